This is an optimization exercise on Yosys and OpenROAD, whose aim is a short achievable clock period and few clock cycles, not a production implementation.
At most, simulation tests tie the RTL to the original design; equivalence was not proved.
Runs are listed by start time; runs that overlapped did not see each other's results, and the first one shown may already differ from the original design.
Some runs may be left out. An edit can pass the tests and still lose a function that they never use.
Only the layout flow was run in runs 1 to 3, 5 to 8, 11 and 12; the RTL was not checked for function there.
Power and IR drop assume default switching activity.

--- design/flow/run.sh ---
#!/bin/bash
# synth_recipe.tcl (not shown) runs the flow's synth.tcl, then flattens the netlist and writes it again
# the make line also repeats each setting of config.mk as NAME=value (left out here)
make -C /OpenROAD-flow-scripts/flow DESIGN_CONFIG=/design/flow/config.mk WORK_HOME=/design/flow/orfs CLKGATE_MAP_FILE= SYNTH_SCRIPT=/design/flow/synth_recipe.tcl finish
--- design/flow/design.v ---
`default_nettype none
package bsr_pkg;
    typedef enum logic [3:0] {
        IDLE,          
        ROW_PTR_LO,    
        ROW_PTR_HI,    
        CHECK_EMPTY,   
        COL_IDX,       
        LOAD_INIT,     
        LOAD,          
        LOAD_DRAIN,    
        SEND,          
        WAIT_DONE,     
        NEXT_BLOCK,    
        NEXT_ROW,      
        FINISH         
    } sched_state_e;
endpackage
`default_nettype wire
`timescale 1ns/100ps
`default_nettype none
module bsr_scheduler_top (
    input  wire logic                       clk,
    input  wire logic                       rst_n,
    input  wire logic                       start,
    input  wire logic [16-1:0]      cfg_num_block_rows,
    output logic                            row_ptr_rd_en,
    output logic [16-1:0]           row_ptr_rd_addr,
    input  wire logic [32-1:0]      row_ptr_rd_data,
    output logic                            col_idx_rd_en,
    output logic [32-1:0]           col_idx_rd_addr,
    input  wire logic [16-1:0]      col_idx_rd_data,
    output logic                            block_rd_en,
    output logic [32-1:0]           block_rd_addr,
    input  wire logic [8-1:0]     block_rd_data,
    output logic                            systolic_valid,
    output logic [64*8-1:0] systolic_block,
    output logic [16-1:0]           systolic_block_row,
    output logic [16-1:0]           systolic_block_col,
    input  wire logic                       systolic_ready,
    input  wire logic                       systolic_done,
    output logic                            done,
    output logic                            busy,
    output logic [32-1:0]           blocks_processed
);
    logic                   rd_on;       
    logic                   run;         
    logic                   done_r;
    logic                   init;        
    logic                   init_ok;     
    logic [16-1:0]  num_rows;
    logic [16-1:0]  w_row;       
    logic [16-1:0]  rp_addr;     
    logic                   rp_good;     
    logic [32-1:0]  w_end;       
    logic                   w_end_v;
    logic [32-1:0]  w_blk;       
    logic                   w_fin;       
    logic                   l_act;
    logic [32-1:0]  rd_addr;     
    logic [32-1:0]  prev_addr;   
    logic                   prev_v;
    logic [32-1:0]  fill_blk;    
    logic                   full;        
    logic                   valid_r;
    logic                   in_array;
    logic [32-1:0]  count;
    logic [8-1:0] blk_mem [64];
    wire start_acc = start && !run && !done_r;
    wire handover  = valid_r && systolic_ready;
    wire rejected  = prev_v && full && !handover;
    wire accept    = l_act && prev_v && !rejected;
    wire last_byte = accept && (prev_addr[6-1:0] == 6'(64 - 1));
    wire w_eq      = (w_end == w_blk);
    wire w_has     = w_end_v && !w_eq;            
    wire w_step    = run && !init && w_end_v && w_eq && !w_fin;
    wire w_last    = (rp_addr == num_rows);
    wire offer     = w_has && (last_byte || (full && !valid_r));
    wire finish    = w_fin && !valid_r && (!in_array || systolic_done);
    always_ff @(posedge clk or negedge rst_n) begin
        if (!rst_n) begin
            rd_on     <= 1'b0;
            run       <= 1'b0;
            done_r    <= 1'b0;
            init      <= 1'b0;
            init_ok   <= 1'b0;
            num_rows  <= '0;
            w_row     <= '0;
            rp_addr   <= '0;
            rp_good   <= 1'b0;
            w_end     <= '0;
            w_end_v   <= 1'b0;
            w_blk     <= '0;
            w_fin     <= 1'b0;
            l_act     <= 1'b0;
            rd_addr   <= '0;
            prev_addr <= '0;
            prev_v    <= 1'b0;
            fill_blk  <= '0;
            full      <= 1'b0;
            valid_r   <= 1'b0;
            in_array  <= 1'b0;
            count     <= '0;
        end else begin
            rd_on   <= 1'b1;
            rp_good <= 1'b1;
            done_r  <= 1'b0;
            if (start_acc) begin
                run      <= 1'b1;
                init     <= 1'b1;
                init_ok  <= rd_on;             
                num_rows <= cfg_num_block_rows;
                w_row    <= '0;
                rp_addr  <= rd_on ? 16'(1) : '0;
                rp_good  <= 1'b0;
                w_end_v  <= 1'b0;
                w_fin    <= 1'b0;
                l_act    <= 1'b0;
                prev_v   <= 1'b0;
                full     <= 1'b0;
                valid_r  <= 1'b0;
                in_array <= 1'b0;
                count    <= '0;
            end else if (run) begin
                if (init) begin
                    if (init_ok) begin
                        init      <= 1'b0;
                        w_blk     <= row_ptr_rd_data;
                        fill_blk  <= row_ptr_rd_data;
                        rd_addr   <= {row_ptr_rd_data[32-6-1:0],
                                      6'(0)};
                        l_act     <= 1'b1;
                        prev_v    <= 1'b0;
                    end else begin
                        init_ok <= 1'b1;
                        rp_addr <= 16'(1);
                        rp_good <= 1'b0;
                    end
                end else begin
                    if (!w_end_v) begin
                        if (rp_good) begin
                            w_end   <= row_ptr_rd_data;
                            w_end_v <= 1'b1;
                        end
                    end else if (w_step) begin
                        if (w_last) begin
                            w_fin <= 1'b1;
                        end else begin
                            w_row   <= w_row + 1'b1;
                            rp_addr <= rp_addr + 1'b1;
                            rp_good <= 1'b0;
                            w_end_v <= 1'b0;
                        end
                    end
                    if (offer) w_blk <= w_blk + 1'b1;
                    if (rejected) begin
                        rd_addr <= prev_addr;      
                        prev_v  <= 1'b0;
                    end else begin
                        prev_addr <= rd_addr;
                        rd_addr   <= rd_addr + 1'b1;
                        prev_v    <= 1'b1;
                    end
                    if (last_byte) begin
                        full     <= 1'b1;
                        fill_blk <= fill_blk + 1'b1;
                    end
                    if (offer) valid_r <= 1'b1;
                    if (handover) begin
                        valid_r  <= 1'b0;
                        full     <= 1'b0;
                        in_array <= 1'b1;
                        count    <= count + 1'b1;
                    end else if (systolic_done) begin
                        in_array <= 1'b0;
                    end
                    if (finish) begin
                        run     <= 1'b0;
                        done_r  <= 1'b1;
                        rp_addr <= '0;             
                        l_act   <= 1'b0;
                    end
                end
            end
        end
    end
    always_ff @(posedge clk) begin
        if (accept) blk_mem[prev_addr[6-1:0]] <= block_rd_data;
        if (last_byte) systolic_block_col <= col_idx_rd_data;   
        if (offer) systolic_block_row <= w_row;
    end
    always_comb begin
        for (int k = 0; k < 64; k++) begin
            systolic_block[k*8 +: 8] = blk_mem[k];
        end
    end
    assign row_ptr_rd_en    = rd_on;
    assign row_ptr_rd_addr  = rp_addr;
    assign col_idx_rd_en    = rd_on;
    assign col_idx_rd_addr  = fill_blk;
    assign block_rd_en      = rd_on;
    assign block_rd_addr    = rd_addr;
    assign systolic_valid   = valid_r;
    assign done             = done_r;
    assign busy             = run;
    assign blocks_processed = count;
endmodule
`default_nettype wire
--- design/flow/constraint.sdc ---
create_clock -name core_clock -period 5.0 [get_ports {clk}]
set_input_delay 1.0000 -clock core_clock [delete_from_list [all_inputs] [get_ports {clk}]]
set_output_delay 1.0000 -clock core_clock [all_outputs]
set_load 0.01 [all_outputs]
--- design/flow/config.mk ---
export PLATFORM = sky130hd
export DESIGN_NAME = bsr_scheduler_top
export DESIGN_NICKNAME = bsr_scheduler_top
export VERILOG_FILES = /design/flow/design.v
export SDC_FILE = /design/flow/constraint.sdc
export NUM_CORES = 4
export LEC_CHECK = 0
export CAP_MARGIN = 20
export CORE_MARGIN = 2
export CORE_UTILIZATION = 40
export SLEW_MARGIN = 20
==> results of run 1 <==
## per-stage QoR
stage	std cells	cell area, sq um	util (%)	hold slack (ns)	worst slack [ns]
after floorplan	2134	30500	-	0.434	2.37
after global placement	3794	39000	51.6	0.446	1.15
after detailed placement	3794	39000	51.6	0.464	1.03
after CTS	3949	41900	55.3	0.471	1.72
after global routing	3949	41900	55.3	0.484	1.49
final	3949	41900	55.3	0.394	1.75
## metal layers
metal	vias to the layer above	global-route usage, %
li1	9552	-
met1	11209	33.6
met2	999	46.9
met3	165	5.26
met4	0	8.57
met5	-	0
## worst register-to-register path, cell delays in order, from the launching register on
cell,delay [ns]
dfrtp_1,0.64
buf_4,0.41
nand2_1,0.43
nand2_1,0.86
buf_4,0.38
o221ai_1,0.17
o2bb2a_1,0.26
## layout make-up
cell class | count | area (sq um)
flip-flops and latches | 797 | 22700
repair buffers | 780 | 7690
clock inverters | 47 | 631
fillers | 6206 | 33800
well taps | 978 | 1220
clock buffers | 108 | 2230
multi-input cells | 1212 | 7350
inverters | 27 | 101
## power breakdown
group	internal, mW	switching, mW	leakage [nW]
logic	1.50	1.75	5.62
registers	7.76	0.852	8.05
clock network	3.78	2.68	1.39
total	13.0	5.28	15.1
## cells by family after synthesis
| family | count (synthesis) | synth area share (%) |
|---|---|---|
| buf+inv | 125 | 1.69 |
| fa+ha+maj | 6 | 0.246 |
| mux | 80 | 2.88 |
| flops | 797 | 74.3 |
| compound gates | 389 | 7.96 |
| xor+xnor | 83 | 2.41 |
| other cells | 1 | 0.0123 |
| simple gates | 653 | 10.5 |
## registers in the layout, indices dropped and copies added, names as in the netlist, 16 cells and up
register            count
rp_addr                16
rd_addr                32
systolic_block_col     16
w_row                  16
num_rows               16
count                  32
fill_blk               32
blk_mem               512
w_blk                  32
systolic_block_row     16
w_end                  32
prev_addr              32
## worst max-delay path by stage
stage / slack (ns) / start / to / cells after the start
after CTS: 1.72 / systolic_ready / blk_mem[20][6]$_DFFE_PP_ / 5
final: 1.75 / systolic_ready / systolic_block_row[11]$_DFFE_PP_ / 9
after global placement: 1.15 / systolic_ready / blk_mem[20][7]$_DFFE_PP_ / 5
after global routing: 1.49 / systolic_ready / blk_mem[20][2]$_DFFE_PP_ / 5
after floorplan: 2.37 / systolic_ready / w_blk[15]$_DFFE_PN0P_ / 10
after detailed placement: 1.03 / systolic_ready / blk_mem[20][3]$_DFFE_PP_ / 5
## cell usage in the layout, fill, tap and decap left out, types with 20 or more instances in the layout
master           netlist  layout
nor2_1               181     181
nand4_1               47      47
nand2_1              176     176
a21oi_1              118     118
buf_4                  2      44
nor3_1                29      29
or3_1                 33      33
a31oi_1               20      20
and3_1                35      35
dfrtp_1              253     252
xnor2_1               46      46
clkbuf_1              59      20
clkbuf_16              0      84
o21ai_0              100     100
clkdlybuf4s50_1        0     729
mux2_2                63      63
inv_1                 24      24
edfxtp_1             544     544
xor2_1                36      36
nand3_1               68      68
==> summary.txt, run 1 <==
Synthesis
  – Synth Register Bits: 797
  – Synth Warn #: 1
  – Post-synth top area share: 53.5%
  – Post-synth EDFFs: 544
  – Yosys cell types: 81
  – Most frequent cell after synthesis: edfxtp_1
  – Post-Syn Nets: 2,217
  – Syn Inst Count: 2,134
  – Post-synthesis cell area: 0.0305 sq mm
  – Syn avg cell area: 14.3 sq um
  – Sequential share of the synthesized area: 74.3%
  – Post-synth top cells: edfxtp_1, dfrtp_1, nor2_1
  – Ranking of synthesized cells by area: edfxtp_1, dfrtp_1, mux2_2, nor2_1, nand2_1
  – Ys async rst share: 31.7%
  – Synth area leader: edfxtp_1
  – Post-synth top flop: edfxtp_1

CTS
  – CTS max path bufs: 3
  – # H-tree levels: 3
  – Clock-pin slew on the worst setup and hold paths: 0.06 ns
  – Setup Buffers After CTS: 0
  – Post-CTS sizing: 0
  – TritonCTS clock tree: built
  – CTS Root Cell: clkbuf_16
  – Cts hold-fix bufs: 0
  – Skew-Pair Late Insertion Delay: 0.65 ns
  – CTS buffer count: 84
  – Sinks on Clock Net: 797

Run status
  – Outcome: finished clean

Routing
  – Wirelength per Cell: 27.4 um
  – Via count: 21,925
  – Vias per cell: 5.55
  – Top sig layer: met4
  – Iteration-0 DRC Markers: 2,012
  – DRT met1 WL: 41,700 um
  – Met2 routed WL: 55,300 um
  – Post-route ant nets: 0
  – WL met3: 7760 um
  – DRC: 0
  – Initial DRT Pass Iterations: 5
  – Drt total wl: 108,000 um

Floorplan
  – Ports: 739
  – Core Box Area: 0.0757 sq mm
  – Initial core utilization: 40.3%
  – Die area: 0.0785 sq mm
  – Chip Width: 280 um
  – Num rows: 101
  – Die height: 280 um

Critical path
  – Crit-path max cell delay: 0.61 ns
  – Crit path capture type: flip-flop
  – Worst path arrival time: 3.56 ns
  – R2R Path End: w_blk[20]$_DFFE_PN0P_
  – Most frequent CP cell: inv_2
  – Reg-to-Reg Start: run$_DFF_PN0_
  – Crit-path cells: clkdlybuf4s50_1 -> a21boi_2 -> nor2_2 -> nand2_2 -> inv_2 -> o21ai_1 -> a21o_1 -> inv_2 -> buf_4
  – CP Launch Type: input pin
  – Crit path buffers/inverters: 4
  – CP delay by family, top: buffers and inverters
  – Flop2flop setup slack: 1.80 ns
  – Worst Reg-to-Reg Cells: 6
  – Max FO, Critical Path: 34
  – CP Data Required Time: 5.31 ns
  – Slowest cell on crit path: clkdlybuf4s50_1
  – Kind of critical path: in -> reg

Power and ir drop
  – P per Cell Area: 437 mW/mm^2
  – Final Power: 18.3 mW
  – VDD IR max: 0.259 mV
  – Leak pwr: 15.1 nW

Global route
  – Largest net degree at the start of global routing: 115
  – Gr ovfl total: 0
  – First-pass GRT wire length: 153,000 um
  – Initial antenna violation count: 2
  – Number of global-route vias before repair: 21,132
  – GRT Total Usage: 26.8%

Worst hold path
  – Hold Crit Class: in -> async

STA
  – Final Skew: 0.0306 ns
  – Maximum clock frequency: 308 MHz
  – Crit path time final: 3.25 ns
  – Post-Route Setup TNS: 0 ns
  – Final Slew Violations: 0
  – Setup violations, final: 0
  – RSZ-0062 raised after global routing: false
  – Final period util: 65.0%
  – Final hold vios: 0
  – Max_slew headroom: 23.3%
  – Worst-Margin Slew: 1.15 ns

Finish
  – Nets: 2,985
  – Antenna Cells: 0
  – Area grow syn2layout: 37.3%
  – Layout cell share with drive strength beyond 1: 8.85%

Run
  – # Max-Cap Violations: 0

Placed design
  – GPL Wtd Cong: 0.862
  – HPWL Detailed: 75,900 um
  – # port buffers: 738
==> run 2: changes to the inputs <==
--- a/design/flow/config.mk
+++ b/design/flow/config.mk
@@ -5,7 +5,9 @@
 export SDC_FILE = /design/flow/constraint.sdc
 export NUM_CORES = 4
 export LEC_CHECK = 0
+export ABC_CLOCK_PERIOD_IN_PS = 1800
 export CAP_MARGIN = 20
 export CORE_MARGIN = 2
 export CORE_UTILIZATION = 40
+export SETUP_SLACK_MARGIN = 3.2
 export SLEW_MARGIN = 20
==> summary.txt, run 2 <==
Placed design
  – GPL Wtd Cong: 0.867
  – # port buffers: 738
  – Post-Place Setup Slack: 1.09 ns
  – HPWL Detailed: 73,300 um

Power and ir drop
  – Leak pwr: 19.2 nW
  – Internal power: 15.1 mW
  – Register share of total power: 39.4%
  – Clock Power Share: 31.2%
  – P per Cell Area: 452 mW/mm^2
  – Logic pwr share: 29.4%
  – Switch Pwr: 6.70 mW
  – Sw Share: 30.7%
  – VDD IR max: 0.353 mV

Global route
  – Gr ovfl total: 0
  – Largest net degree at the start of global routing: 114
  – First-pass GRT wire length: 170,000 um
  – GRT Total Usage: 29.7%
  – Initial antenna violation count: 0
  – Number of global-route vias before repair: 23,633

Critical path
  – Crit-path max cell delay: 0.50 ns
  – Crit path buffers/inverters: 3
  – CP Launch Type: flip-flop
  – Worst path arrival time: 3.12 ns
  – Flop2flop setup slack: 2.45 ns
  – Slowest cell on crit path: or4_1
  – Max FO, Critical Path: 10
  – Kind of critical path: reg -> reg
  – R2R Path End: w_row[11]$_DFFE_PN0P_
  – Reg-to-Reg Start: w_end[25]$_DFFE_PN0P_
  – CP Data Required Time: 5.57 ns
  – Worst Reg-to-Reg Cells: 9
  – Crit path capture type: flip-flop
  – Crit-path cells: xnor2_2 -> nand4_1 -> nor4_4 -> buf_6 -> nand4_1 -> buf_6 -> buf_12 -> or4_1 -> a21oi_2
  – CP delay by family, top: simple AND/OR/NAND/NOR gates

CTS
  – CTS max path bufs: 3
  – CTS buffer count: 85
  – TritonCTS clock tree: built
  – Clock-pin slew on the worst setup and hold paths: 0.06 ns
  – # H-tree levels: 3
  – Sinks on Clock Net: 797
  – Cts hold-fix bufs: 0
  – Skew-Pair Late Insertion Delay: 0.65 ns
  – CTS Root Cell: clkbuf_16

STA
  – Setup violations, final: 0
  – RSZ-0062 raised after global routing: true
  – Worst-Margin Slew: 0.966 ns
  – Final worst slack: 2.45 ns
  – Final Slew Violations: 0
  – Max_slew headroom: 35.6%
  – Final period util: 51.1%
  – Maximum clock frequency: 392 MHz
  – Post-Route Setup TNS: 0 ns
  – Final hold vios: 0
  – Final Skew: 0.0372 ns
  – Crit path time final: 2.55 ns

Routing
  – Iteration-0 DRC Markers: 2,798
  – Initial DRT Pass Iterations: 5
  – Vias per cell: 5.62
  – DRC: 0
  – Drt total wl: 124,000 um
  – Wirelength per Cell: 28.0 um
  – Via count: 24,798
  – Post-route ant nets: 0

Finish
  – Layout cell share with drive strength beyond 1: 53.6%
  – Most frequent cells in the layout: edfxtp_1, buf_2, buf_6
  – Nets: 3,445
  – Area grow syn2layout: 58.2%
  – Most common cell after layout, fill and taps aside: edfxtp_1
  – Antenna Cells: 0
  – Max reg flops: 512

Synthesis
  – Ys async rst share: 31.7%
  – Post-synth top flop: edfxtp_1
  – Synth area leader: edfxtp_1
  – Syn avg cell area: 14.3 sq um
  – Sequential share of the synthesized area: 74.3%
  – Syn Inst Count: 2,134
  – Most frequent cell after synthesis: edfxtp_1
  – Post-synth top cells: edfxtp_1, dfrtp_1, nor2_1
  – Post-synthesis cell area: 0.0305 sq mm
  – Synth Warn #: 1
  – Post-synth EDFFs: 544
  – Yosys cell types: 81
  – Synth Register Bits: 797
  – Post-synth top area share: 53.5%
  – Ranking of synthesized cells by area: edfxtp_1, dfrtp_1, mux2_2, nor2_1, nand2_1
  – Post-Syn Nets: 2,217

Floorplan
  – Core Box Area: 0.0757 sq mm
  – Initial core utilization: 40.3%
  – Die area: 0.0785 sq mm
  – Chip Width: 280 um
  – Num rows: 101
  – Die height: 280 um
  – Ports: 739

Run status
  – Outcome: finished clean

Run
  – # Max-Cap Violations: 0

Worst hold path
  – Hold Crit Class: in -> async
==> run 2: cell counts after synthesis <==
Identical to the previous run, type by type.
==> run 2: metrics by stage <==
stage	power, mW	utilization [%]	instances	hold slack, ns	instance area (sq um)
after floorplan	10.5	-	2134	0.434	31300
after global placement	12.0	52.2	3781	0.449	39500
after detailed placement	12.1	52.2	3781	0.465	39500
after CTS	20.7	60.0	4275	0.479	45400
after global routing	22.5	63.8	4412	0.496	48300
final	21.8	63.8	4412	0.449	48300
==> run 2: how the worst max path moves through the flow <==
stage,end,start,depth (start not counted)
finish,w_row[11]$_DFFE_PN0P_,w_end[25]$_DFFE_PN0P_,9
global route,w_row[11]$_DFFE_PN0P_,w_blk[14]$_DFFE_PN0P_,9
global placement,blk_mem[10][0]$_DFFE_PP_,systolic_ready,5
detailed placement,blk_mem[60][4]$_DFFE_PP_,systolic_ready,5
CTS,w_row[9]$_DFFE_PN0P_,w_end[14]$_DFFE_PN0P_,9
floorplan,blk_mem[44][0]$_DFFE_PP_,systolic_ready,4
==> run 2: kinds of logic (layout without fill, tap and decap cells) <==
kind of cell,Yosys count,in the layout,share of synthesized area (%)
DFF,797,797,74.3
AOI/OAI and AO/OA,389,390,7.96
adders and majority gates,6,6,0.246
other,1,1,0.0123
xor gates and xnor gates,83,83,2.41
buffers and inverters,125,1417,1.69
muxes,80,80,2.88
and+or+nand+nor,653,660,10.5
==> run 2: power by group through the flow <==
stage | clock network (mW) | logic [mW] | registers, mW
4_1_cts | 6.86 | 5.27 | 8.53
6_report | 6.81 | 6.41 | 8.61
3_3_place_gp | 0 | 3.34 | 8.69
5_1_grt | 7.16 | 6.68 | 8.67
2_1_floorplan | 0 | 1.95 | 8.53
3_5_place_dp | 0 | 3.40 | 8.72
==> run 2: routing by layer <==
layer / part of all wire, % / global-route usage (%)
met1: 36 / 36.0
met5: 0 / 0
met3: 9.0 / 7.73
met2: 50 / 50.7
met4: 4.7 / 11.5
==> run 2: what timing repair did <==
action / CTS / global route
gates cloned: 31 / 6
pin swaps: 151 / 151
resized for setup: 3450 / 399
setup buffers: 304 / 131
setup endpoints to repair: 1452 / 1487
==> run 2: area by class of cell <==
type	count	area, sq um
clock buffer	99	2250
clock inverter	60	787
fill	5481	27400
inverter	27	145
multi-input combinational	1220	10200
sequential	797	22800
tap	978	1220
timing repair buffer	1228	10800
timing repair inverter	3	31.3
==> run 3: changes to the inputs <==
--- a/design/flow/config.mk
+++ b/design/flow/config.mk
@@ -5,9 +5,9 @@
 export SDC_FILE = /design/flow/constraint.sdc
 export NUM_CORES = 4
 export LEC_CHECK = 0
-export ABC_CLOCK_PERIOD_IN_PS = 1800
+export ABC_CLOCK_PERIOD_IN_PS = 2500
 export CAP_MARGIN = 20
 export CORE_MARGIN = 2
 export CORE_UTILIZATION = 40
-export SETUP_SLACK_MARGIN = 3.2
+export SETUP_SLACK_MARGIN = 2.5
 export SLEW_MARGIN = 20
==> summary.txt, run 3 <==
Run status
  – Outcome: finished clean

STA
  – Worst-Margin Slew: 1.04 ns
  – Maximum clock frequency: 390 MHz
  – Final period util: 51.3%
  – Post-Route Setup TNS: 0 ns
  – Max_slew headroom: 30.2%
  – Final Skew: 0.0358 ns
  – Final hold vios: 0
  – Crit path time final: 2.57 ns
  – RSZ-0062 raised after global routing: true
  – Final Slew Violations: 0
  – Setup violations, final: 0

Routing
  – Vias per cell: 5.52
  – DRC: 0
  – Via count: 22,113
  – Initial DRT Pass Iterations: 5
  – Wirelength per Cell: 27.2 um
  – Drt total wl: 109,000 um
  – Iteration-0 DRC Markers: 2,000
  – Post-route ant nets: 0

Critical path
  – Crit path capture type: flip-flop
  – Max FO, Critical Path: 7
  – Crit-path cells: xnor2_2 -> nand4_1 -> nor4_4 -> buf_4 -> buf_4 -> a21o_1 -> clkinv_4 -> buf_4 -> buf_4 -> o311a_1
  – Critical path depth: 10
  – Worst Reg-to-Reg Cells: 10
  – CP Launch Type: flip-flop
  – Kind of critical path: reg -> reg
  – Crit path buffers/inverters: 5
  – CP delay by family, top: buffers and inverters
  – Worst path arrival time: 3.09 ns
  – Slowest cell on crit path: dfrtp_1
  – Crit-path max cell delay: 0.46 ns
  – Most frequent CP cell: buf_4
  – CP Data Required Time: 5.53 ns

Finish
  – Most frequent cells in the layout: dlygate4sd2_1, edfxtp_1, dfrtp_1
  – Nets: 3,039
  – Final Util: 56.0%
  – Area grow syn2layout: 38.9%
  – Most common cell after layout, fill and taps aside: dlygate4sd2_1
  – Layout cell share with drive strength beyond 1: 17.1%
  – Max reg flops: 512

Placed design
  – HPWL Detailed: 74,200 um
  – # port buffers: 738
  – GPL Wtd Cong: 0.888

Power and ir drop
  – VDD IR max: 0.297 mV
  – P per Cell Area: 438 mW/mm^2
  – Leak pwr: 16.6 nW

Synthesis
  – Post-Syn Nets: 2,217
  – Syn Inst Count: 2,134
  – Post-synth top cells: edfxtp_1, dfrtp_1, nor2_1
  – Ys async rst share: 31.7%
  – Synth area leader: edfxtp_1
  – Synth Register Bits: 797
  – Post-synth top area share: 53.5%
  – Ranking of synthesized cells by area: edfxtp_1, dfrtp_1, mux2_2, nor2_1, nand2_1
  – Post-synthesis cell area: 0.0305 sq mm
  – Yosys cell types: 81
  – Synth Warn #: 1
  – Post-synth top flop: edfxtp_1
  – Most frequent cell after synthesis: edfxtp_1
  – Syn avg cell area: 14.3 sq um
  – Post-synth EDFFs: 544
  – Sequential share of the synthesized area: 74.3%

Global route
  – GRT Total Usage: 26.9%
  – Gr ovfl total: 0
  – Number of global-route vias before repair: 21,564
  – First-pass GRT wire length: 154,000 um
  – Initial antenna violation count: 1
  – Largest net degree at the start of global routing: 96

CTS
  – Cts hold-fix bufs: 0
  – Skew-Pair Late Insertion Delay: 0.65 ns
  – CTS max path bufs: 3
  – # H-tree levels: 3
  – Sinks on Clock Net: 797
  – CTS Root Cell: clkbuf_16
  – CTS buffer count: 85
  – TritonCTS clock tree: built
  – Clock-pin slew on the worst setup and hold paths: 0.06 ns

Worst hold path
  – Hold Crit Class: in -> async

Floorplan
  – Initial core utilization: 40.3%
  – Num rows: 101
  – Core Box Area: 0.0757 sq mm
  – Chip Width: 280 um
  – Ports: 739
  – Die area: 0.0785 sq mm
  – Die height: 280 um

Run
  – # Max-Cap Violations: 0
-- run 3: cell counts after synthesis --
No cell type changed its count.
-- run 3: power breakdown --
part / internal, mW / switching, mW
Combinational: 1.51 / 2.01
Sequential: 7.79 / 0.834
Clock: 3.74 / 2.68
-- run 3: repair_timing --
action | 4_1_cts | 5_1_grt
gates cloned | 4 | 1
setup endpoints to repair | 1362 | 151
pin swaps | 10 | 23
setup buffers | 37 | 21
gates resized for setup | 866 | 79
-- run 3: final timing paths --
| check | startpoint | endpoint | slack [ns] |
|---|---|---|---|
| setup / recovery | w_blk[29]$_DFFE_PN0P_ | w_blk[18]$_DFFE_PN0P_ | 2.43 |
| hold / removal | rst_n | w_end[28]$_DFFE_PN0P_ | 0.37 |
| setup reg to reg | w_blk[29]$_DFFE_PN0P_ | w_blk[18]$_DFFE_PN0P_ | 2.43 |
| hold reg to reg | w_row[15]$_DFFE_PN0P_ | systolic_block_row[15]$_DFFE_PP_ | 0.49 |
| max in group asynchronous | rst_n | fill_blk[5]$_DFFE_PN0P_ | 3.50 |
| min in group core_clock | w_row[15]$_DFFE_PN0P_ | systolic_block_row[15]$_DFFE_PP_ | 0.49 |
-- run 3: logic make-up (layout without fill, tap and decap cells) --
group / Yosys count / after routing / synth area share (%)
adder cells (fa/ha/maj): 6 / 6 / 0.246
other: 1 / 2 / 0.0123
XOR/XNOR: 83 / 83 / 2.41
buffers and inverters: 125 / 1016 / 1.69
AO/OA/AOI/OAI: 389 / 389 / 7.96
flip-flops: 797 / 797 / 74.3
AND/OR/NAND/NOR: 653 / 654 / 10.5
multiplexers: 80 / 80 / 2.88
-- run 3: layout make-up --
| class | instances | area, sq um |
|---|---|---|
| fillers | 6358 | 33300 |
| flip-flops and latches | 797 | 22700 |
| multi-input cells | 1213 | 7990 |
| repair buffers | 832 | 7450 |
| clock buffers | 115 | 2340 |
| well taps | 978 | 1220 |
| clock inverters | 42 | 538 |
| inverters | 27 | 109 |
| diodes | 1 | 2.50 |
-- run 3: routing by layer --
metal	global-route usage (%)	vias to the layer above	share of wire, %
met5	0	-	0
met4	8.69	0	3.6
met3	6.14	185	7.1
met2	47.1	926	51
met1	33.0	11322	38
li1	-	9680	-
-- run 3: worst register-to-register path, delay by kind of cell, from the launching register on --
family	cells	cell delay, ns
AO/OA/AOI/OAI	2	0.49
XOR/XNOR	1	0.28
buffers and inverters	5	0.79
flip-flops	1	0.46
AND/OR/NAND/NOR	2	0.44
-- run 3: per-stage QoR --
step / worst slack, ns / area, sq um / power [mW] / instances / hold slack, ns
floorplan: 2.51 / 30600 / 10.3 / 2134 / 0.434
global placement: 1.10 / 39000 / 12.0 / 3782 / 0.461
detailed placement: 0.931 / 39000 / 12.0 / 3783 / 0.475
CTS: 2.33 / 42000 / 18.5 / 3981 / 0.370
global route: 2.42 / 42400 / 19.3 / 4004 / 0.387
finish: 2.43 / 42400 / 18.6 / 4005 / 0.372
==> run 4: changes to the inputs <==
--- a/design/flow/design.v
+++ b/design/flow/design.v
@@ -52,15 +52,17 @@
     logic [16-1:0]  w_row;       
     logic [16-1:0]  rp_addr;     
     logic                   rp_good;     
+    logic                   w_last;      
     logic [32-1:0]  w_end;       
     logic                   w_end_v;
+    logic                   w_eq;        
     logic [32-1:0]  w_blk;       
+    logic [32-1:0]  w_blk1;      
     logic                   w_fin;       
     logic                   l_act;
     logic [32-1:0]  rd_addr;     
-    logic [32-1:0]  prev_addr;   
+    logic [6-1:0] prev_sel;  
     logic                   prev_v;
-    logic [32-1:0]  fill_blk;    
     logic                   full;        
     logic                   valid_r;
     logic                   in_array;
@@ -69,12 +71,11 @@
     wire start_acc = start && !run && !done_r;
     wire handover  = valid_r && systolic_ready;
     wire rejected  = prev_v && full && !handover;
-    wire accept    = l_act && prev_v && !rejected;
-    wire last_byte = accept && (prev_addr[6-1:0] == 6'(64 - 1));
-    wire w_eq      = (w_end == w_blk);
+    wire in_byte   = l_act && prev_v;
+    wire keep0     = in_byte && (!full || handover);
+    wire last_byte = in_byte && !full && (prev_sel == 6'(64 - 1));
     wire w_has     = w_end_v && !w_eq;            
-    wire w_step    = run && !init && w_end_v && w_eq && !w_fin;
-    wire w_last    = (rp_addr == num_rows);
+    wire w_step    = w_end_v && w_eq && !w_fin;
     wire offer     = w_has && (last_byte || (full && !valid_r));
     wire finish    = w_fin && !valid_r && (!in_array || systolic_done);
     always_ff @(posedge clk or negedge rst_n) begin
@@ -88,15 +89,14 @@
             w_row     <= '0;
             rp_addr   <= '0;
             rp_good   <= 1'b0;
+            w_last    <= 1'b0;
             w_end     <= '0;
             w_end_v   <= 1'b0;
+            w_eq      <= 1'b0;
             w_blk     <= '0;
             w_fin     <= 1'b0;
             l_act     <= 1'b0;
-            rd_addr   <= '0;
-            prev_addr <= '0;
             prev_v    <= 1'b0;
-            fill_blk  <= '0;
             full      <= 1'b0;
             valid_r   <= 1'b0;
             in_array  <= 1'b0;
@@ -113,6 +113,7 @@
                 w_row    <= '0;
                 rp_addr  <= rd_on ? 16'(1) : '0;
                 rp_good  <= 1'b0;
+                w_last   <= (cfg_num_block_rows == 16'(1));
                 w_end_v  <= 1'b0;
                 w_fin    <= 1'b0;
                 l_act    <= 1'b0;
@@ -126,9 +127,6 @@
                     if (init_ok) begin
                         init      <= 1'b0;
                         w_blk     <= row_ptr_rd_data;
-                        fill_blk  <= row_ptr_rd_data;
-                        rd_addr   <= {row_ptr_rd_data[32-6-1:0],
-                                      6'(0)};
                         l_act     <= 1'b1;
                         prev_v    <= 1'b0;
                     end else begin
@@ -141,6 +139,7 @@
                         if (rp_good) begin
                             w_end   <= row_ptr_rd_data;
                             w_end_v <= 1'b1;
+                            w_eq    <= (row_ptr_rd_data == w_blk);
                         end
                     end else if (w_step) begin
                         if (w_last) begin
@@ -148,23 +147,16 @@
                         end else begin
                             w_row   <= w_row + 1'b1;
                             rp_addr <= rp_addr + 1'b1;
+                            w_last  <= (rp_addr + 1'b1 == num_rows);
                             rp_good <= 1'b0;
                             w_end_v <= 1'b0;
                         end
-                    end
-                    if (offer) w_blk <= w_blk + 1'b1;
-                    if (rejected) begin
-                        rd_addr <= prev_addr;      
-                        prev_v  <= 1'b0;
-                    end else begin
-                        prev_addr <= rd_addr;
-                        rd_addr   <= rd_addr + 1'b1;
-                        prev_v    <= 1'b1;
-                    end
-                    if (last_byte) begin
-                        full     <= 1'b1;
-                        fill_blk <= fill_blk + 1'b1;
-                    end
+                    end else if (offer) begin
+                        w_blk <= w_blk1;
+                        w_eq  <= (w_end == w_blk1);
+                    end
+                    prev_v <= !rejected;
+                    if (last_byte) full <= 1'b1;
                     if (offer) valid_r <= 1'b1;
                     if (handover) begin
                         valid_r  <= 1'b0;
@@ -185,7 +177,19 @@
         end
     end
     always_ff @(posedge clk) begin
-        if (accept) blk_mem[prev_addr[6-1:0]] <= block_rd_data;
+        w_blk1   <= w_blk + 1'b1;
+        prev_sel <= rd_addr[6-1:0];
+        if (init) begin
+            rd_addr <= {row_ptr_rd_data[32-6-1:0], 6'(0)};
+        end else if (rejected) begin
+            rd_addr <= {rd_addr[32-1:6], 6'(0)};
+        end else begin
+            rd_addr <= rd_addr + 1'b1;
+        end
+        if (keep0 && prev_sel == '0) blk_mem[0] <= block_rd_data;
+        for (int k = 1; k < 64; k++) begin
+            if (in_byte && prev_sel == 6'(k)) blk_mem[k] <= block_rd_data;
+        end
         if (last_byte) systolic_block_col <= col_idx_rd_data;   
         if (offer) systolic_block_row <= w_row;
     end
@@ -197,7 +201,7 @@
     assign row_ptr_rd_en    = rd_on;
     assign row_ptr_rd_addr  = rp_addr;
     assign col_idx_rd_en    = rd_on;
-    assign col_idx_rd_addr  = fill_blk;
+    assign col_idx_rd_addr  = w_blk;
     assign block_rd_en      = rd_on;
     assign block_rd_addr    = rd_addr;
     assign systolic_valid   = valid_r;
--- a/design/flow/config.mk
+++ b/design/flow/config.mk
@@ -5,9 +5,9 @@
 export SDC_FILE = /design/flow/constraint.sdc
 export NUM_CORES = 4
 export LEC_CHECK = 0
-export ABC_CLOCK_PERIOD_IN_PS = 2500
+export ABC_CLOCK_PERIOD_IN_PS = 1800
 export CAP_MARGIN = 20
 export CORE_MARGIN = 2
 export CORE_UTILIZATION = 40
-export SETUP_SLACK_MARGIN = 2.5
+export SETUP_SLACK_MARGIN = 3.2
 export SLEW_MARGIN = 20
==> summary.txt, run 4 <==
Global route
  – Gr ovfl total: 0
  – Initial antenna violation count: 5
  – Number of global-route vias before repair: 19,686
  – GRT Total Usage: 26.7%
  – Largest net degree at the start of global routing: 108
  – First-pass GRT wire length: 143,000 um

Floorplan
  – Chip Width: 270 um
  – Core Box Area: 0.0700 sq mm
  – Die height: 270 um
  – Initial core utilization: 40.4%
  – Ports: 739
  – Num rows: 97
  – Die area: 0.0729 sq mm

Placed design
  – HPWL Detailed: 65,500 um
  – GPL Wtd Cong: 0.858
  – Post-Place Setup Slack: 1.45 ns
  – # port buffers: 738
  – Area post-placement: 0.0370 sq mm

Routing
  – Post-route ant nets: 0
  – Initial DRT Pass Iterations: 6
  – Drt total wl: 102,000 um
  – Iteration-0 DRC Markers: 1,733
  – Vias per cell: 5.14
  – DRC: 0
  – Via count: 19,907
  – Wirelength per Cell: 26.3 um

Critical path
  – Crit path buffers/inverters: 1
  – Kind of critical path: reg -> out
  – Max FO, Critical Path: 2
  – CP Data Required Time: 4.00 ns
  – Crit-path max cell delay: 0.49 ns
  – Worst path arrival time: 1.32 ns
  – Slowest cell on crit path: edfxtp_1
  – Reg-to-Reg Start: rd_addr[14]$_DFFE_PP_
  – CP delay by family, top: flip-flops
  – Crit path capture type: output pin
  – R2R Path End: rd_addr[30]$_DFFE_PP_
  – Flop2flop setup slack: 2.88 ns
  – Crit-path cells: buf_2
  – CP Launch Type: flip-flop
  – Worst Reg-to-Reg Cells: 10

STA
  – Crit path time final: 2.32 ns
  – Setup violations, final: 0
  – Maximum clock frequency: 431 MHz
  – Post-Route Setup TNS: 0 ns
  – Final period util: 46.4%
  – RSZ-0062 raised after global routing: true
  – Final worst slack: 2.68 ns
  – Final Skew: 0.0283 ns
  – Worst-Margin Slew: 0.908 ns
  – Max_slew headroom: 39.5%
  – Final Slew Violations: 0
  – Final hold vios: 0

Finish
  – Most frequent cells in the layout: edfxtp_1, buf_2, buf_4
  – Antenna Cells: 0
  – Area grow syn2layout: 48.8%
  – Finished Cell Area: 0.0421 sq mm
  – Final Util: 60.2%
  – Max reg flops: 512
  – Filler cells: 5,489
  – Most common cell after layout, fill and taps aside: edfxtp_1
  – Nets: 2,952
  – Layout cell share with drive strength beyond 1: 51.0%

CTS
  – CTS max path bufs: 3
  – Clock-pin slew on the worst setup and hold paths: 0.06 ns
  – Sinks on Clock Net: 773
  – CTS buffer count: 82
  – # H-tree levels: 3
  – TritonCTS clock tree: built
  – Skew-Pair Late Insertion Delay: 0.64 ns
  – CTS Root Cell: clkbuf_16

Synthesis
  – Post-synth top cells: edfxtp_1, dfrtp_1, nor2_1
  – Syn Inst Count: 1,782
  – Ys async rst share: 20.6%
  – Ranking of synthesized cells by area: edfxtp_1, dfrtp_1, dfxtp_1, xor2_1, xnor2_1
  – Synth area leader: edfxtp_1
  – Synth Register Bits: 773
  – Post-synth top area share: 60.5%
  – Syn avg cell area: 15.9 sq um
  – Post-synthesis cell area: 0.0283 sq mm
  – Most frequent cell after synthesis: edfxtp_1
  – Yosys cell types: 66
  – Sequential share of the synthesized area: 77.6%
  – Post-Syn Nets: 1,864
  – Post-synth EDFFs: 570
  – Synth Warn #: 2
  – Post-synth top flop: edfxtp_1

Power and ir drop
  – P per Cell Area: 486 mW/mm^2
  – VDD IR max: 0.336 mV
  – Leak pwr: 16.7 nW
  – Final Power: 20.5 mW

Run status
  – Outcome: finished clean

Run
  – # Max-Cap Violations: 0

Worst hold path
  – Hold Crit Class: in -> async
==> run 4: cell count changes after synthesis, sizes merged, moves of 20 or more <==
cell    delta
dfrtp     -94
a21oi     -94
nor2      -25
xnor2     +44
or3       -27
xor2      +57
clkbuf    -30
nand2     -33
dfxtp     +44
o21ai     -23
edfxtp    +26
nand3     -20
==> run 4: per-layer routing <==
| metal | GRT usage (%) | vias to the layer above | wire length (um) |
|---|---|---|---|
| met5 | 0 | - | 37 |
| met4 | 7.35 | 6 | 2940 |
| met3 | 6.40 | 170 | 7480 |
| met2 | 47.4 | 823 | 53200 |
| met1 | 32.5 | 10188 | 38400 |
| li1 | - | 8720 | - |
==> run 4: repair_timing <==
action / 4_1_cts / 5_1_grt
setup buffers: 192 / 83
gates cloned: 13 / 11
setup endpoints to repair: 1587 / 1281
hold buffers: 0 / 0
pin swaps: 60 / 94
resized for setup: 3207 / 282
==> run 4: cells by family after synthesis <==
| logic type | Yosys count | share of synthesized area, % |
|---|---|---|
| muxes | 68 | 2.92 |
| adders and majority gates | 5 | 0.221 |
| buffers and inverters | 92 | 1.40 |
| and+or+nand+nor | 511 | 9.00 |
| xor gates and xnor gates | 184 | 5.69 |
| other | 1 | 0.0132 |
| DFF | 773 | 77.6 |
| AOI/OAI and AO/OA | 148 | 3.11 |
==> run 4: stage by stage <==
stage	cells	hold WS (ns)
floorplan	1782	0.399
global placement	3426	0.423
detailed placement	3426	0.423
CTS	3780	0.426
global route	3875	0.272
finish	3875	0.267
==> run 4: report_power, final <==
| part | leakage (nW) | switching [mW] | internal, mW |
|---|---|---|---|
| combinational | 7.94 | 3.11 | 3.10 |
| clock | 1.27 | 2.58 | 3.32 |
| sequential | 7.49 | 0.689 | 7.68 |
| total | 16.7 | 6.38 | 14.1 |
==> run 4: final cells by class <==
cell class	instances	area [sq um]	share of cell area (%)
Clock inverter	41	382	0.906
Tap cell	940	1180	2.79
Multi-Input combinational cell	924	7770	18.4
Clock buffer	108	2220	5.27
Inverter	37	143	0.339
Timing Repair Buffer	1052	8350	19.8
Sequential cell	773	22100	52.4
==> run 4: worst max path at each step <==
| stage | start | end | depth (start not counted) | slack (ns) |
|---|---|---|---|---|
| 2_1_floorplan | systolic_ready | rd_addr[10]$_DFFE_PP_ | 2 | 2.66 |
| 3_3_place_gp | prev_v$_DFFE_PN0P_ | w_blk[10]$_DFFE_PN0P_ | 6 | 1.57 |
| 3_5_place_dp | prev_v$_DFFE_PN0P_ | w_blk[15]$_DFFE_PN0P_ | 6 | 1.45 |
| 4_1_cts | rd_addr[29]$_DFFE_PP_ | block_rd_addr[29] | 1 | 2.66 |
| 5_1_grt | rd_addr[30]$_DFFE_PP_ | block_rd_addr[30] | 1 | 2.65 |
| 6_report | rd_addr[29]$_DFFE_PP_ | block_rd_addr[29] | 1 | 2.68 |
Testbench counts for the RTL of run 4, summed over its fixed seeds: cycles 52,706.
==> run 5: changes to the inputs <==
==> design/flow/design.v (replaced) <==
`default_nettype none
package bsr_pkg;
    typedef enum logic [3:0] {
        IDLE,          
        ROW_PTR_LO,    
        ROW_PTR_HI,    
        CHECK_EMPTY,   
        COL_IDX,       
        LOAD_INIT,     
        LOAD,          
        LOAD_DRAIN,    
        SEND,          
        WAIT_DONE,     
        NEXT_BLOCK,    
        NEXT_ROW,      
        FINISH         
    } sched_state_e;
endpackage
`default_nettype wire
`timescale 1ns/100ps
`default_nettype none
module bsr_scheduler_top (
    input  wire logic                       clk,
    input  wire logic                       rst_n,
    input  wire logic                       start,
    input  wire logic [16-1:0]      cfg_num_block_rows,
    output logic                            row_ptr_rd_en,
    output logic [16-1:0]           row_ptr_rd_addr,
    input  wire logic [32-1:0]      row_ptr_rd_data,
    output logic                            col_idx_rd_en,
    output logic [32-1:0]           col_idx_rd_addr,
    input  wire logic [16-1:0]      col_idx_rd_data,
    output logic                            block_rd_en,
    output logic [32-1:0]           block_rd_addr,
    input  wire logic [8-1:0]     block_rd_data,
    output logic                            systolic_valid,
    output logic [64*8-1:0] systolic_block,
    output logic [16-1:0]           systolic_block_row,
    output logic [16-1:0]           systolic_block_col,
    input  wire logic                       systolic_ready,
    input  wire logic                       systolic_done,
    output logic                            done,
    output logic                            busy,
    output logic [32-1:0]           blocks_processed
);
    logic                   rd_on;       
    logic                   run;         
    logic                   done_r;      
    logic                   nidle;       
    logic                   init;        
    logic                   init_ok;     
    logic                   go;          
    logic [16-1:0]  num_rows;
    logic [16-1:0]  w_row;       
    logic [16-1:0]  rp_addr;     
    logic                   rp_good;     
    logic                   w_last;      
    logic [32-1:0]  w_end;       
    logic                   w_end_v;
    logic                   w_eq;        
    logic [32-1:0]  w_blk;       
    logic [32-1:0]  w_blk1;      
    logic [32-1:0]  col_addr;    
    logic                   w_fin;       
    logic [32-1:0]  rd_addr;     
    logic [32-1:0]  nxt_addr;    
    logic [6-1:0] prev_sel;  
    logic                   prev_v;
    logic                   full;        
    logic                   pend;        
    logic                   valid_r;     
    logic                   in_array;
    logic [32-1:0]  count_o;     
    logic [32-1:0]  count1;      
    logic [8-1:0] blk_mem [64];
    wire start_acc = start && !nidle;
    wire valid_i   = full && !pend;
    wire handover  = valid_i && systolic_ready;
    wire rejected  = prev_v && full && !handover;
    wire in_byte   = go && prev_v;
    wire keep0     = in_byte && (!full || handover);
    wire last_byte = in_byte && !full && (prev_sel == 6'(64 - 1));
    wire w_has     = w_end_v && !w_eq;            
    wire w_step    = w_end_v && w_eq && !w_fin;
    wire offer     = w_has && (last_byte || pend);
    wire finish    = w_fin && !valid_i && (!in_array || systolic_done);
    always_ff @(posedge clk or negedge rst_n) begin
        if (!rst_n) begin
            rd_on     <= 1'b0;
            run       <= 1'b0;
            done_r    <= 1'b0;
            nidle     <= 1'b0;
            init      <= 1'b0;
            init_ok   <= 1'b0;
            go        <= 1'b0;
            rp_addr   <= '0;
            rp_good   <= 1'b0;
            w_end_v   <= 1'b0;
            w_fin     <= 1'b0;
            prev_v    <= 1'b0;
            full      <= 1'b0;
            pend      <= 1'b0;
            valid_r   <= 1'b0;
            in_array  <= 1'b0;
            count_o   <= '0;
        end else begin
            rd_on   <= 1'b1;
            rp_good <= 1'b1;
            done_r  <= 1'b0;
            if (start_acc) begin
                nidle    <= 1'b1;
                run      <= 1'b1;
                init     <= 1'b1;
                init_ok  <= rd_on;             
                rp_addr  <= rd_on ? 16'(1) : '0;
                rp_good  <= 1'b0;
                w_end_v  <= 1'b0;
                w_fin    <= 1'b0;
                go       <= 1'b0;
                prev_v   <= 1'b0;
                full     <= 1'b0;
                pend     <= 1'b0;
                valid_r  <= 1'b0;
                in_array <= 1'b0;
                count_o  <= '0;
            end else if (done_r) begin
                nidle <= 1'b0;                 
            end else if (init) begin
                if (init_ok) begin
                    init   <= 1'b0;
                    go     <= 1'b1;
                    prev_v <= 1'b0;
                end else begin
                    init_ok <= 1'b1;
                    rp_addr <= 16'(1);
                    rp_good <= 1'b0;
                end
            end else if (go) begin
                if (!w_end_v) begin
                    if (rp_good) w_end_v <= 1'b1;
                end else if (w_step) begin
                    if (w_last) begin
                        w_fin <= 1'b1;
                    end else begin
                        rp_addr <= w_row + 16'(2);
                        rp_good <= 1'b0;
                        w_end_v <= 1'b0;
                    end
                end
                prev_v <= !rejected;
                if (last_byte) begin
                    full <= 1'b1;
                    if (!offer) pend <= 1'b1;
                end
                if (offer) begin
                    valid_r <= 1'b1;
                    pend    <= 1'b0;
                end
                if (handover) begin
                    valid_r  <= 1'b0;
                    full     <= 1'b0;
                    in_array <= 1'b1;
                    count_o  <= count1;
                end else if (systolic_done) begin
                    in_array <= 1'b0;
                end
                if (finish) begin
                    run     <= 1'b0;
                    done_r  <= 1'b1;
                    go      <= 1'b0;
                    rp_addr <= '0;             
                end
            end
        end
    end
    always_ff @(posedge clk) begin
        if (start_acc) begin
            num_rows <= cfg_num_block_rows;
            w_row    <= '0;
            w_last   <= (cfg_num_block_rows == 16'(1));
            count1   <= 32'(1);
        end else if (go) begin
            if (!w_end_v) begin
                if (rp_good) begin
                    w_end <= row_ptr_rd_data;
                    w_eq  <= (row_ptr_rd_data == w_blk);
                end
            end else if (w_step) begin
                if (!w_last) begin
                    w_row  <= w_row + 1'b1;
                    w_last <= (w_row + 16'(2) == num_rows);
                end
            end else if (offer) begin
                w_blk <= w_blk1;
                w_eq  <= (w_end == w_blk1);
            end
            if (handover) count1 <= count1 + 1'b1;
        end
        if (init) w_blk <= row_ptr_rd_data;
        w_blk1   <= w_blk + 1'b1;
        col_addr <= w_blk;
        prev_sel <= nxt_addr[6-1:0] - 1'b1;    
        if (init) begin
            rd_addr  <= {row_ptr_rd_data[32-6-1:0], 6'(0)};
            nxt_addr <= {row_ptr_rd_data[32-6-1:0], 6'(1)};
        end else if (rejected) begin
            rd_addr  <= {nxt_addr[32-1:6], 6'(0)};
            nxt_addr <= {nxt_addr[32-1:6], 6'(1)};
        end else begin
            rd_addr  <= nxt_addr;
            nxt_addr <= nxt_addr + 1'b1;
        end
        if (keep0 && prev_sel == '0) blk_mem[0] <= block_rd_data;
        for (int k = 1; k < 64; k++) begin
            if (in_byte && prev_sel == 6'(k)) blk_mem[k] <= block_rd_data;
        end
        if (last_byte) systolic_block_col <= col_idx_rd_data;   
        if (offer) systolic_block_row <= w_row;
    end
    always_comb begin
        for (int k = 0; k < 64; k++) begin
            systolic_block[k*8 +: 8] = blk_mem[k];
        end
    end
    assign row_ptr_rd_en    = rd_on;
    assign row_ptr_rd_addr  = rp_addr;
    assign col_idx_rd_en    = rd_on;
    assign col_idx_rd_addr  = col_addr;
    assign block_rd_en      = rd_on;
    assign block_rd_addr    = rd_addr;
    assign systolic_valid   = valid_r;
    assign done             = done_r;
    assign busy             = run;
    assign blocks_processed = count_o;
endmodule
`default_nettype wire
==> summary.txt, run 5 <==
Routing
  – Vias per cell: 5.13
  – Iteration-0 DRC Markers: 1,454
  – Wirelength per Cell: 25.9 um
  – DRC: 0
  – Initial DRT Pass Iterations: 5
  – Drt total wl: 103,000 um
  – Post-route ant nets: 0
  – Via count: 20,361

Finish
  – Layout cell share with drive strength beyond 1: 47.7%
  – Area of the multi-input gates: 0.00727 sq mm
  – Register area: 0.0244 sq mm
  – Nets: 3,002
  – Most frequent cells in the layout: edfxtp_1, buf_2, buf_6
  – Max reg flops: 512
  – Final Instance Count excl. Fillers: 3,969
  – Filler cells: 5,996
  – Most common cell after layout, fill and taps aside: edfxtp_1
  – Area grow syn2layout: 44.6%

Placed design
  – # port buffers: 738
  – HPWL Detailed: 66,200 um
  – Placed Cells: 3,554
  – GPL Wtd Cong: 0.836

CTS
  – Sinks on Clock Net: 871
  – CTS buffer count: 89
  – Clock-pin slew on the worst setup and hold paths: 0.06 ns
  – CTS max path bufs: 3
  – Skew-Pair Late Insertion Delay: 0.65 ns
  – # H-tree levels: 3
  – TritonCTS clock tree: built
  – Cts hold-fix bufs: 0
  – CTS Root Cell: clkbuf_16

Global route
  – Initial antenna violation count: 3
  – Gr ovfl total: 0
  – Grt met2 use: 44.8%
  – GRT busiest layer: met2
  – Largest net degree at the start of global routing: 65
  – Grt met3 use: 5.57%
  – Number of global-route vias before repair: 19,626
  – GRT Total Usage: 24.9%
  – First-pass GRT wire length: 141,000 um
  – Met1 Use GR: 30.0%

Critical path
  – Worst Reg-to-Reg Cells: 10
  – Flop2flop setup slack: 2.73 ns
  – Crit path capture type: output pin
  – Kind of critical path: reg -> out
  – Slowest cell on crit path: edfxtp_1
  – Worst path arrival time: 1.36 ns
  – CP Data Required Time: 4.00 ns
  – CP Launch Type: flip-flop
  – CP delay by family, top: flip-flops
  – Crit-path max cell delay: 0.51 ns
  – Crit-path cells: buf_2
  – Reg-to-Reg Start: prev_sel[4]$_DFF_P_
  – Crit path buffers/inverters: 1
  – R2R Path End: w_blk[27]$_DFFE_PP_
  – Max FO, Critical Path: 1

Synthesis
  – Yosys cell types: 74
  – Post-synth top flop: edfxtp_1
  – Syn Inst Count: 1,873
  – Post-Syn Nets: 1,956
  – Post-synthesis cell area: 0.0304 sq mm
  – Synth Warn #: 2
  – Post-synth EDFFs: 652
  – Synth Register Bits: 871
  – Xor/xnor share of the synthesized area: 5.36%
  – Ranking of synthesized cells by area: edfxtp_1, dfxtp_1, dfrtp_1, xor2_1, xnor2_1
  – Post-synth top area share: 64.5%
  – Synth area leader: edfxtp_1
  – Post-synthesis mux area share: 0.882%
  – Most frequent cell after synthesis: edfxtp_1
  – Post-synth top cells: edfxtp_1, nor2_1, dfxtp_1
  – Syn avg cell area: 16.2 sq um
  – Largest family of logic cells by synthesized area: simple AND/OR/NAND/NOR gates
  – Adder-cell share of the synthesized area: 0.247%
  – Ys async rst share: 7.23%
  – Post-synthesis simple-gate area fraction: 7.99%
  – Sequential share of the synthesized area: 79.9%
  – Post-synthesis compound-gate area fraction: 3.65%

Worst hold path
  – Hold Crit Start: w_blk[30]$_DFFE_PP_
  – Hold Crit Class: reg -> reg
  – Hold path depth: 0
  – Worst hold path endpoint: col_addr[30]$_DFF_P_

Floorplan
  – Ports: 739
  – Num rows: 101
  – Core Box Area: 0.0756 sq mm
  – Initial core utilization: 40.2%
  – Die area: 0.0781 sq mm
  – Die height: 280 um
  – Chip Width: 280 um

STA
  – Setup violations, final: 0
  – Final hold vios: 0
  – Final period util: 47.1%
  – Worst-Margin Slew: 0.990 ns
  – Maximum clock frequency: 425 MHz
  – Max_slew headroom: 34.0%
  – RSZ-0062 raised after global routing: true
  – Final Skew: 0.0291 ns
  – Final Slew Violations: 0
  – Post-Route Setup TNS: 0 ns
  – Crit path time final: 2.36 ns

Power and ir drop
  – Leak pwr: 17.0 nW
  – VDD IR max: 0.425 mV
  – P per Cell Area: 446 mW/mm^2
  – Final Power: 19.6 mW

Run status
  – Outcome: finished clean

Run
  – # Max-Cap Violations: 0
-- run 5: changes by cell type after synthesis, moves of 14 or more --
| cell | previous run | this run |
|---|---|---|
| nor4_1 | 13 | 27 |
| a22o_1 | 2 | 32 |
| edfxtp_1 | 570 | 652 |
| mux2_2 | 40 | 12 |
| mux2_4 | 19 | 0 |
| nand2_1 | 142 | 101 |
| inv_1 | 37 | 71 |
| dfxtp_1 | 44 | 156 |
| dfrtp_1 | 159 | 63 |
| o21ai_0 | 80 | 96 |
| or3_1 | 6 | 20 |
-- run 5: repair_timing --
item                                   4_1_cts  5_1_grt
pin swaps                                   72       97
resized for setup                         3250      287
endpoints found under the hold margin        0        0
setup buffers                              125      110
setup endpoints to repair                 1693     1182
gates cloned                                13        4
-- run 5: final cells by class --
cell class	count	share of cell area, %
multi-input cells	884	16.6
inverters	72	0.684
clock inverters	49	1.01
well taps	978	2.79
flip-flops and latches	871	55.7
diodes	1	0.00570
repair inverters	3	0.0599
clock buffers	113	5.45
repair buffers	998	17.8
-- run 5: worst max-delay path by stage --
stage,to,start,cells after the start
detailed placement,rp_addr[7]$_DFFE_PN0P_,start,7
floorplan,w_blk[0]$_DFFE_PP_,go$_DFFE_PN0P_,7
global placement,rp_addr[15]$_DFFE_PN0P_,start,7
CTS,systolic_block[476],blk_mem[59][4]$_DFFE_PP_,1
global route,w_blk[27]$_DFFE_PP_,prev_sel[4]$_DFF_P_,10
finish,systolic_block[476],blk_mem[59][4]$_DFFE_PP_,1
-- run 5: cell families (layout without fill, tap and decap cells) --
group | count (synthesis) | count (layout)
DFF | 871 | 871
and+or+nand+nor | 479 | 484
xor gates and xnor gates | 186 | 186
AOI/OAI and AO/OA | 181 | 183
buffers and inverters | 125 | 1235
muxes | 24 | 24
adders and majority gates | 6 | 6
other | 1 | 2
-- run 5: layer usage --
metal,part of all wire [%],routed length [um]
met3,7.4,7570
met1,37,38500
met4,2.5,2530
met5,0.025,26
met2,53,54200
-- run 5: where the power goes --
part / switching, mW / total, mW / internal, mW / leakage, nW
logic: 2.22 / 3.92 / 1.70 / 7.50
clock network: 2.84 / 6.42 / 3.59 / 1.39
registers: 0.559 / 9.22 / 8.66 / 8.09
total: 5.62 / 19.6 / 13.9 / 17.0
-- run 5: through the flow --
| step | cell area [sq um] | setup WS (ns) | util, % | hold slack, ns |
|---|---|---|---|---|
| finish | 43900 | 2.64 | 58.1 | 0.485 |
| global route | 43900 | 2.63 | 58.1 | 0.496 |
| CTS | 41700 | 2.64 | 55.2 | 0.457 |
| detailed placement | 39000 | 1.24 | 51.6 | 0.443 |
| global placement | 39000 | 1.31 | 51.6 | 0.438 |
| floorplan | 30700 | 1.98 | - | 0.406 |
==> run 6: changes to the inputs <==
--- a/design/flow/config.mk
+++ b/design/flow/config.mk
@@ -8,6 +8,6 @@
 export ABC_CLOCK_PERIOD_IN_PS = 1800
 export CAP_MARGIN = 20
 export CORE_MARGIN = 2
-export CORE_UTILIZATION = 40
+export CORE_UTILIZATION = 60
 export SETUP_SLACK_MARGIN = 3.2
 export SLEW_MARGIN = 20
==> summary.txt, run 6 <==
Routing
  – DRC: 0
  – Iteration-0 DRC Markers: 2,895
  – Initial DRT Pass Iterations: 6
  – Vias per cell: 6.15
  – Wirelength per Cell: 31.0 um
  – Post-route ant nets: 0
  – Via count: 22,254
  – Drt total wl: 112,000 um

CTS
  – TritonCTS clock tree: built
  – CTS Root Cell: clkbuf_16
  – CTS buffer count: 83
  – CTS max path bufs: 3
  – Skew-Pair Late Insertion Delay: 0.63 ns
  – # H-tree levels: 3
  – Sinks on Clock Net: 871
  – Clock-pin slew on the worst setup and hold paths: 0.06 ns
  – Cts hold-fix bufs: 0

Placed design
  – Post-Place Setup Slack: 1.34 ns
  – # port buffers: 738
  – Placed Cells: 3,240
  – GPL Wtd Cong: 0.905
  – Area post-placement: 0.0386 sq mm
  – HPWL Detailed: 66,500 um

Critical path
  – CP Launch Type: flip-flop
  – Worst path arrival time: 2.68 ns
  – Crit path capture type: flip-flop
  – Flop2flop setup slack: 2.65 ns
  – Max FO, Critical Path: 8
  – CP Data Required Time: 5.33 ns
  – Kind of critical path: reg -> reg

Floorplan
  – Die area: 0.0524 sq mm
  – Ports: 739
  – Num rows: 82
  – Core Box Area: 0.0501 sq mm
  – Chip Width: 229 um
  – Die height: 229 um
  – Initial core utilization: 60.7%

Finish
  – Layout cell share with drive strength beyond 1: 46.2%
  – Max reg flops: 512
  – Most frequent cells in the layout: edfxtp_1, buf_2, buf_6
  – Most common cell after layout, fill and taps aside: edfxtp_1
  – Final Util: 86.1%
  – Nets: 2,957
  – Area grow syn2layout: 42.0%
  – Finished Cell Area: 0.0431 sq mm
  – Final Instance Count excl. Fillers: 3,620

Synthesis
  – Post-synthesis cell area: 0.0304 sq mm
  – Post-synth top flop: edfxtp_1
  – Ranking of synthesized cells by area: edfxtp_1, dfxtp_1, dfrtp_1, xor2_1, xnor2_1
  – Post-synth top area share: 64.5%
  – Synth Warn #: 2
  – Synth Register Bits: 871
  – Post-Syn Nets: 1,956
  – Post-synth top cells: edfxtp_1, nor2_1, dfxtp_1
  – Most frequent cell after synthesis: edfxtp_1
  – Sequential share of the synthesized area: 79.9%
  – Synth area leader: edfxtp_1
  – Yosys cell types: 74
  – Syn Inst Count: 1,873
  – Post-synth EDFFs: 652
  – Ys async rst share: 7.23%
  – Syn avg cell area: 16.2 sq um

STA
  – Max_slew headroom: 37.1%
  – Maximum clock frequency: 425 MHz
  – Worst-Margin Slew: 0.944 ns
  – Final hold slack: 0.217 ns
  – Final Slew Violations: 0
  – Final Skew: 0.0137 ns
  – Final hold vios: 0
  – Post-Route Setup TNS: 0 ns
  – Final worst slack: 2.65 ns
  – Final period util: 47.1%
  – Setup violations, final: 0
  – Crit path time final: 2.35 ns
  – RSZ-0062 raised after global routing: true

Worst hold path
  – Hold Crit Class: in -> async

Global route
  – Number of global-route vias before repair: 20,833
  – GRT Total Usage: 39.9%
  – First-pass GRT wire length: 151,000 um
  – Largest net degree at the start of global routing: 65
  – Initial antenna violation count: 12
  – Gr ovfl total: 0

Power and ir drop
  – P per Cell Area: 456 mW/mm^2
  – Leak pwr: 16.7 nW
  – Final Power: 19.7 mW
  – VDD IR max: 0.531 mV

Run status
  – Outcome: finished clean

Run
  – # Max-Cap Violations: 0
==> run 6: routing by layer <==
layer / routed length (um) / up-vias / GRT usage (%)
met5: 11 / - / 0
met3: 12900 / 387 / 10.0
li1: - / 8863 / -
met2: 55200 / 1797 / 66.2
met1: 37400 / 11205 / 50.4
met4: 6850 / 2 / 17.1
==> run 6: power by group <==
part | switching (mW) | internal (mW)
logic | 2.39 | 1.64
registers | 0.643 | 8.65
clock network | 2.73 | 3.61
total | 5.76 | 13.9
==> run 6: final cells by class <==
type                    instances  area [sq um]
flip-flops and latches        871         24400
repair buffers                960          7670
multi-input cells             883          7160
fillers                      2236          6940
clock buffers                 108          2260
well taps                     672           841
clock inverters                42           415
inverters                      72           302
repair inverters                3          26.3
diodes                          9          22.5
==> run 6: worst paths after layout <==
kind                                      from                endpoint  cells past startpoint
setup / recovery           prev_sel[1]$_DFF_P_      w_blk[9]$_DFFE_PP_                     10
hold / removal                           rst_n  rp_addr[9]$_DFFE_PN0P_                      1
setup reg to reg           prev_sel[1]$_DFF_P_      w_blk[9]$_DFFE_PP_                     10
hold reg to reg            w_blk[31]$_DFFE_PP_    col_addr[31]$_DFF_P_                      0
max in group asynchronous                rst_n        pend$_DFFE_PN0P_                      2
min in group core_clock    w_blk[31]$_DFFE_PP_    col_addr[31]$_DFF_P_                      0
==> run 6: cells by family (layout without fill, tap and decap cells) <==
family,Yosys count,in the layout,synth area share (%)
flops,871,871,79.9
simple gates,479,483,7.99
xor+xnor,186,186,5.36
compound gates,181,183,3.65
buf+inv,125,1185,1.91
mux,24,24,0.882
fa+ha+maj,6,6,0.247
other cells,1,10,0.0123
==> run 6: repair_timing <==
action / 4_1_cts / 5_1_grt
setup buffers: 120 / 84
gates cloned: 12 / 5
gates resized for setup: 3290 / 202
pin swaps: 74 / 105
setup endpoints to repair: 1474 / 1414
==> run 6: critical path, cell delays in order (launching register included) <==
cell and delay [ns]:
dfxtp_2 0.43, nand4_1 0.24, nor3_4 0.28, buf_12 0.14, nor2_4 0.04, nor3b_4 0.23
buf_12 0.13, nand4_1 0.11, buf_6 0.17, buf_8 0.15, nand2_8 0.12
==> run 7: changes to the inputs <==
--- a/design/flow/design.v
+++ b/design/flow/design.v
@@ -49,27 +49,31 @@
     logic                   nidle;       
     logic                   init;        
     logic                   init_ok;     
+    logic                   init2;       
     logic                   go;          
-    logic [16-1:0]  num_rows;
+    logic                   e_v;         
     logic [16-1:0]  w_row;       
     logic [16-1:0]  rp_addr;     
     logic                   rp_good;     
-    logic                   w_last;      
     logic [32-1:0]  w_end;       
-    logic                   w_end_v;
+    logic                   w_ld;        
+    logic                   w_end_v;     
     logic                   w_eq;        
+    logic [32-1:0]  e_blk;       
+    logic                   e_eq;        
     logic [32-1:0]  w_blk;       
     logic [32-1:0]  w_blk1;      
     logic [32-1:0]  col_addr;    
-    logic                   w_fin;       
     logic [32-1:0]  rd_addr;     
     logic [32-1:0]  nxt_addr;    
     logic [6-1:0] prev_sel;  
     logic                   prev_v;
+    logic                   lb_r;        
     logic                   full;        
     logic                   pend;        
     logic                   valid_r;     
     logic                   in_array;
+    logic                   hs_r;        
     logic [32-1:0]  count_o;     
     logic [32-1:0]  count1;      
     logic [8-1:0] blk_mem [64];
@@ -79,11 +83,11 @@
     wire rejected  = prev_v && full && !handover;
     wire in_byte   = go && prev_v;
     wire keep0     = in_byte && (!full || handover);
-    wire last_byte = in_byte && !full && (prev_sel == 6'(64 - 1));
+    wire last_byte = go && lb_r;
     wire w_has     = w_end_v && !w_eq;            
-    wire w_step    = w_end_v && w_eq && !w_fin;
+    wire w_step    = w_end_v && w_eq && !e_eq;    
     wire offer     = w_has && (last_byte || pend);
-    wire finish    = w_fin && !valid_i && (!in_array || systolic_done);
+    wire finish    = e_v && e_eq && !valid_i && (!in_array || systolic_done);
     always_ff @(posedge clk or negedge rst_n) begin
         if (!rst_n) begin
             rd_on     <= 1'b0;
@@ -92,31 +96,39 @@
             nidle     <= 1'b0;
             init      <= 1'b0;
             init_ok   <= 1'b0;
+            init2     <= 1'b0;
             go        <= 1'b0;
+            e_v       <= 1'b0;
             rp_addr   <= '0;
             rp_good   <= 1'b0;
+            w_ld      <= 1'b0;
             w_end_v   <= 1'b0;
-            w_fin     <= 1'b0;
             prev_v    <= 1'b0;
+            lb_r      <= 1'b0;
             full      <= 1'b0;
             pend      <= 1'b0;
             valid_r   <= 1'b0;
             in_array  <= 1'b0;
+            hs_r      <= 1'b0;
             count_o   <= '0;
         end else begin
             rd_on   <= 1'b1;
             rp_good <= 1'b1;
             done_r  <= 1'b0;
+            hs_r    <= 1'b0;
+            e_v     <= go;
+            lb_r    <= go && !rejected && (nxt_addr[6-1:0] == '0);
             if (start_acc) begin
                 nidle    <= 1'b1;
                 run      <= 1'b1;
                 init     <= 1'b1;
                 init_ok  <= rd_on;             
-                rp_addr  <= rd_on ? 16'(1) : '0;
+                rp_addr  <= rd_on ? cfg_num_block_rows : '0;
                 rp_good  <= 1'b0;
+                w_ld     <= 1'b0;
                 w_end_v  <= 1'b0;
-                w_fin    <= 1'b0;
                 go       <= 1'b0;
+                e_v      <= 1'b0;
                 prev_v   <= 1'b0;
                 full     <= 1'b0;
                 pend     <= 1'b0;
@@ -127,25 +139,29 @@
                 nidle <= 1'b0;                 
             end else if (init) begin
                 if (init_ok) begin
-                    init   <= 1'b0;
-                    go     <= 1'b1;
-                    prev_v <= 1'b0;
+                    init    <= 1'b0;
+                    init2   <= 1'b1;
+                    rp_addr <= 16'(1);
+                    rp_good <= 1'b0;
                 end else begin
                     init_ok <= 1'b1;
-                    rp_addr <= 16'(1);
+                    rp_addr <= cfg_num_block_rows;    
                     rp_good <= 1'b0;
                 end
+            end else if (init2) begin
+                init2  <= 1'b0;
+                go     <= 1'b1;
+                prev_v <= 1'b1;
             end else if (go) begin
-                if (!w_end_v) begin
-                    if (rp_good) w_end_v <= 1'b1;
+                if (w_ld) begin
+                    w_ld    <= 1'b0;
+                    w_end_v <= 1'b1;
+                end else if (!w_end_v) begin
+                    if (rp_good) w_ld <= 1'b1;
                 end else if (w_step) begin
-                    if (w_last) begin
-                        w_fin <= 1'b1;
-                    end else begin
-                        rp_addr <= w_row + 16'(2);
-                        rp_good <= 1'b0;
-                        w_end_v <= 1'b0;
-                    end
+                    rp_addr <= w_row + 16'(2);
+                    rp_good <= 1'b0;
+                    w_end_v <= 1'b0;
                 end
                 prev_v <= !rejected;
                 if (last_byte) begin
@@ -160,10 +176,11 @@
                     valid_r  <= 1'b0;
                     full     <= 1'b0;
                     in_array <= 1'b1;
-                    count_o  <= count1;
+                    hs_r     <= 1'b1;
                 end else if (systolic_done) begin
                     in_array <= 1'b0;
                 end
+                if (hs_r) count_o <= count1;
                 if (finish) begin
                     run     <= 1'b0;
                     done_r  <= 1'b1;
@@ -175,32 +192,22 @@
     end
     always_ff @(posedge clk) begin
         if (start_acc) begin
-            num_rows <= cfg_num_block_rows;
-            w_row    <= '0;
-            w_last   <= (cfg_num_block_rows == 16'(1));
-            count1   <= 32'(1);
+            w_row  <= '0;
+            count1 <= 32'(1);
         end else if (go) begin
-            if (!w_end_v) begin
-                if (rp_good) begin
-                    w_end <= row_ptr_rd_data;
-                    w_eq  <= (row_ptr_rd_data == w_blk);
-                end
-            end else if (w_step) begin
-                if (!w_last) begin
-                    w_row  <= w_row + 1'b1;
-                    w_last <= (w_row + 16'(2) == num_rows);
-                end
-            end else if (offer) begin
-                w_blk <= w_blk1;
-                w_eq  <= (w_end == w_blk1);
-            end
-            if (handover) count1 <= count1 + 1'b1;
-        end
-        if (init) w_blk <= row_ptr_rd_data;
+            if (!w_ld && !w_end_v && rp_good) w_end <= row_ptr_rd_data;
+            if (w_end_v && w_step) w_row <= w_row + 1'b1;
+            if (offer) w_blk <= w_blk1;
+            if (hs_r) count1 <= count1 + 1'b1;
+        end
+        if (init && init_ok) w_blk <= row_ptr_rd_data;
+        if (init2) e_blk <= row_ptr_rd_data;
         w_blk1   <= w_blk + 1'b1;
         col_addr <= w_blk;
+        w_eq     <= offer ? (w_end == w_blk1) : (w_end == w_blk);
+        e_eq     <= offer ? (e_blk == w_blk1) : (e_blk == w_blk);
         prev_sel <= nxt_addr[6-1:0] - 1'b1;    
-        if (init) begin
+        if (init && init_ok) begin
             rd_addr  <= {row_ptr_rd_data[32-6-1:0], 6'(0)};
             nxt_addr <= {row_ptr_rd_data[32-6-1:0], 6'(1)};
         end else if (rejected) begin
--- a/design/flow/config.mk
+++ b/design/flow/config.mk
@@ -8,6 +8,7 @@
 export ABC_CLOCK_PERIOD_IN_PS = 1800
 export CAP_MARGIN = 20
 export CORE_MARGIN = 2
-export CORE_UTILIZATION = 60
+export CORE_UTILIZATION = 70
+export PLACE_DENSITY = 0.75
 export SETUP_SLACK_MARGIN = 3.2
 export SLEW_MARGIN = 20
==> summary.txt, run 7 <==
Run status
  – Outcome: aborted with a tool error
  – Failing step: 4_1_cts
  – First Err: [ERROR DPL-0038] Utilization greater than 100%, impossible to legalize

Synthesis
  – Ranking of synthesized cells by area: edfxtp_1, dfxtp_1, dfrtp_1, nand2_1, nor2_1
  – Ys async rst share: 7.52%
  – Post-synthesis simple-gate area fraction: 11.6%
  – Synth Register Bits: 891
  – Most frequent cell after synthesis: edfxtp_1
  – Post-synth top flop: edfxtp_1
  – Post-synthesis compound-gate area fraction: 4.09%
  – Xor/xnor share of the synthesized area: 3.22%
  – Post-synthesis mux area share: 0.0320%
  – Post-Syn Nets: 2,168
  – Post-synth EDFFs: 666
  – Adder-cell share of the synthesized area: 0.280%
  – Synth area leader: edfxtp_1
  – Post-synth top area share: 64.0%
  – Post-synthesis cell area: 0.0313 sq mm
  – Sequential share of the synthesized area: 79.4%
  – Syn Inst Count: 2,084
  – Syn avg cell area: 15.0 sq um
  – Post-synth top cells: edfxtp_1, nand2_1, nor2_1
  – Synth Warn #: 2
  – Largest family of logic cells by synthesized area: simple AND/OR/NAND/NOR gates
  – Yosys cell types: 56

CTS
  – CTS Root Cell: clkbuf_16
  – CTS max path bufs: 3
  – CTS buffer count: 82
  – # H-tree levels: 3
  – Sinks on Clock Net: 891
  – Post-CTS sizing: 3,589
  – Setup Buffers After CTS: 247
  – Cts hold-fix bufs: 0

Placed design
  – GPL Wtd Cong: 0.969
  – # port buffers: 738
  – Area post-placement: 0.0394 sq mm
  – HPWL Detailed: 78,900 um

Floorplan
  – Ports: 739
  – Chip Width: 215 um
  – Num rows: 77
  – Die height: 215 um
  – Initial core utilization: 70.9%
-- run 7: worst max-delay path by stage --
| stage | slack, ns | end |
|---|---|---|
| after detailed placement | 1.54 | rp_addr[5]$_DFFE_PN0P_ |
| after global placement | 1.69 | rp_addr[9]$_DFFE_PN0P_ |
| after floorplan | 2.42 | w_blk[0]$_DFFE_PP_ |
-- run 7: power by group through the flow --
stage          combinational (mW)  clock [mW]  sequential [mW]
3_5_place_dp                 4.12           0             10.1
3_3_place_gp                 3.90           0             10.0
2_1_floorplan                2.00           0             9.97
-- run 7: through the flow --
stage          setup WS (ns)  instances
2_1_floorplan           2.42       2084
3_3_place_gp            1.69       3362
3_5_place_dp            1.54       3362
-- run 7: cells by family after synthesis --
| kind of cell | after synthesis |
|---|---|
| AO/OA/AOI/OAI | 236 |
| other | 1 |
| flip-flops | 891 |
| XOR/XNOR | 115 |
| buffers and inverters | 86 |
| adder cells (fa/ha/maj) | 7 |
| AND/OR/NAND/NOR | 747 |
| multiplexers | 1 |
==> run 8: changes to the inputs <==
--- a/design/flow/config.mk
+++ b/design/flow/config.mk
@@ -8,7 +8,8 @@
 export ABC_CLOCK_PERIOD_IN_PS = 1800
 export CAP_MARGIN = 20
 export CORE_MARGIN = 2
-export CORE_UTILIZATION = 70
-export PLACE_DENSITY = 0.75
+export CORE_UTILIZATION = 60
+export CTS_CLUSTER_DIAMETER = 100
+export CTS_CLUSTER_SIZE = 24
 export SETUP_SLACK_MARGIN = 3.2
 export SLEW_MARGIN = 20
==> summary.txt, run 8 <==
Run status
  – Outcome: finished clean

STA
  – Maximum clock frequency: 384 MHz
  – RSZ-0062 raised after global routing: true
  – Final hold slack: 0.408 ns
  – Max_slew headroom: 32.6%
  – Final Slew Violations: 0
  – Post-Route Setup TNS: 0 ns
  – Final period util: 52.0%
  – Setup violations, final: 0
  – Crit path time final: 2.60 ns
  – Worst-Margin Slew: 1.01 ns
  – Final Skew: 0.0612 ns
  – Final hold vios: 0

Finish
  – Most common cell after layout, fill and taps aside: edfxtp_1
  – Max reg flops: 512
  – Final Util: 86.5%
  – Most frequent cells in the layout: edfxtp_1, buf_2, buf_6
  – Layout cell share with drive strength beyond 1: 46.8%
  – Area grow syn2layout: 42.2%
  – Filler cells: 2,160
  – Nets: 3,206
  – Finished Cell Area: 0.0445 sq mm

Global route
  – Met1 Use GR: 53.9%
  – Grt met3 use: 12.9%
  – First-pass GRT wire length: 160,000 um
  – Grt met2 use: 66.5%
  – GRT busiest layer: met2
  – GRT Total Usage: 41.7%
  – Initial antenna violation count: 8
  – Gr ovfl total: 0
  – Number of global-route vias before repair: 22,251
  – Largest net degree at the start of global routing: 65

Placed design
  – GPL Wtd Cong: 0.909
  – # port buffers: 738
  – HPWL Detailed: 71,400 um
  – Area post-placement: 0.0395 sq mm

Synthesis
  – Most frequent cell after synthesis: edfxtp_1
  – Yosys cell types: 56
  – Ranking of synthesized cells by area: edfxtp_1, dfxtp_1, dfrtp_1, nand2_1, nor2_1
  – Post-synth top cells: edfxtp_1, nand2_1, nor2_1
  – Ys async rst share: 7.52%
  – Sequential share of the synthesized area: 79.4%
  – Syn Inst Count: 2,084
  – Syn avg cell area: 15.0 sq um
  – Post-synth top flop: edfxtp_1
  – Post-synth top area share: 64.0%
  – Post-synthesis cell area: 0.0313 sq mm
  – Synth area leader: edfxtp_1
  – Post-Syn Nets: 2,168
  – Synth Register Bits: 891
  – Synth Warn #: 2
  – Post-synth EDFFs: 666

Power and ir drop
  – Final Power: 21.3 mW
  – Leak pwr: 17.2 nW
  – P per Cell Area: 480 mW/mm^2
  – VDD IR max: 0.322 mV

Critical path
  – Crit path capture type: flip-flop
  – Flop2flop setup slack: 2.40 ns
  – CP Data Required Time: 5.53 ns
  – CP Launch Type: flip-flop
  – Worst Reg-to-Reg Cells: 9
  – Worst path arrival time: 3.13 ns
  – Kind of critical path: reg -> reg
  – R2R Path End: w_eq$_DFF_P_
  – Max FO, Critical Path: 4
  – Reg-to-Reg Start: go$_DFFE_PN0P_

Routing
  – Post-route ant nets: 0
  – DRC: 0
  – Iteration-0 DRC Markers: 3,962
  – Wirelength per Cell: 33.4 um
  – Via count: 25,461
  – Drt total wl: 128,000 um
  – Vias per cell: 6.63
  – Initial DRT Pass Iterations: 8

CTS
  – # H-tree levels: 2
  – Skew-Pair Late Insertion Delay: 0.68 ns
  – Clock-pin slew on the worst setup and hold paths: 0.11 ns
  – CTS max path bufs: 3
  – TritonCTS clock tree: built
  – Cts hold-fix bufs: 0
  – Sinks on Clock Net: 891
  – CTS buffer count: 43
  – CTS Root Cell: clkbuf_16

Floorplan
  – Die height: 232 um
  – Die area: 0.0539 sq mm
  – Num rows: 83
  – Initial core utilization: 60.8%
  – Chip Width: 232 um
  – Core Box Area: 0.0514 sq mm
  – Ports: 739

Run
  – # Max-Cap Violations: 0

Worst hold path
  – Hold Crit Class: in -> async
## run 8: cells by family after synthesis
group	after synthesis	synth area share, %
compound gates	236	4.09
xor+xnor	115	3.22
fa+ha+maj	7	0.280
buf+inv	86	1.28
flops	891	79.4
mux	1	0.0320
other cells	1	0.0120
simple gates	747	11.6
## run 8: timing repair
action / CTS / global route
pin swaps: 85 / 170
gates resized for setup: 3215 / 450
setup buffers: 167 / 113
gates cloned: 21 / 11
endpoints found under the setup margin: 1465 / 1410
## run 8: report_power, final
group | switching (mW) | internal, mW
logic | 3.93 | 3.05
registers | 1.08 | 9.15
clock network | 2.43 | 1.70
## run 8: critical path, cell delays in order, from the launching register on
cell and delay [ns]:
dfrtp_4 0.54, buf_12 0.15, buf_4 0.14, a21oi_4 0.21, buf_6 0.16, o21ai_1 0.14
and3_1 0.25, nor4_1 0.28, nand4_1 0.25, nor4_2 0.33
## run 8: metrics by stage
stage,setup WS [ns],instances
after detailed placement,1.74,3445
after CTS,2.61,3713
final,2.40,3841
after floorplan,2.42,2084
after global placement,1.79,3445
after global routing,2.42,3840
## run 8: area by class of cell
cell class / count / area (sq um) / share of cell area [%]
clock buffers: 77 / 1220 / 2.76
clock inverters: 3 / 55.1 / 0.124
diodes: 4 / 10.0 / 0.0225
repair buffers: 1044 / 8890 / 20.0
inverters: 17 / 66.3 / 0.149
flip-flops and latches: 891 / 25000 / 56.2
multi-input cells: 1125 / 8360 / 18.8
well taps: 680 / 851 / 1.91
## run 8: how the worst max path moves through the flow
stage,from,endpoint,slack (ns),depth (start not counted)
floorplan,start,w_blk[0]$_DFFE_PP_,2.42,4
global placement,systolic_done,rp_addr[8]$_DFFE_PN0P_,1.79,7
detailed placement,start,rp_addr[3]$_DFFE_PN0P_,1.74,7
CTS,blk_mem[12][3]$_DFFE_PP_,systolic_block[99],2.61,1
global route,go$_DFFE_PN0P_,w_eq$_DFF_P_,2.42,9
finish,go$_DFFE_PN0P_,w_eq$_DFF_P_,2.40,9
## run 8: per-layer routing
metal  up-vias  routed length [um]
met4         8               10100
met2      2637               59400
met1     12391               39900
met5         -                 131
li1       9681                   -
met3       744               18800
==> run 9: changes to the inputs <==
--- a/design/flow/design.v
+++ b/design/flow/design.v
@@ -58,9 +58,12 @@
     logic [32-1:0]  w_end;       
     logic                   w_ld;        
     logic                   w_end_v;     
-    logic                   w_eq;        
+    logic                   eq0_r;       
+    logic                   eq1_r;       
+    logic                   offer_r;     
     logic [32-1:0]  e_blk;       
-    logic                   e_eq;        
+    logic                   ee0_r;       
+    logic                   ee1_r;       
     logic [32-1:0]  w_blk;       
     logic [32-1:0]  w_blk1;      
     logic [32-1:0]  col_addr;    
@@ -84,6 +87,8 @@
     wire in_byte   = go && prev_v;
     wire keep0     = in_byte && (!full || handover);
     wire last_byte = go && lb_r;
+    wire w_eq      = offer_r ? eq1_r : eq0_r;     
+    wire e_eq      = offer_r ? ee1_r : ee0_r;     
     wire w_has     = w_end_v && !w_eq;            
     wire w_step    = w_end_v && w_eq && !e_eq;    
     wire offer     = w_has && (last_byte || pend);
@@ -110,8 +115,10 @@
             valid_r   <= 1'b0;
             in_array  <= 1'b0;
             hs_r      <= 1'b0;
+            offer_r   <= 1'b0;
             count_o   <= '0;
         end else begin
+            offer_r <= go && offer;
             rd_on   <= 1'b1;
             rp_good <= 1'b1;
             done_r  <= 1'b0;
@@ -204,8 +211,10 @@
         if (init2) e_blk <= row_ptr_rd_data;
         w_blk1   <= w_blk + 1'b1;
         col_addr <= w_blk;
-        w_eq     <= offer ? (w_end == w_blk1) : (w_end == w_blk);
-        e_eq     <= offer ? (e_blk == w_blk1) : (e_blk == w_blk);
+        eq0_r    <= (w_end == w_blk);
+        eq1_r    <= (w_end == w_blk1);
+        ee0_r    <= (e_blk == w_blk);
+        ee1_r    <= (e_blk == w_blk1);
         prev_sel <= nxt_addr[6-1:0] - 1'b1;    
         if (init && init_ok) begin
             rd_addr  <= {row_ptr_rd_data[32-6-1:0], 6'(0)};
--- a/design/flow/config.mk
+++ b/design/flow/config.mk
@@ -8,8 +8,6 @@
 export ABC_CLOCK_PERIOD_IN_PS = 1800
 export CAP_MARGIN = 20
 export CORE_MARGIN = 2
-export CORE_UTILIZATION = 60
-export CTS_CLUSTER_DIAMETER = 100
-export CTS_CLUSTER_SIZE = 24
+export CORE_UTILIZATION = 55
 export SETUP_SLACK_MARGIN = 3.2
 export SLEW_MARGIN = 20
==> summary.txt, run 9 <==
Floorplan
  – Num rows: 87
  – Core Box Area: 0.0564 sq mm
  – Die area: 0.0590 sq mm
  – Initial core utilization: 55.7%
  – Die height: 243 um
  – Ports: 739
  – Chip Width: 243 um

Routing
  – Vias per cell: 5.73
  – Via count: 21,913
  – Wirelength per Cell: 28.7 um
  – DRC: 0
  – Drt total wl: 110,000 um
  – DRT met1 WL: 40,700 um
  – WL met3: 11,400 um
  – Top sig layer: met5
  – Iteration-0 DRC Markers: 2,410
  – Met2 routed WL: 53,500 um
  – Post-route ant nets: 0
  – Initial DRT Pass Iterations: 6

Finish
  – Final Util: 77.3%
  – Final Instance Count excl. Fillers: 3,826
  – Nets: 3,079
  – Layout cell share with drive strength beyond 1: 41.4%
  – Finished Cell Area: 0.0436 sq mm
  – Antenna Cells: 0
  – Max reg flops: 512
  – Most common cell after layout, fill and taps aside: edfxtp_1
  – Area grow syn2layout: 38.8%
  – Most frequent cells in the layout: edfxtp_1, buf_2, nand2_1

Synthesis
  – Post-Syn Nets: 2,126
  – Synth area leader: edfxtp_1
  – Ranking of synthesized cells by area: edfxtp_1, dfxtp_1, dfrtp_1, xor2_1, nand2_1
  – Ys async rst share: 7.61%
  – Syn Inst Count: 2,042
  – Yosys cell types: 53
  – Synth Warn #: 2
  – Synth Register Bits: 894
  – Post-synth top cells: edfxtp_1, nand2_1, xor2_1
  – Most frequent cell after synthesis: edfxtp_1
  – Syn avg cell area: 15.4 sq um
  – Post-synth top area share: 63.7%
  – Post-synthesis cell area: 0.0314 sq mm
  – Sequential share of the synthesized area: 79.3%
  – Post-synth EDFFs: 666
  – Post-synth top flop: edfxtp_1

Placed design
  – # port buffers: 738
  – HPWL Detailed: 74,000 um
  – Placed Cells: 3,478
  – Area post-placement: 0.0400 sq mm
  – GPL Wtd Cong: 0.927

Critical path
  – Worst path arrival time: 1.38 ns
  – CP delay by family, top: flip-flops
  – Crit-path cells: buf_2
  – Kind of critical path: reg -> out
  – Slowest cell on crit path: edfxtp_1
  – Max FO, Critical Path: 1
  – Critical path depth: 1
  – CP Data Required Time: 4.00 ns
  – CP Launch Type: flip-flop
  – Crit path buffers/inverters: 1
  – Crit-path max cell delay: 0.53 ns
  – Worst Reg-to-Reg Cells: 7
  – Crit path capture type: output pin

CTS
  – CTS buffer count: 87
  – TritonCTS clock tree: built
  – # H-tree levels: 3
  – CTS Root Cell: clkbuf_16
  – Sinks on Clock Net: 894
  – Clock-pin slew on the worst setup and hold paths: 0.06 ns
  – Skew-Pair Late Insertion Delay: 0.64 ns
  – CTS max path bufs: 3

Power and ir drop
  – P per Cell Area: 495 mW/mm^2
  – Leak pwr: 17.0 nW
  – VDD IR max: 0.401 mV
  – Final Power: 21.6 mW

Global route
  – First-pass GRT wire length: 154,000 um
  – Largest net degree at the start of global routing: 61
  – Number of global-route vias before repair: 20,990
  – Initial antenna violation count: 5
  – GRT Total Usage: 36.5%
  – Gr ovfl total: 0

STA
  – Final hold vios: 0
  – Worst-Margin Slew: 0.867 ns
  – Final Skew: 0.0194 ns
  – Final Slew Violations: 0
  – RSZ-0062 raised after global routing: true
  – Maximum clock frequency: 420 MHz
  – Max_slew headroom: 42.2%
  – Crit path time final: 2.38 ns
  – Post-Route Setup TNS: 0 ns
  – Setup violations, final: 0
  – Final period util: 47.6%

Run
  – # Max-Cap Violations: 0

Worst hold path
  – Hold Crit Class: in -> async

Run status
  – Outcome: finished clean
## run 9: cell count changes after synthesis, moves of 20 or more
cell,delta
xor2_1,+132
a21oi_1,-66
and3_1,-58
o21ai_1,-24
nand3_1,-22
clkbuf_1,+20
## run 9: final timing paths
| path | startpoint | end | slack (ns) |
|---|---|---|---|
| worst max register to register | offer_r$_DFF_PN0_ | rp_addr[2]$_DFFE_PN0P_ | 3.13 |
| worst min-delay path | rst_n | count_o[16]$_DFFE_PN0P_ | 0.46 |
| worst min register to register | count1[15]$_SDFFE_PP0P_ | count_o[15]$_DFFE_PN0P_ | 0.49 |
| worst max-delay path | systolic_block_row[13]$_DFFE_PP_ | systolic_block_row[13] | 2.62 |
| min in group core_clock | count1[15]$_SDFFE_PP0P_ | count_o[15]$_DFFE_PN0P_ | 0.49 |
| max in group asynchronous | rst_n | init2$_DFFE_PN0P_ | 3.48 |
## run 9: kinds of logic after synthesis
family,share of synthesized area (%)
other cells,0.0119
compound gates,2.44
simple gates,9.84
buf+inv,1.16
xor+xnor,6.83
mux,0.0996
fa+ha+maj,0.279
flops,79.3
## run 9: stage by stage
stage	setup slack, ns	hold slack [ns]
after global routing	2.58	0.524
after global placement	1.58	0.467
after floorplan	2.76	0.346
final	2.62	0.463
after detailed placement	1.71	0.473
after CTS	2.60	0.452
## run 9: worst register-to-register path, delay by kind of cell (launching register included)
kind	cells	cell delay, ns
mux	1	0.35
compound gates	3	0.32
buf+inv	2	0.28
flops	1	0.44
simple gates	1	0.39
## run 9: cell type report
| cell class | count | area, sq um |
|---|---|---|
| multi-input combinational | 1063 | 7330 |
| inverter | 16 | 63.8 |
| sequential | 894 | 25000 |
| timing repair buffer | 933 | 7300 |
| clock buffer | 110 | 2300 |
| fill | 3538 | 12800 |
| tap | 756 | 946 |
| clock inverter | 54 | 594 |
## run 9: metal layers
metal / global-route usage [%] / vias up
li1: - / 9259
met5: 0 / -
met2: 59.0 / 1353
met3: 9.72 / 218
met1: 48.1 / 11075
met4: 12.6 / 8
## run 9: repair_timing
| item | in CTS | in global routing |
|---|---|---|
| hold buffers | 0 | 0 |
| gates cloned | 9 | 5 |
| gates resized for setup | 3122 | 184 |
| hold endpoints to repair | 0 | 0 |
| endpoints found under the setup margin | 1714 | 1190 |
| setup buffers | 114 | 56 |
| pin swaps | 41 | 38 |
## run 9: where the power goes
part           internal [mW]  switching, mW  total, mW
Clock                   3.82           2.86       6.69
Sequential              9.20          0.960       10.2
Combinational           2.08           2.66       4.74
Total                   15.1           6.48       21.6
Testbench counts for the RTL of run 9, summed over its fixed seeds: cycles 52,706.
==> run 10: changes to the inputs <==
==> design/flow/flow/run.sh (new file) <==
#!/bin/bash
# The standard layout, with one extra step before detailed placement: each
# output port's buffer is moved next to the register that drives it
# (flow/move_obuf.tcl). Output of the make run goes to standard.log here.
set -euo pipefail
export PRE_DETAIL_PLACE_TCL="$PWD/flow/move_obuf.tcl"
bash standard.sh > standard.log 2>&1
==> design/flow/flow/move_obuf.tcl (new file) <==
# Move each output port's buffer next to the cell that drives it, so the
# driving register sees a short wire and the stronger buffer drives the long
# wire to the pin.
set block [ord::get_db_block]
set moved 0
foreach bterm [$block getBTerms] {
  if {[$bterm getIoType] != "OUTPUT"} { continue }
  set net [$bterm getNet]
  if {$net == "NULL"} { continue }
  set buf ""
  foreach iterm [$net getITerms] {
    if {[$iterm isOutputSignal]} { set buf [$iterm getInst] }
  }
  if {$buf == ""} { continue }
  set innet ""
  foreach it [$buf getITerms] {
    if {[$it isInputSignal]} { set innet [$it getNet] }
  }
  if {$innet == "" || $innet == "NULL"} { continue }
  set drv ""
  foreach it [$innet getITerms] {
    if {[$it isOutputSignal]} { set drv [$it getInst] }
  }
  if {$drv == ""} { continue }
  if {[[$drv getMaster] isBlock]} { continue }
  if {[$buf getPlacementStatus] == "FIRM" || [$buf getPlacementStatus] == "LOCKED"} { continue }
  set loc [$drv getLocation]
  $buf setLocation [lindex $loc 0] [lindex $loc 1]
  incr moved
}
puts "move_obuf: moved $moved output buffers next to their drivers"
==> design/flow/standard.sh (new file) <==
#!/bin/bash
# synth_recipe.tcl (not shown) runs the flow's synth.tcl, then flattens the netlist and writes it again
# the make line also repeats each setting of config.mk as NAME=value (left out here)
make -C /OpenROAD-flow-scripts/flow DESIGN_CONFIG=/design/flow/config.mk WORK_HOME=/design/flow/orfs CLKGATE_MAP_FILE= SYNTH_SCRIPT=/design/flow/synth_recipe.tcl "${@:-finish}"
removed: design/flow/run.sh
==> summary.txt, run 10 <==
Run status
  – Outcome: finished clean

Finish
  – Layout cell share with drive strength beyond 1: 41.8%
  – Finished Cell Area: 0.0440 sq mm
  – Filler cells: 3,361
  – Area grow syn2layout: 40.3%
  – Antenna Cells: 0
  – Nets: 3,094
  – Most frequent cells in the layout: edfxtp_1, buf_2, nand2_1
  – Max reg flops: 512
  – Area of the multi-input gates: 0.00735 sq mm
  – Register area: 0.0250 sq mm
  – Most common cell after layout, fill and taps aside: edfxtp_1

STA
  – Post-Route Setup TNS: 0 ns
  – Final Skew: 0.0251 ns
  – Max_slew headroom: 41.6%
  – Final period util: 45.7%
  – Maximum clock frequency: 437 MHz
  – Crit path time final: 2.29 ns
  – RSZ-0062 raised after global routing: true
  – Final hold vios: 0
  – Final Slew Violations: 0
  – Setup violations, final: 0
  – Worst-Margin Slew: 0.875 ns

CTS
  – TritonCTS clock tree: built
  – Skew-Pair Late Insertion Delay: 0.65 ns
  – CTS buffer count: 88
  – CTS Root Cell: clkbuf_16
  – CTS max path bufs: 3
  – Clock-pin slew on the worst setup and hold paths: 0.06 ns
  – Sinks on Clock Net: 894
  – # H-tree levels: 3

Routing
  – Initial DRT Pass Iterations: 5
  – Vias per cell: 5.85
  – Via count: 22,446
  – Drt total wl: 116,000 um
  – Wirelength per Cell: 30.1 um
  – DRC: 0
  – Iteration-0 DRC Markers: 2,627
  – Post-route ant nets: 0

Synthesis
  – Post-synthesis cell area: 0.0314 sq mm
  – Post-synth top flop: edfxtp_1
  – Post-synth EDFFs: 666
  – Post-synthesis simple-gate area fraction: 9.84%
  – Largest family of logic cells by synthesized area: simple AND/OR/NAND/NOR gates
  – Yosys cell types: 53
  – Ranking of synthesized cells by area: edfxtp_1, dfxtp_1, dfrtp_1, xor2_1, nand2_1
  – Adder-cell share of the synthesized area: 0.279%
  – Post-synth top area share: 63.7%
  – Post-synthesis compound-gate area fraction: 2.44%
  – Xor/xnor share of the synthesized area: 6.83%
  – Synth Register Bits: 894
  – Synth Warn #: 2
  – Post-synthesis mux area share: 0.0996%
  – Post-synth top cells: edfxtp_1, nand2_1, xor2_1
  – Post-Syn Nets: 2,126
  – Sequential share of the synthesized area: 79.3%
  – Synth area leader: edfxtp_1
  – Ys async rst share: 7.61%
  – Syn Inst Count: 2,042
  – Most frequent cell after synthesis: edfxtp_1
  – Syn avg cell area: 15.4 sq um

Worst hold path
  – Hold Crit Class: in -> async

Global route
  – Gr ovfl total: 0
  – Largest net degree at the start of global routing: 61
  – Number of global-route vias before repair: 21,134
  – First-pass GRT wire length: 161,000 um
  – Initial antenna violation count: 3
  – GRT Total Usage: 38.2%

Placed design
  – # port buffers: 738
  – GPL Wtd Cong: 0.927
  – Area post-placement: 0.0400 sq mm
  – HPWL Detailed: 78,000 um

Critical path
  – Most frequent CP cell: buf_6
  – Crit-path cells: buf_6 -> buf_6
  – CP Launch Type: flip-flop
  – Worst path arrival time: 1.29 ns
  – CP delay by family, top: flip-flops
  – CP Data Required Time: 4.00 ns
  – Critical path depth: 2
  – Slowest cell on crit path: dfrtp_2
  – Crit-path max cell delay: 0.42 ns
  – Worst Reg-to-Reg Cells: 7
  – Max FO, Critical Path: 3
  – Crit path capture type: output pin
  – Kind of critical path: reg -> out
  – Crit path buffers/inverters: 2

Floorplan
  – Die area: 0.0590 sq mm
  – Core Box Area: 0.0564 sq mm
  – Chip Width: 243 um
  – Num rows: 87
  – Ports: 739
  – Initial core utilization: 55.7%
  – Die height: 243 um

Power and ir drop
  – VDD IR max: 0.428 mV
  – Leak pwr: 17.2 nW
  – P per Cell Area: 498 mW/mm^2

Run
  – # Max-Cap Violations: 0
[run 10: final timing paths]
path	from	to	slack, ns
max	rd_on$_DFF_PN0_	row_ptr_rd_en	2.71
min	rst_n	count_o[17]$_DFFE_PN0P_	0.46
max reg2reg	nxt_addr[13]$_DFFE_PP_	nxt_addr[18]$_DFFE_PP_	3.09
min reg2reg	count_o[18]$_DFFE_PN0P_	count_o[18]$_DFFE_PN0P_	0.50
max in group asynchronous	rst_n	go$_DFFE_PN0P_	3.51
min in group core_clock	count_o[18]$_DFFE_PN0P_	count_o[18]$_DFFE_PN0P_	0.50
[run 10: final cells by class]
type	instances	area share, %
clock buffer	118	5.76
tap	756	2.15
timing repair buffer	947	17.4
sequential	894	56.8
inverter	16	0.145
clock inverter	46	1.06
multi-input combinational	1063	16.7
[run 10: stage by stage]
stage | instances | worst slack, ns | total power, mW | utilization (%) | hold WS, ns
6_report | 3840 | 2.71 | 21.9 | 78.1 | 0.457
5_1_grt | 3840 | 2.68 | 22.6 | 78.1 | 0.515
4_1_cts | 3755 | 2.70 | 21.2 | 75.5 | 0.462
3_5_place_dp | 3478 | 1.70 | 13.9 | 70.9 | 0.469
3_3_place_gp | 3476 | 1.58 | 13.8 | 70.8 | 0.467
2_1_floorplan | 2042 | 2.76 | 11.7 | - | 0.346
[run 10: report_power, final]
part	internal, mW	switching, mW	total, mW	leakage (nW)
Clock	4.03	2.84	6.87	1.49
Sequential	9.19	0.920	10.1	8.27
Combinational	2.16	2.79	4.95	7.41
Total	15.4	6.54	21.9	17.2
[run 10: metal layers]
layer  share of wire, %  track usage [%]
met1                 37             50.6
met2                 48             61.0
met3                 12             11.7
met4                3.9             12.1
met5              0.022                0
[run 10: worst reg2reg max path, delay by kind of cell, from the launching register on]
family	cells	cell delay, ns
simple gates	3	0.68
flops	1	0.44
buf+inv	2	0.31
xor+xnor	1	0.15
compound gates	1	0.08
[run 10: cell families after synthesis]
kind of cell,after synthesis
compound gates,135
xor+xnor,245
fa+ha+maj,7
buf+inv,92
flops,894
mux,3
other cells,1
simple gates,665
[run 10: timing repair]
action	CTS	global route
setup buffers	104	84
resized for setup	3230	186
endpoints found under the setup margin	1731	1265
pin swaps	45	45
gates cloned	9	1
hold buffers	0	0
==> run 11: changes to the inputs <==
--- a/design/flow/design.v
+++ b/design/flow/design.v
@@ -44,6 +44,9 @@
     output logic [32-1:0]           blocks_processed
 );
     logic                   rd_on;       
+    logic                   col_on;      
+    logic                   blk_on;      
+    logic                   ndone_i;     
     logic                   run;         
     logic                   done_r;      
     logic                   nidle;       
@@ -96,6 +99,9 @@
     always_ff @(posedge clk or negedge rst_n) begin
         if (!rst_n) begin
             rd_on     <= 1'b0;
+            col_on    <= 1'b0;
+            blk_on    <= 1'b0;
+            ndone_i   <= 1'b1;
             run       <= 1'b0;
             done_r    <= 1'b0;
             nidle     <= 1'b0;
@@ -120,8 +126,11 @@
         end else begin
             offer_r <= go && offer;
             rd_on   <= 1'b1;
+            col_on  <= rd_on;
+            blk_on  <= col_on;
             rp_good <= 1'b1;
             done_r  <= 1'b0;
+            ndone_i <= 1'b1;
             hs_r    <= 1'b0;
             e_v     <= go;
             lb_r    <= go && !rejected && (nxt_addr[6-1:0] == '0);
@@ -142,7 +151,7 @@
                 valid_r  <= 1'b0;
                 in_array <= 1'b0;
                 count_o  <= '0;
-            end else if (done_r) begin
+            end else if (!ndone_i) begin
                 nidle <= 1'b0;                 
             end else if (init) begin
                 if (init_ok) begin
@@ -191,6 +200,7 @@
                 if (finish) begin
                     run     <= 1'b0;
                     done_r  <= 1'b1;
+                    ndone_i <= 1'b0;
                     go      <= 1'b0;
                     rp_addr <= '0;             
                 end
@@ -240,9 +250,9 @@
     end
     assign row_ptr_rd_en    = rd_on;
     assign row_ptr_rd_addr  = rp_addr;
-    assign col_idx_rd_en    = rd_on;
+    assign col_idx_rd_en    = col_on;
     assign col_idx_rd_addr  = col_addr;
-    assign block_rd_en      = rd_on;
+    assign block_rd_en      = blk_on;
     assign block_rd_addr    = rd_addr;
     assign systolic_valid   = valid_r;
     assign done             = done_r;
==> summary.txt, run 11 <==
STA
  – Final Skew: 0.0173 ns
  – Final Slew Violations: 0
  – Setup violations, final: 0
  – Worst-Margin Slew: 0.955 ns
  – Post-Route Setup TNS: 0 ns
  – Maximum clock frequency: 446 MHz
  – Crit path time final: 2.24 ns
  – Max_slew headroom: 36.3%
  – Final hold vios: 0
  – RSZ-0062 raised after global routing: true
  – Final hold slack: 0.349 ns
  – Final period util: 44.9%

Finish
  – Most frequent cells in the layout: edfxtp_1, buf_2, nand2_1
  – Final Instance Count excl. Fillers: 3,857
  – Register area: 0.0251 sq mm
  – Area grow syn2layout: 39.9%
  – Filler cells: 3,333
  – Area of the multi-input gates: 0.00758 sq mm
  – Most common cell after layout, fill and taps aside: edfxtp_1
  – Nets: 3,108
  – Max reg flops: 512
  – Layout cell share with drive strength beyond 1: 42.9%
  – Final Util: 78.0%

Power and ir drop
  – VDD IR max: 0.399 mV
  – Leak pwr: 17.2 nW
  – P per Cell Area: 487 mW/mm^2

Critical path
  – Worst Reg-to-Reg Cells: 7
  – Reg-to-Reg Start: go$_DFFE_PN0P_
  – Crit path buffers/inverters: 1
  – Crit path capture type: output pin
  – Crit path from: blk_mem[15][6]$_DFFE_PP_
  – Crit-path cells: buf_6
  – R2R Path End: blk_mem[0][6]$_DFFE_PP_
  – Max FO, Critical Path: 1
  – Worst path arrival time: 1.24 ns
  – CP delay by family, top: flip-flops
  – CP Launch Type: flip-flop
  – CP Capture Point: systolic_block[126]
  – Crit-path max cell delay: 0.43 ns
  – Kind of critical path: reg -> out
  – Flop2flop setup slack: 3.06 ns
  – CP Data Required Time: 4.00 ns
  – Critical path depth: 1
  – Slowest cell on crit path: edfxtp_1

Synthesis
  – Post-synth top cells: edfxtp_1, nand2_1, xor2_1
  – Synth area leader: edfxtp_1
  – Synth Warn #: 2
  – Post-Syn Nets: 2,126
  – Synth Register Bits: 897
  – Sequential share of the synthesized area: 79.2%
  – Post-synthesis cell area: 0.0315 sq mm
  – Post-synth top flop: edfxtp_1
  – Ranking of synthesized cells by area: edfxtp_1, dfxtp_1, dfrtp_1, xor2_1, nand2_1
  – Ys async rst share: 7.92%
  – Syn Inst Count: 2,042
  – Post-synth EDFFs: 666
  – Most frequent cell after synthesis: edfxtp_1
  – Yosys cell types: 58
  – Syn avg cell area: 15.5 sq um
  – Post-synth top area share: 63.4%

Global route
  – Initial antenna violation count: 2
  – Gr ovfl total: 0
  – Largest net degree at the start of global routing: 65
  – Number of global-route vias before repair: 21,246
  – GRT Total Usage: 37.2%
  – First-pass GRT wire length: 159,000 um

Routing
  – DRC: 0
  – Wirelength per Cell: 30.0 um
  – Drt total wl: 116,000 um
  – Vias per cell: 5.87
  – Via count: 22,634
  – Iteration-0 DRC Markers: 2,453
  – Post-route ant nets: 0
  – Initial DRT Pass Iterations: 5

CTS
  – Skew-Pair Late Insertion Delay: 0.65 ns
  – CTS buffer count: 90
  – CTS Root Cell: clkbuf_16
  – CTS max path bufs: 3
  – Sinks on Clock Net: 897
  – # H-tree levels: 3
  – Clock-pin slew on the worst setup and hold paths: 0.06 ns
  – TritonCTS clock tree: built

Run
  – # Max-Cap Violations: 0

Floorplan
  – Ports: 739
  – Die area: 0.0593 sq mm
  – Core Box Area: 0.0566 sq mm
  – Die height: 244 um
  – Initial core utilization: 55.7%
  – Num rows: 87
  – Chip Width: 244 um

Placed design
  – GPL Wtd Cong: 0.907
  – # port buffers: 738
  – Placed Cells: 3,474
  – HPWL Detailed: 75,300 um

Run status
  – Outcome: finished clean

Worst hold path
  – Hold Crit Class: in -> async
## run 11: layer usage
| layer | track usage, % | wire, um | share of wire [%] | up-vias |
|---|---|---|---|---|
| met3 | 8.70 | 12600 | 11 | 238 |
| met2 | 59.9 | 55800 | 48 | 1524 |
| met1 | 50.4 | 42800 | 37 | 11507 |
| li1 | - | - | - | 9365 |
| met4 | 12.9 | 4560 | 3.9 | 0 |
| met5 | 0 | 0 | 0 | - |
## run 11: final cells by class
type,instances,share of cell area (%)
Sequential cell,897,56.9
Multi-Input combinational cell,1068,17.2
Timing Repair Buffer,954,17.1
Clock buffer,129,5.89
Tap cell,756,2.14
Clock inverter,39,0.666
Inverter,13,0.111
Antenna cell,1,0.00567
## run 11: metrics by stage
step           setup slack, ns  area, sq um  power [mW]
6_report                  2.76        44200        21.5
3_5_place_dp              1.28        39900        13.8
3_3_place_gp              1.35        39900        13.7
5_1_grt                   2.74        44100        22.1
4_1_cts                   2.74        42700        20.9
2_1_floorplan             2.58        31900        11.6
## run 11: worst min path at each step
stage | to | slack, ns | cells after the start
finish | blk_on$_DFF_PN0_ | 0.35 | 1
global route | blk_on$_DFF_PN0_ | 0.38 | 1
CTS | blk_on$_DFF_PN0_ | 0.33 | 1
detailed placement | blk_on$_DFF_PN0_ | 0.38 | 0
global placement | blk_on$_DFF_PN0_ | 0.38 | 0
floorplan | col_addr[11]$_DFF_P_ | 0.35 | 0
## run 11: kinds of logic (layout without fill, tap and decap cells)
logic type                 after synthesis  after routing  share of synthesized area, %
buffers and inverters                   87           1135                          1.19
muxes                                   12             12                         0.440
DFF                                    897            897                          79.2
and+or+nand+nor                        648            652                          9.47
other                                    1              2                        0.0119
AOI/OAI and AO/OA                      158            164                          2.99
xor gates and xnor gates               232            232                          6.44
adders and majority gates                7              7                         0.278
## run 11: power breakdown
part | switching, mW | internal (mW) | leakage (nW) | total [mW]
registers | 0.869 | 9.20 | 8.29 | 10.1
logic | 2.75 | 2.04 | 7.50 | 4.80
clock network | 2.87 | 3.78 | 1.42 | 6.65
total | 6.49 | 15.0 | 17.2 | 21.5
## run 11: timing repair
action | in CTS | in global routing
endpoints found under the hold margin | 0 | 0
gates cloned | 11 | 2
hold buffers | 0 | 0
pin swaps | 58 | 66
endpoints found under the setup margin | 1387 | 1249
setup buffers | 125 | 76
gates resized for setup | 3276 | 201
==> run 12: changes to the inputs <==
--- a/design/flow/design.v
+++ b/design/flow/design.v
@@ -78,24 +78,30 @@
     logic                   full;        
     logic                   pend;        
     logic                   valid_r;     
+    logic                   sel0_r;      
+    logic                   skid_v;      
+    logic [8-1:0] skid;
     logic                   in_array;
     logic                   hs_r;        
     logic [32-1:0]  count_o;     
     logic [32-1:0]  count1;      
     logic [8-1:0] blk_mem [64];
+    logic [16-1:0]  blk_row;
+    logic [16-1:0]  blk_col;
     wire start_acc = start && !nidle;
-    wire valid_i   = full && !pend;
+    wire valid_i   = full && !pend && !offer_r;
     wire handover  = valid_i && systolic_ready;
-    wire rejected  = prev_v && full && !handover;
+    wire rejected  = prev_v && full && !handover && !sel0_r;
     wire in_byte   = go && prev_v;
-    wire keep0     = in_byte && (!full || handover);
+    wire open_i    = !full || handover;
+    wire to_skid   = in_byte && sel0_r && !open_i;
     wire last_byte = go && lb_r;
     wire w_eq      = offer_r ? eq1_r : eq0_r;     
     wire e_eq      = offer_r ? ee1_r : ee0_r;     
     wire w_has     = w_end_v && !w_eq;            
     wire w_step    = w_end_v && w_eq && !e_eq;    
     wire offer     = w_has && (last_byte || pend);
-    wire finish    = e_v && e_eq && !valid_i && (!in_array || systolic_done);
+    wire finish    = e_v && e_eq && (!full || pend) && (!in_array || systolic_done);
     always_ff @(posedge clk or negedge rst_n) begin
         if (!rst_n) begin
             rd_on     <= 1'b0;
@@ -119,6 +125,8 @@
             full      <= 1'b0;
             pend      <= 1'b0;
             valid_r   <= 1'b0;
+            sel0_r    <= 1'b0;
+            skid_v    <= 1'b0;
             in_array  <= 1'b0;
             hs_r      <= 1'b0;
             offer_r   <= 1'b0;
@@ -134,6 +142,7 @@
             hs_r    <= 1'b0;
             e_v     <= go;
             lb_r    <= go && !rejected && (nxt_addr[6-1:0] == '0);
+            sel0_r  <= !rejected && (nxt_addr[6-1:0] == 6'(1));
             if (start_acc) begin
                 nidle    <= 1'b1;
                 run      <= 1'b1;
@@ -149,6 +158,7 @@
                 full     <= 1'b0;
                 pend     <= 1'b0;
                 valid_r  <= 1'b0;
+                skid_v   <= 1'b0;
                 in_array <= 1'b0;
                 count_o  <= '0;
             end else if (!ndone_i) begin
@@ -184,11 +194,11 @@
                     full <= 1'b1;
                     if (!offer) pend <= 1'b1;
                 end
-                if (offer) begin
-                    valid_r <= 1'b1;
-                    pend    <= 1'b0;
-                end
+                if (offer) pend <= 1'b0;
+                if (offer_r) valid_r <= 1'b1;
+                if (to_skid) skid_v <= 1'b1;
                 if (handover) begin
+                    skid_v   <= 1'b0;
                     valid_r  <= 1'b0;
                     full     <= 1'b0;
                     in_array <= 1'b1;
@@ -230,23 +240,26 @@
             rd_addr  <= {row_ptr_rd_data[32-6-1:0], 6'(0)};
             nxt_addr <= {row_ptr_rd_data[32-6-1:0], 6'(1)};
         end else if (rejected) begin
-            rd_addr  <= {nxt_addr[32-1:6], 6'(0)};
-            nxt_addr <= {nxt_addr[32-1:6], 6'(1)};
+            rd_addr  <= {nxt_addr[32-1:6], 6'(1)};
+            nxt_addr <= {nxt_addr[32-1:6], 6'(2)};
         end else begin
             rd_addr  <= nxt_addr;
             nxt_addr <= nxt_addr + 1'b1;
         end
-        if (keep0 && prev_sel == '0) blk_mem[0] <= block_rd_data;
-        for (int k = 1; k < 64; k++) begin
+        if (to_skid) skid <= block_rd_data;
+        if (skid_v && handover) blk_mem[0] <= skid;
+        else if (in_byte && open_i && sel0_r) blk_mem[0] <= block_rd_data;
+        if (in_byte && open_i && prev_sel == 6'(1)) blk_mem[1] <= block_rd_data;
+        for (int k = 2; k < 64; k++) begin
             if (in_byte && prev_sel == 6'(k)) blk_mem[k] <= block_rd_data;
         end
-        if (last_byte) systolic_block_col <= col_idx_rd_data;   
-        if (offer) systolic_block_row <= w_row;
-    end
-    always_comb begin
+        if (last_byte) blk_col <= col_idx_rd_data;   
+        if (offer) blk_row <= w_row;
         for (int k = 0; k < 64; k++) begin
-            systolic_block[k*8 +: 8] = blk_mem[k];
-        end
+            systolic_block[k*8 +: 8] <= blk_mem[k];
+        end
+        systolic_block_row <= blk_row;
+        systolic_block_col <= blk_col;
     end
     assign row_ptr_rd_en    = rd_on;
     assign row_ptr_rd_addr  = rp_addr;
==> summary.txt, run 12 <==
Run status
  – Outcome: finished clean

Finish
  – Most frequent cells in the layout: edfxtp_1, buf_6, dfxtp_2
  – Biggest regs: blk_mem: 512 flops, systolic_block: 512 flops
  – Area grow syn2layout: 40.0%
  – Layout cell share with drive strength beyond 1: 48.7%
  – Finished Cell Area: 0.0601 sq mm
  – Nets: 3,699
  – Final Instance Count excl. Fillers: 4,773
  – Most common cell after layout, fill and taps aside: edfxtp_1

Global route
  – First-pass GRT wire length: 181,000 um
  – Largest net degree at the start of global routing: 74
  – Gr ovfl total: 0
  – GRT Total Usage: 31.5%
  – Initial antenna violation count: 2
  – Number of global-route vias before repair: 24,782

STA
  – Final Skew: 0.0311 ns
  – Final period util: 45.3%
  – Final Slew Violations: 0
  – Crit path time final: 2.27 ns
  – RSZ-0062 raised after global routing: true
  – Setup violations, final: 0
  – Final hold vios: 0
  – Max_slew headroom: 28.9%
  – Worst-Margin Slew: 1.07 ns
  – Post-Route Setup TNS: 0 ns
  – Final worst slack: 2.73 ns
  – Maximum clock frequency: 441 MHz

Power and ir drop
  – Final Power: 29.8 mW
  – Internal power: 21.8 mW
  – Sw Share: 26.7%
  – Switch Pwr: 7.95 mW
  – Clock Power Share: 34.7%
  – Leak pwr: 23.7 nW
  – P per Cell Area: 496 mW/mm^2
  – VDD IR max: 0.382 mV
  – Register share of total power: 49.3%
  – Logic pwr share: 15.9%

Routing
  – Initial DRT Pass Iterations: 5
  – Drt total wl: 130,000 um
  – Iteration-0 DRC Markers: 2,017
  – Wirelength per Cell: 27.2 um
  – DRC: 0
  – Via count: 25,367
  – Vias per cell: 5.31
  – Post-route ant nets: 0

Synthesis
  – Post-synth top area share: 47.2%
  – Post-synth EDFFs: 674
  – Post-Syn Nets: 2,696
  – Post-synth top cells: dfxtp_1, edfxtp_1, nand2_1
  – Synth Register Bits: 1,451
  – Post-synth top flop: dfxtp_1
  – Ranking of synthesized cells by area: edfxtp_1, dfxtp_1, dfrtp_1, xor2_1, nand2_1
  – Synth area leader: edfxtp_1
  – Syn avg cell area: 16.4 sq um
  – Synth Warn #: 2
  – Sequential share of the synthesized area: 84.3%
  – Syn Inst Count: 2,611
  – Most frequent cell after synthesis: dfxtp_1
  – Ys async rst share: 5.03%
  – Yosys cell types: 56
  – Post-synthesis cell area: 0.0429 sq mm

CTS
  – CTS max path bufs: 3
  – CTS Root Cell: clkbuf_16
  – CTS buffer count: 139
  – TritonCTS clock tree: built
  – Skew-Pair Late Insertion Delay: 0.73 ns
  – # H-tree levels: 4
  – Sinks on Clock Net: 1,451
  – Clock-pin slew on the worst setup and hold paths: 0.07 ns
  – Cts hold-fix bufs: 0

Placed design
  – GPL Wtd Cong: 0.877
  – HPWL Detailed: 86,100 um
  – Placed Cells: 4,333
  – # port buffers: 738
  – Post-Place Setup Slack: 1.36 ns
  – Area post-placement: 0.0518 sq mm

Worst hold path
  – Hold Crit Class: reg -> reg

Floorplan
  – Ports: 739
  – Chip Width: 283 um
  – Die height: 283 um
  – Num rows: 102
  – Core Box Area: 0.0773 sq mm
  – Die area: 0.0803 sq mm
  – Initial core utilization: 55.5%

Critical path
  – CP Launch Type: flip-flop
  – Max FO, Critical Path: 2
  – Worst path arrival time: 1.27 ns
  – Kind of critical path: reg -> out
  – CP Data Required Time: 4.00 ns
  – Crit-path cells: buf_6
  – CP delay by family, top: flip-flops
  – Crit-path max cell delay: 0.42 ns
  – Crit path buffers/inverters: 1
  – Crit path capture type: output pin
  – Slowest cell on crit path: dfrtp_2

Run
  – # Max-Cap Violations: 0
[run 12: cell count changes in the layout (fill, tap and decap cells not counted), sizes merged, moves of 12 or more]
cell,change
a22o,+15
dfxtp,+544
nor2,+14
clkbuf,+84
xnor2,+12
or3,-13
nor3,+17
buf,-40
o21ai,-12
mux2,+14
a21oi,-18
[run 12: power groups by stage]
stage	Sequential (mW)	Clock, mW	Combinational [mW]
final	14.7	10.3	4.75
after global routing	14.8	10.9	5.00
after CTS	14.6	10.4	4.25
after detailed placement	14.8	0	3.65
after global placement	14.8	0	3.52
after floorplan	14.7	0	1.57
[run 12: logic make-up after synthesis]
group	share of synthesized area, %
AOI/OAI and AO/OA	1.71
xor gates and xnor gates	5.08
adders and majority gates	0.233
buffers and inverters	0.881
DFF	84.3
muxes	0.752
other	0.00874
and+or+nand+nor	7.04
[run 12: timing repair]
item                        CTS  global route
resized for setup          4160           305
pin swaps                    57            63
gates cloned                 14             6
setup endpoints to repair  1354          1303
setup buffers                98            62
[run 12: worst reg2reg max path: cells and delay by family, from the launching register on]
family,cells,cell delay (ns)
buf+inv,1,0.17
xor+xnor,1,0.14
flops,1,0.42
compound gates,1,0.08
simple gates,3,1.02
[run 12: final cells by class]
cell class | instances | area (sq um)
tap | 1040 | 1300
clock inverter | 51 | 507
antenna | 2 | 5.00
fill | 4461 | 17300
inverter | 18 | 80.1
sequential | 1451 | 36800
multi-input combinational | 1082 | 7950
clock buffer | 207 | 4060
timing repair buffer | 922 | 9320
[run 12: final timing paths]
check,startpoint,endpoint,slack [ns],cells after the start
min reg2reg,blk_mem[8][0]$_DFFE_PP_,systolic_block[64]$_DFF_P_,0.32,0
min in group asynchronous,rst_n,count_o[6]$_DFFE_PN0P_,0.43,1
max reg2reg,nxt_addr[17]$_DFFE_PP_,nxt_addr[27]$_DFFE_PP_,2.91,6
max,rd_on$_DFF_PN0_,row_ptr_rd_en,2.73,1
min,blk_mem[8][0]$_DFFE_PP_,systolic_block[64]$_DFF_P_,0.32,0
max in group asynchronous,rst_n,init2$_DFFE_PN0P_,3.84,1
[run 12: per-stage QoR]
step | hold slack [ns] | utilization [%]
2_1_floorplan | 0.323 | -
3_3_place_gp | 0.324 | 66.9
3_5_place_dp | 0.327 | 66.9
4_1_cts | 0.321 | 75.2
5_1_grt | 0.329 | 77.7
6_report | 0.316 | 77.7
[run 12: metal layers]
| metal | vias to the layer above | routed length (um) | GRT usage, % |
|---|---|---|---|
| li1 | 11143 | - | - |
| met1 | 12894 | 47000 | 36.5 |
| met2 | 1110 | 68000 | 55.5 |
| met3 | 218 | 10600 | 9.57 |
| met4 | 2 | 4320 | 10.9 |
| met5 | - | 13 | 0 |
==> run 13: changes to the inputs <==
--- a/design/flow/design.v
+++ b/design/flow/design.v
@@ -52,7 +52,9 @@
     logic                   nidle;       
     logic                   init;        
     logic                   init_ok;     
-    logic                   init2;       
+    logic                   e_rd;        
+    logic                   e_ld;        
+    logic                   e_cap;       
     logic                   go;          
     logic                   e_v;         
     logic [16-1:0]  w_row;       
@@ -74,34 +76,29 @@
     logic [32-1:0]  nxt_addr;    
     logic [6-1:0] prev_sel;  
     logic                   prev_v;
+    logic                   rej_r;       
     logic                   lb_r;        
     logic                   full;        
     logic                   pend;        
     logic                   valid_r;     
-    logic                   sel0_r;      
-    logic                   skid_v;      
-    logic [8-1:0] skid;
     logic                   in_array;
     logic                   hs_r;        
     logic [32-1:0]  count_o;     
     logic [32-1:0]  count1;      
     logic [8-1:0] blk_mem [64];
-    logic [16-1:0]  blk_row;
-    logic [16-1:0]  blk_col;
     wire start_acc = start && !nidle;
-    wire valid_i   = full && !pend && !offer_r;
+    wire valid_i   = full && !pend;
     wire handover  = valid_i && systolic_ready;
-    wire rejected  = prev_v && full && !handover && !sel0_r;
-    wire in_byte   = go && prev_v;
-    wire open_i    = !full || handover;
-    wire to_skid   = in_byte && sel0_r && !open_i;
+    wire in_byte   = go && prev_v && !rej_r;
+    wire rejected  = in_byte && full && !handover;
+    wire keep0     = in_byte && (!full || handover);
     wire last_byte = go && lb_r;
     wire w_eq      = offer_r ? eq1_r : eq0_r;     
     wire e_eq      = offer_r ? ee1_r : ee0_r;     
     wire w_has     = w_end_v && !w_eq;            
-    wire w_step    = w_end_v && w_eq && !e_eq;    
+    wire w_step    = e_v && w_end_v && w_eq && !e_eq;    
     wire offer     = w_has && (last_byte || pend);
-    wire finish    = e_v && e_eq && (!full || pend) && (!in_array || systolic_done);
+    wire finish    = e_v && e_eq && !valid_i && (!in_array || systolic_done);
     always_ff @(posedge clk or negedge rst_n) begin
         if (!rst_n) begin
             rd_on     <= 1'b0;
@@ -113,7 +110,9 @@
             nidle     <= 1'b0;
             init      <= 1'b0;
             init_ok   <= 1'b0;
-            init2     <= 1'b0;
+            e_rd      <= 1'b0;
+            e_ld      <= 1'b0;
+            e_cap     <= 1'b0;
             go        <= 1'b0;
             e_v       <= 1'b0;
             rp_addr   <= '0;
@@ -121,12 +120,11 @@
             w_ld      <= 1'b0;
             w_end_v   <= 1'b0;
             prev_v    <= 1'b0;
+            rej_r     <= 1'b0;
             lb_r      <= 1'b0;
             full      <= 1'b0;
             pend      <= 1'b0;
             valid_r   <= 1'b0;
-            sel0_r    <= 1'b0;
-            skid_v    <= 1'b0;
             in_array  <= 1'b0;
             hs_r      <= 1'b0;
             offer_r   <= 1'b0;
@@ -140,44 +138,44 @@
             done_r  <= 1'b0;
             ndone_i <= 1'b1;
             hs_r    <= 1'b0;
-            e_v     <= go;
-            lb_r    <= go && !rejected && (nxt_addr[6-1:0] == '0);
-            sel0_r  <= !rejected && (nxt_addr[6-1:0] == 6'(1));
+            rej_r   <= rejected;
+            lb_r    <= go && !rej_r && (nxt_addr[6-1:0] == '0);
+            e_rd  <= 1'b0;
+            e_ld  <= e_rd;
+            e_cap <= e_ld;
+            if (e_rd) begin
+                rp_addr <= 16'(1);
+                rp_good <= 1'b0;
+            end
+            if (e_cap) e_v <= 1'b1;
             if (start_acc) begin
                 nidle    <= 1'b1;
                 run      <= 1'b1;
                 init     <= 1'b1;
                 init_ok  <= rd_on;             
-                rp_addr  <= rd_on ? cfg_num_block_rows : '0;
-                rp_good  <= 1'b0;
-                w_ld     <= 1'b0;
-                w_end_v  <= 1'b0;
-                go       <= 1'b0;
-                e_v      <= 1'b0;
-                prev_v   <= 1'b0;
-                full     <= 1'b0;
-                pend     <= 1'b0;
-                valid_r  <= 1'b0;
-                skid_v   <= 1'b0;
-                in_array <= 1'b0;
-                count_o  <= '0;
             end else if (!ndone_i) begin
-                nidle <= 1'b0;                 
+                nidle   <= 1'b0;               
+                rp_addr <= '0;                 
+                rp_good <= 1'b0;
             end else if (init) begin
                 if (init_ok) begin
-                    init    <= 1'b0;
-                    init2   <= 1'b1;
-                    rp_addr <= 16'(1);
-                    rp_good <= 1'b0;
+                    init     <= 1'b0;
+                    go       <= 1'b1;
+                    e_rd     <= 1'b1;
+                    e_v      <= 1'b0;
+                    rp_addr  <= cfg_num_block_rows;    
+                    rp_good  <= 1'b0;
+                    w_ld     <= 1'b0;
+                    w_end_v  <= 1'b0;
+                    prev_v   <= 1'b0;
+                    full     <= 1'b0;
+                    pend     <= 1'b0;
+                    valid_r  <= 1'b0;
+                    in_array <= 1'b0;
+                    count_o  <= '0;
                 end else begin
-                    init_ok <= 1'b1;
-                    rp_addr <= cfg_num_block_rows;    
-                    rp_good <= 1'b0;
-                end
-            end else if (init2) begin
-                init2  <= 1'b0;
-                go     <= 1'b1;
-                prev_v <= 1'b1;
+                    init_ok <= 1'b1;           
+                end
             end else if (go) begin
                 if (w_ld) begin
                     w_ld    <= 1'b0;
@@ -189,16 +187,16 @@
                     rp_good <= 1'b0;
                     w_end_v <= 1'b0;
                 end
-                prev_v <= !rejected;
+                prev_v <= !rej_r;
                 if (last_byte) begin
                     full <= 1'b1;
                     if (!offer) pend <= 1'b1;
                 end
-                if (offer) pend <= 1'b0;
-                if (offer_r) valid_r <= 1'b1;
-                if (to_skid) skid_v <= 1'b1;
+                if (offer) begin
+                    valid_r <= 1'b1;
+                    pend    <= 1'b0;
+                end
                 if (handover) begin
-                    skid_v   <= 1'b0;
                     valid_r  <= 1'b0;
                     full     <= 1'b0;
                     in_array <= 1'b1;
@@ -212,13 +210,12 @@
                     done_r  <= 1'b1;
                     ndone_i <= 1'b0;
                     go      <= 1'b0;
-                    rp_addr <= '0;             
                 end
             end
         end
     end
     always_ff @(posedge clk) begin
-        if (start_acc) begin
+        if (init) begin
             w_row  <= '0;
             count1 <= 32'(1);
         end else if (go) begin
@@ -228,7 +225,7 @@
             if (hs_r) count1 <= count1 + 1'b1;
         end
         if (init && init_ok) w_blk <= row_ptr_rd_data;
-        if (init2) e_blk <= row_ptr_rd_data;
+        if (e_ld) e_blk <= row_ptr_rd_data;
         w_blk1   <= w_blk + 1'b1;
         col_addr <= w_blk;
         eq0_r    <= (w_end == w_blk);
@@ -239,27 +236,24 @@
         if (init && init_ok) begin
             rd_addr  <= {row_ptr_rd_data[32-6-1:0], 6'(0)};
             nxt_addr <= {row_ptr_rd_data[32-6-1:0], 6'(1)};
-        end else if (rejected) begin
-            rd_addr  <= {nxt_addr[32-1:6], 6'(1)};
-            nxt_addr <= {nxt_addr[32-1:6], 6'(2)};
+        end else if (rej_r) begin
+            rd_addr  <= {nxt_addr[32-1:6], 6'(0)};
+            nxt_addr <= {nxt_addr[32-1:6], 6'(1)};
         end else begin
             rd_addr  <= nxt_addr;
             nxt_addr <= nxt_addr + 1'b1;
         end
-        if (to_skid) skid <= block_rd_data;
-        if (skid_v && handover) blk_mem[0] <= skid;
-        else if (in_byte && open_i && sel0_r) blk_mem[0] <= block_rd_data;
-        if (in_byte && open_i && prev_sel == 6'(1)) blk_mem[1] <= block_rd_data;
-        for (int k = 2; k < 64; k++) begin
+        if (keep0 && prev_sel == '0) blk_mem[0] <= block_rd_data;
+        for (int k = 1; k < 64; k++) begin
             if (in_byte && prev_sel == 6'(k)) blk_mem[k] <= block_rd_data;
         end
-        if (last_byte) blk_col <= col_idx_rd_data;   
-        if (offer) blk_row <= w_row;
+        if (last_byte) systolic_block_col <= col_idx_rd_data;   
+        if (offer) systolic_block_row <= w_row;
+    end
+    always_comb begin
         for (int k = 0; k < 64; k++) begin
-            systolic_block[k*8 +: 8] <= blk_mem[k];
-        end
-        systolic_block_row <= blk_row;
-        systolic_block_col <= blk_col;
+            systolic_block[k*8 +: 8] = blk_mem[k];
+        end
     end
     assign row_ptr_rd_en    = rd_on;
     assign row_ptr_rd_addr  = rp_addr;
==> summary.txt, run 13 <==
STA
  – Max_slew headroom: 34.3%
  – Crit path time final: 2.25 ns
  – Setup violations, final: 0
  – Final hold vios: 0
  – Final Slew Violations: 0
  – Worst-Margin Slew: 0.985 ns
  – Final Skew: 0.0327 ns
  – Post-Route Setup TNS: 0 ns
  – Final worst slack: 2.75 ns
  – RSZ-0062 raised after global routing: true
  – Maximum clock frequency: 445 MHz
  – Final period util: 45.0%

CTS
  – CTS Root Cell: clkbuf_16
  – CTS max path bufs: 3
  – Clock-pin slew on the worst setup and hold paths: 0.06 ns
  – TritonCTS clock tree: built
  – # H-tree levels: 3
  – Cts hold-fix bufs: 0
  – Skew-Pair Late Insertion Delay: 0.66 ns
  – Sinks on Clock Net: 900
  – CTS buffer count: 88

Routing
  – Initial DRT Pass Iterations: 5
  – Post-route ant nets: 0
  – Iteration-0 DRC Markers: 2,412
  – Drt total wl: 114,000 um
  – Vias per cell: 5.78
  – DRC: 0
  – Wirelength per Cell: 29.5 um
  – Via count: 22,371

Global route
  – First-pass GRT wire length: 158,000 um
  – Number of global-route vias before repair: 21,319
  – Initial antenna violation count: 2
  – Largest net degree at the start of global routing: 75
  – GRT Total Usage: 36.9%
  – Gr ovfl total: 0

Finish
  – Layout cell share with drive strength beyond 1: 39.8%
  – Filler cells: 3,482
  – Final Instance Count excl. Fillers: 3,872
  – Area grow syn2layout: 38.1%
  – Most frequent cells in the layout: edfxtp_1, buf_2, nand2_1
  – Finished Cell Area: 0.0442 sq mm
  – Max reg flops: 512
  – Nets: 3,114
  – Most common cell after layout, fill and taps aside: edfxtp_1

Synthesis
  – Synth Warn #: 2
  – Sequential share of the synthesized area: 78.3%
  – Post-synthesis mux area share: 0.133%
  – Ys async rst share: 8.22%
  – Synth area leader: edfxtp_1
  – Syn Inst Count: 2,120
  – Post-synthesis compound-gate area fraction: 3.10%
  – Post-synth top area share: 62.5%
  – Post-synth top cells: edfxtp_1, nand2_1, xor2_1
  – Largest family of logic cells by synthesized area: simple AND/OR/NAND/NOR gates
  – Yosys cell types: 63
  – Syn avg cell area: 15.1 sq um
  – Xor/xnor share of the synthesized area: 6.68%
  – Synth Register Bits: 900
  – Post-synth top flop: edfxtp_1
  – Post-synth EDFFs: 666
  – Adder-cell share of the synthesized area: 0.274%
  – Post-synthesis cell area: 0.0320 sq mm
  – Post-Syn Nets: 2,204
  – Post-synthesis simple-gate area fraction: 10.3%
  – Ranking of synthesized cells by area: edfxtp_1, dfxtp_1, dfrtp_1, xor2_1, nand2_1
  – Most frequent cell after synthesis: edfxtp_1

Critical path
  – Kind of critical path: reg -> out
  – Max FO, Critical Path: 1
  – Crit-path max cell delay: 0.44 ns
  – Reg-to-Reg Start: go$_DFFE_PN0P_
  – Slowest cell on crit path: edfxtp_1
  – Crit path capture type: output pin
  – Flop2flop setup slack: 3.08 ns
  – R2R Path End: blk_mem[13][6]$_DFFE_PP_
  – CP delay by family, top: flip-flops
  – Crit path buffers/inverters: 1
  – Crit-path cells: buf_6
  – CP Data Required Time: 4.00 ns
  – Worst path arrival time: 1.25 ns
  – CP Launch Type: flip-flop
  – Worst Reg-to-Reg Cells: 5

Placed design
  – Area post-placement: 0.0404 sq mm
  – Placed Cells: 3,561
  – Post-Place Setup Slack: 1.86 ns
  – HPWL Detailed: 77,100 um
  – GPL Wtd Cong: 0.950
  – # port buffers: 738

Floorplan
  – Core Box Area: 0.0576 sq mm
  – Chip Width: 245 um
  – Ports: 739
  – Die area: 0.0602 sq mm
  – Die height: 245 um
  – Num rows: 88
  – Initial core utilization: 55.6%

Power and ir drop
  – Leak pwr: 17.1 nW
  – Final Power: 19.6 mW
  – VDD IR max: 0.384 mV
  – P per Cell Area: 443 mW/mm^2

Run
  – # Max-Cap Violations: 0

Run status
  – Outcome: finished clean

Worst hold path
  – Hold Crit Class: in -> async
run 13: changes by cell type in the layout (fill, tap and decap cells not counted), sizes merged, moves of 15 or more:
| cell | change |
|---|---|
| clkbuf | -80 |
| dfxtp | -544 |
| mux2 | -21 |
| a22o | -15 |
| buf | -29 |
| nand2 | +28 |
| nor3 | -16 |
run 13: logic make-up after synthesis:
logic type,count (synthesis)
buffers and inverters,94
multiplexers,4
AO/OA/AOI/OAI,161
AND/OR/NAND/NOR,709
flip-flops,900
adder cells (fa/ha/maj),7
XOR/XNOR,244
other,1
run 13: where the power goes:
part | switching [mW] | leakage, nW | internal (mW)
clock | 2.89 | 1.47 | 3.95
sequential | 0.612 | 8.32 | 8.87
combinational | 1.97 | 7.27 | 1.31
total | 5.47 | 17.1 | 14.1
run 13: cell type report:
class	instances	area, sq um	area share, %
flip-flops and latches	900	25200	56.9
inverters	15	56.3	0.127
well taps	765	957	2.16
multi-input cells	1134	7830	17.7
clock buffers	129	2610	5.90
clock inverters	36	374	0.846
repair buffers	891	7200	16.3
diodes	2	5.00	0.0113
run 13: how the worst max path moves through the flow:
| stage | from | to | slack [ns] | depth (start not counted) |
|---|---|---|---|---|
| finish | blk_mem[0][7]$_DFFE_PP_ | systolic_block[7] | 2.75 | 1 |
| global route | blk_mem[0][7]$_DFFE_PP_ | systolic_block[7] | 2.72 | 1 |
| CTS | blk_mem[63][7]$_DFFE_PP_ | systolic_block[511] | 2.75 | 1 |
| detailed placement | start | rp_addr[5]$_DFF_PN0_ | 1.86 | 6 |
| global placement | start | rp_addr[5]$_DFF_PN0_ | 1.86 | 6 |
| floorplan | start | count_o[14]$_DFFE_PN0P_ | 3.04 | 8 |
run 13: through the flow:
step	utilization, %	hold slack [ns]
floorplan	-	0.343
global route	76.8	0.366
finish	76.8	0.346
CTS	74.6	0.467
global placement	70.1	0.364
detailed placement	70.2	0.371
run 13: layer usage:
layer,vias to the layer above,track usage [%],share of wire [%]
met5,-,0,0
met2,1373,59.6,49
met3,211,10.3,11
met1,11322,48.3,37
met4,0,13.0,3.8
li1,9465,-,-
run 13: repair_timing:
item | 4_1_cts | 5_1_grt
gates cloned | 9 | 4
endpoints found under the setup margin | 1533 | 1402
pin swaps | 39 | 45
setup buffers | 90 | 40
gates resized for setup | 3264 | 213
Testbench counts for the RTL of run 13, summed over its fixed seeds: cycles 52,733.

[afterwards: timing with drivers on the ports]
In the flow no input, the clock included, has a driving cell. The finished layouts below were timed again as built, in two steps.
Step 1, drivers: a clkbuf_16 drives clk and a buf_2 each remaining input, both assumed.
Step 2 times the ports against the registers' clock, not the clock port: input delays grow and output delays shrink by t, the midpoint of the rising clock arrivals with the driver on.
Slacks: ideal ports / drivers / drivers and shift; pairs: ideal ports / drivers.
| run | t (ns) | slack for setup (ns) | hold slack, ns | worst register clock-pin slew, ns |
|---|---|---|---|---|
| run 1 | 0.701 | 1.752 / 1.798 / 1.097 | 0.394 / 0.377 / 0.475 | 0.06 / 0.06 |
| run 2 | 0.704 | 2.447 / 2.447 / 1.935 | 0.449 / 0.427 / 0.483 | 0.07 / 0.07 |
| run 3 | 0.696 | 2.433 / 2.433 / 1.842 | 0.372 / 0.353 / 0.489 | 0.06 / 0.06 |
| run 4 | 0.686 | 2.682 / 2.619 / 2.342 | 0.267 / 0.241 / 0.421 | 0.07 / 0.07 |
| run 5 | 0.701 | 2.644 / 2.581 / 2.360 | 0.485 / 0.473 / 0.485 | 0.07 / 0.07 |
| run 6 | 0.677 | 2.646 / 2.631 / 2.189 | 0.217 / 0.179 / 0.458 | 0.07 / 0.07 |
| run 8 | 0.708 | 2.399 / 2.399 / 2.387 | 0.408 / 0.374 / 0.497 | 0.11 / 0.11 |
| run 9 | 0.698 | 2.620 / 2.553 / 2.446 | 0.463 / 0.431 / 0.489 | 0.07 / 0.07 |
| run 10 | 0.703 | 2.713 / 2.646 / 2.498 | 0.457 / 0.428 / 0.501 | 0.07 / 0.07 |
| run 11 | 0.704 | 2.756 / 2.691 / 2.421 | 0.349 / 0.308 / 0.487 | 0.07 / 0.07 |
| run 12 | 0.784 | 2.734 / 2.663 / 2.210 | 0.316 / 0.316 / 0.316 | 0.07 / 0.07 |
| run 13 | 0.706 | 2.751 / 2.684 / 2.421 | 0.346 / 0.306 / 0.465 | 0.07 / 0.07 |
After both steps every run listed still meets setup and hold. The setup slack of run 1, which loses most, moves by +0.046 ns with the drivers and by -0.655 ns with both steps.
